From an optimization exercise on the open Yosys and OpenROAD flow, aimed at small area and a short achievable clock period; shortcuts taken in it are not production practice. RTL that was checked went through simulation tests only; none was proved equivalent to the original. Order is by start time. A run may have started before the one above it ended, and the first run may already hold edits. Some runs may be left out. An edit can pass the tests and still lose a function that they never use. For run 2, only the layout was checked, not whether the RTL still works. Power figures rest on the tool's default switching activity, not on a simulated workload.

==> flow/run.sh <==
#!/bin/bash
# synth_recipe.tcl (not shown) runs the flow's synth.tcl, then flattens the netlist and writes it again
# the make line also repeats each setting of config.mk as NAME=value (left out here)
make -C /OpenROAD-flow-scripts/flow DESIGN_CONFIG=/design/flow/config.mk WORK_HOME=/design/flow/orfs CLKGATE_MAP_FILE= SYNTH_SCRIPT=/design/flow/synth_recipe.tcl finish
==> flow/config.mk <==
export PLATFORM = sky130hd
export DESIGN_NAME = seq_top
export DESIGN_NICKNAME = seq_top
export VERILOG_FILES = /design/flow/design.v
export SDC_FILE = /design/flow/constraint.sdc
export NUM_CORES = 4
export LEC_CHECK = 0
export CAP_MARGIN = 20
export CORE_MARGIN = 2
export CORE_UTILIZATION = 40
export SETUP_SLACK_MARGIN = 1.0
export SLEW_MARGIN = 20
==> flow/constraint.sdc <==
create_clock -name core_clock -period 6.0 [get_ports {clock}]
set_input_delay 1.2000 -clock core_clock [delete_from_list [all_inputs] [get_ports {clock}]]
set_output_delay 1.2000 -clock core_clock [all_outputs]
set_load 0.01 [all_outputs]
==> flow/design.v <==
`default_nettype none
package seq_pkg;
   localparam int seq_prog_depth   = 256;
   localparam int seq_num_inputs   = 4;
   localparam int seq_num_channels = 8;
   localparam int seq_op_hi  = 11;
   localparam int seq_op_lo  = 8;
   localparam int seq_imm_hi = 7;
   localparam int seq_imm_lo = 0;
   localparam int seq_src_hi = 5;   
   localparam int seq_src_lo = 4;
   localparam int seq_cmd_hi = 7;   
   localparam int seq_cmd_lo = 4;
   localparam int seq_dst_hi = 2;
   localparam int seq_dst_lo = 0;
   typedef logic [11:0]                          seq_inst_t;
   typedef logic [$clog2(seq_prog_depth)-1:0]    seq_addr_t;
   typedef logic [7:0]                           seq_byte_t;
   typedef logic [11:0]                          seq_cmd_t;    
   typedef logic [seq_num_channels-1:0]          seq_chan_mask_t;
   typedef enum logic [3:0] {
      op_nop = 4'h0,
      op_ldi = 4'h1,
      op_ldr = 4'h2,
      op_cmd = 4'h3,
      op_dmp = 4'h4,
      op_eqi = 4'h5,
      op_eqr = 4'h6,
      op_jxi = 4'h7,
      op_jxr = 4'h8,
      op_jzi = 4'h9,
      op_jzr = 4'ha    
   } seq_opcode_t;
   typedef enum logic [1:0] {
      state_reset = 2'h0,
      state_ready = 2'h1,
      state_error = 2'h2
   } seq_state_t;
endpackage
`default_nettype wire
`timescale 1ns/1ps
`default_nettype none
module seq_program_memory (
   input  wire logic               clock,
   input  wire logic               prog_wen,
   input  wire seq_pkg::seq_addr_t prog_addr,
   input  wire seq_pkg::seq_inst_t prog_data,
   input  wire seq_pkg::seq_addr_t fetch_addr,
   output seq_pkg::seq_inst_t      inst
);
   seq_pkg::seq_inst_t mem [seq_pkg::seq_prog_depth];   
   always_ff @(posedge clock) begin
      if (prog_wen) begin
         mem[prog_addr] <= prog_data;
      end
   end
   assign inst = mem[fetch_addr];
endmodule
`default_nettype wire
`timescale 1ns/1ps
`default_nettype none
module seq_core (
   input  wire logic               clock,
   input  wire logic               reset,
   input  wire seq_pkg::seq_inst_t inst,
   input  wire logic               inst_en,
   input  wire seq_pkg::seq_byte_t ireg_0,
   input  wire seq_pkg::seq_byte_t ireg_1,
   input  wire seq_pkg::seq_byte_t ireg_2,
   input  wire seq_pkg::seq_byte_t ireg_3,
   output seq_pkg::seq_addr_t      next,
   output seq_pkg::seq_cmd_t       oreg,
   output seq_pkg::seq_chan_mask_t oreg_wen,
   output logic                    error
);
   seq_pkg::seq_state_t     c_state;
   seq_pkg::seq_state_t     n_state;
   seq_pkg::seq_byte_t      c_transfer;
   seq_pkg::seq_byte_t      n_transfer;
   seq_pkg::seq_addr_t      c_addr;
   seq_pkg::seq_addr_t      n_addr;
   seq_pkg::seq_addr_t      step_addr;
   logic [3:0]              opcode;
   seq_pkg::seq_byte_t      imm;
   logic [$clog2(seq_pkg::seq_num_inputs)-1:0]   src;
   logic [3:0]              cmd;
   logic [$clog2(seq_pkg::seq_num_channels)-1:0] dst;
   seq_pkg::seq_byte_t      ireg [seq_pkg::seq_num_inputs];
   seq_pkg::seq_byte_t      ireg_mux;
   seq_pkg::seq_chan_mask_t dst_mask;
   logic                    transfer_zero;
   assign opcode = inst[seq_pkg::seq_op_hi:seq_pkg::seq_op_lo];
   assign imm    = inst[seq_pkg::seq_imm_hi:seq_pkg::seq_imm_lo];
   assign src    = inst[seq_pkg::seq_src_hi:seq_pkg::seq_src_lo];
   assign cmd    = inst[seq_pkg::seq_cmd_hi:seq_pkg::seq_cmd_lo];
   assign dst    = inst[seq_pkg::seq_dst_hi:seq_pkg::seq_dst_lo];
   assign ireg[0]       = ireg_0;
   assign ireg[1]       = ireg_1;
   assign ireg[2]       = ireg_2;
   assign ireg[3]       = ireg_3;
   assign ireg_mux      = ireg[src];
   assign dst_mask      = {{(seq_pkg::seq_num_channels-1){1'b0}}, 1'b1} << dst;   
   assign step_addr     = c_addr + 8'd1;   
   assign transfer_zero = (c_transfer == 8'd0);
   assign next  = c_addr;
   assign error = (c_state == seq_pkg::state_error);
   always_comb begin
      n_state    = c_state;
      n_transfer = c_transfer;
      n_addr     = c_addr;
      oreg       = '0;
      oreg_wen   = '0;
      case (c_state)
         seq_pkg::state_reset: begin
            n_state    = seq_pkg::state_ready;
            n_transfer = '0;
            n_addr     = '0;
         end
         seq_pkg::state_ready: begin
            if (inst_en) begin
               n_addr = step_addr;   
               case (opcode)
                  seq_pkg::op_nop: begin
                     n_transfer = c_transfer;
                  end
                  seq_pkg::op_ldi: begin
                     n_transfer = imm;
                  end
                  seq_pkg::op_ldr: begin
                     n_transfer = ireg_mux;
                  end
                  seq_pkg::op_cmd: begin
                     oreg     = {cmd, c_transfer};
                     oreg_wen = dst_mask;
                  end
                  seq_pkg::op_dmp: begin
                     oreg     = {4'b0000, c_transfer};
                     oreg_wen = dst_mask;
                  end
                  seq_pkg::op_eqi: begin
                     n_transfer = (c_transfer == imm) ? 8'd1 : 8'd0;
                  end
                  seq_pkg::op_eqr: begin
                     n_transfer = (c_transfer == ireg_mux) ? 8'd1 : 8'd0;
                  end
                  seq_pkg::op_jxi: begin
                     n_addr = imm;
                  end
                  seq_pkg::op_jxr: begin
                     n_addr = ireg_mux;
                  end
                  seq_pkg::op_jzi: begin
                     if (transfer_zero) begin
                        n_addr = imm;
                     end
                  end
                  seq_pkg::op_jzr: begin
                     if (transfer_zero) begin
                        n_addr = ireg_mux;
                     end
                  end
                  default: begin   
                     n_state    = seq_pkg::state_error;
                     n_transfer = '0;
                     n_addr     = '0;
                  end
               endcase
            end
         end
         seq_pkg::state_error: begin   
            n_transfer = '0;
            n_addr     = '0;
         end
         default: begin
            n_state    = seq_pkg::state_error;
            n_transfer = '0;
            n_addr     = '0;
         end
      endcase
   end
   always_ff @(posedge clock) begin
      if (reset) begin
         c_state    <= seq_pkg::state_reset;
         c_transfer <= '0;
         c_addr     <= '0;
      end else begin
         c_state    <= n_state;
         c_transfer <= n_transfer;
         c_addr     <= n_addr;
      end
   end
endmodule
`default_nettype wire
`timescale 1ns/1ps
`default_nettype none
module seq_command_bank (
   input  wire logic                    clock,
   input  wire logic                    reset,
   input  wire seq_pkg::seq_cmd_t       oreg,
   input  wire seq_pkg::seq_chan_mask_t oreg_wen,
   output seq_pkg::seq_cmd_t            chan_0,
   output seq_pkg::seq_cmd_t            chan_1,
   output seq_pkg::seq_cmd_t            chan_2,
   output seq_pkg::seq_cmd_t            chan_3,
   output seq_pkg::seq_cmd_t            chan_4,
   output seq_pkg::seq_cmd_t            chan_5,
   output seq_pkg::seq_cmd_t            chan_6,
   output seq_pkg::seq_cmd_t            chan_7,
   output seq_pkg::seq_chan_mask_t      chan_strobe
);
   seq_pkg::seq_cmd_t chan_q [seq_pkg::seq_num_channels];
   always_ff @(posedge clock) begin
      if (reset) begin
         chan_strobe <= '0;
         for (int i = 0; i < seq_pkg::seq_num_channels; i++) begin
            chan_q[i] <= '0;
         end
      end else begin
         chan_strobe <= oreg_wen;   
         for (int i = 0; i < seq_pkg::seq_num_channels; i++) begin
            if (oreg_wen[i]) begin
               chan_q[i] <= oreg;
            end
         end
      end
   end
   assign chan_0 = chan_q[0];
   assign chan_1 = chan_q[1];
   assign chan_2 = chan_q[2];
   assign chan_3 = chan_q[3];
   assign chan_4 = chan_q[4];
   assign chan_5 = chan_q[5];
   assign chan_6 = chan_q[6];
   assign chan_7 = chan_q[7];
endmodule
`default_nettype wire
`timescale 1ns/1ps
`default_nettype none
module seq_top (
   input  wire logic               clock,
   input  wire logic               reset,
   input  wire logic               run,
   input  wire logic               prog_wen,
   input  wire seq_pkg::seq_addr_t prog_addr,
   input  wire seq_pkg::seq_inst_t prog_data,
   input  wire seq_pkg::seq_byte_t ireg_0,
   input  wire seq_pkg::seq_byte_t ireg_1,
   input  wire seq_pkg::seq_byte_t ireg_2,
   input  wire seq_pkg::seq_byte_t ireg_3,
   output seq_pkg::seq_addr_t      pc,
   output logic                    error,
   output seq_pkg::seq_cmd_t       chan_0,
   output seq_pkg::seq_cmd_t       chan_1,
   output seq_pkg::seq_cmd_t       chan_2,
   output seq_pkg::seq_cmd_t       chan_3,
   output seq_pkg::seq_cmd_t       chan_4,
   output seq_pkg::seq_cmd_t       chan_5,
   output seq_pkg::seq_cmd_t       chan_6,
   output seq_pkg::seq_cmd_t       chan_7,
   output seq_pkg::seq_chan_mask_t chan_strobe
);
   logic                    inst_en;
   seq_pkg::seq_inst_t      inst;
   seq_pkg::seq_cmd_t       oreg;
   seq_pkg::seq_chan_mask_t oreg_wen;
   assign inst_en = run & ~prog_wen;   
   seq_program_memory seq_program_memory_inst (
      .clock      (clock),
      .prog_wen   (prog_wen),
      .prog_addr  (prog_addr),
      .prog_data  (prog_data),
      .fetch_addr (pc),
      .inst       (inst)
   );
   seq_core seq_core_inst (
      .clock    (clock),
      .reset    (reset),
      .inst     (inst),
      .inst_en  (inst_en),
      .ireg_0   (ireg_0),
      .ireg_1   (ireg_1),
      .ireg_2   (ireg_2),
      .ireg_3   (ireg_3),
      .next     (pc),
      .oreg     (oreg),
      .oreg_wen (oreg_wen),
      .error    (error)
   );
   seq_command_bank seq_command_bank_inst (
      .clock       (clock),
      .reset       (reset),
      .oreg        (oreg),
      .oreg_wen    (oreg_wen),
      .chan_0      (chan_0),
      .chan_1      (chan_1),
      .chan_2      (chan_2),
      .chan_3      (chan_3),
      .chan_4      (chan_4),
      .chan_5      (chan_5),
      .chan_6      (chan_6),
      .chan_7      (chan_7),
      .chan_strobe (chan_strobe)
   );
endmodule
`default_nettype wire
==> results.cfg, run 1 <==
[clock_tree]
cts_tree = done
numClockSinks = 3202
numCtsBuffers = 325
path_clk_slew_ns = 0.06
cts_buffer_depth = 4
ctsHoldBuffers = 0
cts_root_buf = clkbuf_16
cts_max_level = 5
worstSkewPairLatency_ns = 0.90

[worst_setup_path]
path_class = register to register
crit_arrival_ns = 5.68
cpMaxStageDelayCell = mux4_2
slowest_delay_ns = 0.58
cp-end-kind = register
worstPathCellList = buf_12 > buf_12 > buf_12 > buf_16 > buf_6 > buf_4 > mux4_2 > mux4_2 > mux4_2 > mux2i_2 > a21oi_2 > xor2_1 > nor3_2 > a21oi_1 > or4_4 > o31ai_2
crit_required_ns = 6.75
start_kind = register
critical_path_peak_fanout = 9

[power]
p_leak_nw = 45.0
finalPower_mw = 46.7
irDropWorstVdd_mv = 0.208
power_density_nw_per_um2 = 320

[grt]
grt_pass1_vias = 62800
track_usage_pct = 21.3
grt_max_degree = 192
grt-ovfl-total = 0
grt_first_pass_wirelength_mm = 482
antenna_found_initial = 20

[routing]
wire_per_inst_um = 31.6
dr_total_vias = 63800
dr.pass1.iters = 7
drc_errors = 0
postRouteWirelength_mm = 344
drt-vias-per-instance = 5.85
antenna_left = 0
first_iter_violations = 8633

[timing]
setup_viol_count_final = 0
timing.final.crit_period_ns = 4.93
slew_headroom_pct = 26.6
clock_skew_ns = 0.0738
fmax_mhz = 203
finalHoldViolations = 0
tightest_slew_ns = 1.10
fin_setup_tns_ns = 0
grt_setup_unrepaired = true
fin_crit_sh_pct = 82.2
drv_slew = 0

[synth]
syn_avg_cell_area_sq_um = 21.6
synth_edf_count = 3072
synth_nets = 5831
synth_area_sq_um = 124000
ys.flop_type = edfxtp_1
synth.yosys.seq_area_share_pct = 76.2
syn_inst = 5774
async_reset_ff_share_pct = 0
ys_ff_latch = 3202
synth_warnings = 5
ys_types = 82

[cells_and_area]
areaGrowthSynthToFinish_pct = 17.0
layout-drive-gt1-share_pct = 29.7
fill_cells = 25300
nNetsFinal = 6577

[status]
status = no timing/DRC/antenna violations

[placement]
dp_hpwl_mm = 211
place_congestion = 0.874
port_buffers = 168

[die]
die_height_um = 562
die_w_um = 562
initial_core_util_pct = 40.2
ios = 169
row_count = 204
die-area_sq_um = 316000
core_area_sq_um = 309000

[hold_path]
hold_class = register to register

[job]
drv_cap = 0
[cells by family (layout without fill, tap and decap cells)]
kind of cell / count (synthesis) / after routing / synth area share (%)
multiplexers: 1120 / 1120 / 17.4
adder cells (fa/ha/maj): 1 / 1 / 0.0101
other: 0 / 3 / 0
AND/OR/NAND/NOR: 737 / 737 / 2.71
buffers and inverters: 361 / 1359 / 1.63
flip-flops: 3202 / 3202 / 76.2
AO/OA/AOI/OAI: 342 / 342 / 1.95
XOR/XNOR: 11 / 11 / 0.0774
[cell usage in the layout, fill, tap and decap left out, types with 9 or more instances in the layout]
master	count
buf_12	46
dfxtp_1	123
mux2_2	25
a221oi_1	22
clkbuf_8	20
mux4_2	835
and2_1	12
edfxtp_1	3072
nand2b_1	11
nor2b_1	36
clkbuf_16	343
o21ai_0	21
nor3_1	14
clkinv_1	58
buf_16	13
bufinv_16	28
a21oi_1	68
nand4_1	25
a22o_1	23
nor2_1	387
and3_1	9
mux2i_1	258
buf_4	507
a22oi_1	74
a31oi_1	11
clkbuf_1	62
inv_1	14
buf_6	17
nand3_1	52
clkinv_2	60
clkinvlp_4	13
a211oi_1	15
o22ai_1	25
clkdlybuf4s50_1	155
nand2_1	115
[where the power goes]
| part | total, mW | leakage, nW | switching (mW) | internal (mW) |
|---|---|---|---|---|
| clock | 20.0 | 5.09 | 8.41 | 11.6 |
| combinational | 2.11 | 11.3 | 1.34 | 0.772 |
| sequential | 24.6 | 28.7 | 0.0310 | 24.5 |
[layout make-up]
class                   count  area [sq um]  area share [%]
inverters                  17          65.1          0.0447
clock buffers             408          8780            6.03
repair buffers            763          7290            5.01
multi-input cells        2211         27900            19.1
clock inverters           171          1620            1.11
well taps                4120          5150            3.54
flip-flops and latches   3202         94900            65.1
diodes                      3          7.51         0.00515
[cell usage after synthesis (4+ instances only)]
master / number / area share [%]
nand2b_1: 12 / 0.060
nor3_1: 15 / 0.060
a2bb2oi_1: 7 / 0.049
buf_6: 40 / 0.36
and3_1: 9 / 0.045
a31oi_1: 11 / 0.055
nor4_1: 8 / 0.040
or2_2: 6 / 0.030
and2_1: 18 / 0.090
buf_4: 62 / 0.37
a21oi_1: 71 / 0.29
mux2_2: 25 / 0.23
nor2b_1: 40 / 0.20
buf_1: 22 / 0.066
nand4_1: 25 / 0.13
buf_2: 99 / 0.40
a22oi_1: 81 / 0.49
nand3_1: 52 / 0.21
a221oi_1: 26 / 0.18
xor2_1: 5 / 0.035
nand4b_1: 6 / 0.042
o21ai_0: 24 / 0.097
clkbuf_1: 119 / 0.36
a32oi_1: 4 / 0.028
mux2i_1: 260 / 2.1
a21o_1: 4 / 0.024
nand2_1: 117 / 0.35
nor2_1: 393 / 1.2
dfxtp_1: 130 / 2.1
o2111ai_1: 5 / 0.035
a211oi_1: 16 / 0.097
o22ai_1: 25 / 0.13
a22o_1: 24 / 0.17
xnor2_1: 6 / 0.042
nand3b_1: 4 / 0.024
o211ai_1: 7 / 0.042
or3_1: 4 / 0.020
mux4_2: 835 / 15
inv_1: 15 / 0.045
edfxtp_1: 3072 / 74
o21ai_1: 4 / 0.016
[through the flow]
step | util, % | std cells | hold WS, ns | instance area (sq um) | setup WS, ns
global route | 47.1 | 10900 | 0.488 | 146000 | 0.969
global placement | 43.3 | 10300 | 0.442 | 134000 | 0.163
CTS | 46.9 | 10900 | 0.460 | 145000 | 0.972
detailed placement | 43.3 | 10300 | 0.451 | 134000 | 0.185
finish | 47.1 | 10900 | 0.463 | 146000 | 1.07
floorplan | - | 5774 | 0.476 | 124000 | 1.73
[layer usage]
metal | part of all wire (%) | vias to the layer above | routed length [um] | track usage [%]
met1 | 41 | 34400 | 143000 | 30.7
li1 | - | 25700 | - | -
met3 | 9.2 | 519 | 31500 | 4.29
met4 | 2.9 | 6 | 9980 | 6.00
met5 | 0.010 | - | 35 | 0
met2 | 47 | 3218 | 160000 | 33.2
[registers in the layout (all words and copies together) (netlist names), named ones only]
name	count
seq_program_memory_inst.mem	3072
seq_command_bank_inst.chan_q	96
seq_command_bank_inst.chan_strobe	8
seq_core_inst.c_addr	8
seq_core_inst.c_state	2
seq_core_inst.c_transfer	8
[timing repair]
item / in CTS / in global routing
gates resized for setup: 42 / 61
setup endpoints to repair: 128 / 107
pin swaps: 5 / 14
cloned: 5 / 6
setup buffers: 22 / 30
[critical path, delay by kind of cell, from the launching register on]
| kind | cells | cell delay, ns |
|---|---|---|
| AO/OA/AOI/OAI | 3 | 0.45 |
| AND/OR/NAND/NOR | 2 | 0.75 |
| multiplexers | 4 | 2.05 |
| XOR/XNOR | 1 | 0.19 |
| flip-flops | 1 | 0.36 |
| buffers and inverters | 6 | 0.95 |
[worst paths after layout]
check,end,slack [ns],from,cells after the start
hold / removal,seq_command_bank_inst.chan_q[0][4]$_SDFFE_PP0P_,0.46,seq_command_bank_inst.chan_q[0][4]$_SDFFE_PP0P_,2
setup / recovery,seq_core_inst.c_transfer[0]$_SDFFE_PP0P_,1.07,register,16
setup reg to reg,seq_core_inst.c_transfer[0]$_SDFFE_PP0P_,1.07,register,16
hold reg to reg,seq_command_bank_inst.chan_q[0][4]$_SDFFE_PP0P_,0.46,seq_command_bank_inst.chan_q[0][4]$_SDFFE_PP0P_,2
==> run 2, diff against run 1 <==
==> flow/design.v (replaced) <==
`default_nettype none
package seq_pkg;
   localparam int seq_prog_depth   = 256;
   localparam int seq_num_inputs   = 4;
   localparam int seq_num_channels = 8;
   localparam int seq_op_hi  = 11;
   localparam int seq_op_lo  = 8;
   localparam int seq_imm_hi = 7;
   localparam int seq_imm_lo = 0;
   localparam int seq_src_hi = 5;   
   localparam int seq_src_lo = 4;
   localparam int seq_cmd_hi = 7;   
   localparam int seq_cmd_lo = 4;
   localparam int seq_dst_hi = 2;
   localparam int seq_dst_lo = 0;
   typedef logic [11:0]                          seq_inst_t;
   typedef logic [$clog2(seq_prog_depth)-1:0]    seq_addr_t;
   typedef logic [7:0]                           seq_byte_t;
   typedef logic [11:0]                          seq_cmd_t;    
   typedef logic [seq_num_channels-1:0]          seq_chan_mask_t;
   typedef enum logic [3:0] {
      op_nop = 4'h0,
      op_ldi = 4'h1,
      op_ldr = 4'h2,
      op_cmd = 4'h3,
      op_dmp = 4'h4,
      op_eqi = 4'h5,
      op_eqr = 4'h6,
      op_jxi = 4'h7,
      op_jxr = 4'h8,
      op_jzi = 4'h9,
      op_jzr = 4'ha    
   } seq_opcode_t;
   typedef enum logic [1:0] {
      state_reset = 2'h0,
      state_ready = 2'h1,
      state_error = 2'h2
   } seq_state_t;
endpackage
`default_nettype wire
`timescale 1ns/1ps
`default_nettype none
module seq_mem_bit (
   input  wire logic clock,
   input  wire logic hold,
   input  wire logic we,
   input  wire logic d,
   output logic      q
);
   always_ff @(posedge clock) begin
      q <= (q & hold) | (d & we);
   end
endmodule
module seq_mem_word (
   input  wire logic        clock,
   input  wire logic        hold,
   input  wire logic        we,
   input  wire logic [11:0] d,
   output logic      [11:0] q
);
   for (genvar b = 0; b < 12; b++) begin : g_bit
      seq_mem_bit u_bit (
         .clock (clock),
         .hold  (hold),
         .we    (we),
         .d     (d[b]),
         .q     (q[b])
      );
   end
endmodule
module seq_rd_oct (
   input  wire logic [7:0] s,
   input  wire logic [7:0] a,
   output logic            y
);
   logic [3:0] l1_n;
   for (genvar i = 0; i < 4; i++) begin : g_l1
      assign l1_n[i] = ~((s[2*i] & a[2*i]) | (s[2*i+1] & a[2*i+1]));
   end
   assign y = ~&l1_n;
endmodule
module seq_rd_nand4 (
   input  wire logic [3:0] a,
   output logic            y
);
   assign y = ~&a;
endmodule
module seq_rd_nor2 (
   input  wire logic [1:0] a,
   output logic            y
);
   assign y = ~|a;
endmodule
module seq_rd_nand2 (
   input  wire logic [1:0] a,
   output logic            y
);
   assign y = ~&a;
endmodule
module seq_rd_column (
   input  wire logic [255:0] sel,
   input  wire logic [255:0] bits,
   output logic              y
);
   logic [31:0]  l2;     
   logic [15:0]  l3_n;   
   logic [3:0]   l4;     
   logic [1:0]   l5_n;   
   for (genvar i = 0; i < 32; i++) begin : g_l2
      seq_rd_oct u (.s (sel[8*i+7:8*i]), .a (bits[8*i+7:8*i]), .y (l2[i]));
   end
   for (genvar i = 0; i < 16; i++) begin : g_l3
      seq_rd_nor2 u (.a (l2[2*i+1:2*i]), .y (l3_n[i]));
   end
   for (genvar i = 0; i < 4; i++) begin : g_l4
      seq_rd_nand4 u (.a (l3_n[4*i+3:4*i]), .y (l4[i]));
   end
   for (genvar i = 0; i < 2; i++) begin : g_l5
      seq_rd_nor2 u (.a (l4[2*i+1:2*i]), .y (l5_n[i]));
   end
   seq_rd_nand2 u_l6 (.a (l5_n), .y (y));
endmodule
module seq_program_memory (
   input  wire logic               clock,
   input  wire logic               prog_wen,
   input  wire seq_pkg::seq_addr_t prog_addr,
   input  wire seq_pkg::seq_inst_t prog_data,
   input  wire logic [15:0]        fetch_lo_n,
   input  wire logic [15:0]        fetch_hi_n,
   output seq_pkg::seq_inst_t      inst
);
   localparam int depth = seq_pkg::seq_prog_depth;
   logic [15:0] wlo, whi;
   always_comb begin
      for (int j = 0; j < 16; j++) begin
         wlo[j] = prog_wen & (prog_addr[3:0] == j[3:0]);
         whi[j] = (prog_addr[7:4] == j[3:0]);
      end
   end
   logic [11:0]      word_q [depth];
   logic [depth-1:0] sel;
   logic [depth-1:0] col    [12];
   for (genvar i = 0; i < depth; i++) begin : g_word
      wire we = whi[i/16] & wlo[i%16];
      assign sel[i] = ~(fetch_hi_n[i/16] | fetch_lo_n[i%16]);
      seq_mem_word u_word (
         .clock (clock),
         .hold  (~we),
         .we    (we),
         .d     (prog_data),
         .q     (word_q[i])
      );
      for (genvar b = 0; b < 12; b++) begin : g_col
         assign col[b][i] = word_q[i][b];
      end
   end
   for (genvar b = 0; b < 12; b++) begin : g_read
      seq_rd_column u_col (
         .sel  (sel),
         .bits (col[b]),
         .y    (inst[b])
      );
   end
endmodule
`default_nettype wire
`timescale 1ns/1ps
`default_nettype none
module seq_core (
   input  wire logic               clock,
   input  wire logic               reset,
   input  wire seq_pkg::seq_inst_t inst,
   input  wire logic               inst_en,
   input  wire seq_pkg::seq_byte_t ireg_0,
   input  wire seq_pkg::seq_byte_t ireg_1,
   input  wire seq_pkg::seq_byte_t ireg_2,
   input  wire seq_pkg::seq_byte_t ireg_3,
   output seq_pkg::seq_addr_t      next,
   output logic [15:0]             next_lo_n,
   output logic [15:0]             next_hi_n,
   output seq_pkg::seq_cmd_t       oreg,
   output seq_pkg::seq_chan_mask_t oreg_wen,
   output logic                    error
);
   logic                    c_rdy, c_err;
   seq_pkg::seq_byte_t      c_transfer;
   seq_pkg::seq_addr_t      c_addr;
   logic [15:0]             c_lo_n, c_hi_n;
   logic [3:0]              opcode;
   seq_pkg::seq_byte_t      imm;
   logic [1:0]              src;
   logic [3:0]              cmd;
   logic [2:0]              dst;
   seq_pkg::seq_byte_t      ireg_mux;
   logic                    transfer_zero;
   logic                    ready, exec;
   assign opcode = inst[11:8];
   assign imm    = inst[7:0];
   assign src    = inst[5:4];
   assign cmd    = inst[7:4];
   assign dst    = inst[2:0];
   always_comb begin
      case (src)
         2'd0:    ireg_mux = ireg_0;
         2'd1:    ireg_mux = ireg_1;
         2'd2:    ireg_mux = ireg_2;
         default: ireg_mux = ireg_3;
      endcase
   end
   assign transfer_zero = (c_transfer == 8'd0);
   assign ready         = c_rdy & ~c_err;
   assign exec          = ready & inst_en;
   logic op_ldi, op_ldr, op_wr, op_cmd, op_eqi, op_eqr;
   logic jump_imm, jump_reg, illegal;
   assign op_ldi   = (opcode == seq_pkg::op_ldi);
   assign op_ldr   = (opcode == seq_pkg::op_ldr);
   assign op_cmd   = (opcode == seq_pkg::op_cmd);
   assign op_wr    = (opcode == seq_pkg::op_cmd) | (opcode == seq_pkg::op_dmp);
   assign op_eqi   = (opcode == seq_pkg::op_eqi);
   assign op_eqr   = (opcode == seq_pkg::op_eqr);
   assign jump_imm = (opcode == seq_pkg::op_jxi) | ((opcode == seq_pkg::op_jzi) & transfer_zero);
   assign jump_reg = (opcode == seq_pkg::op_jxr) | ((opcode == seq_pkg::op_jzr) & transfer_zero);
   assign illegal  = (opcode > seq_pkg::op_jzr);
   logic pc_imm, pc_reg, pc_inc, pc_hold;
   assign pc_imm  = exec & jump_imm;
   assign pc_reg  = exec & jump_reg;
   assign pc_inc  = exec & ~jump_imm & ~jump_reg & ~illegal;
   assign pc_hold = ready & ~inst_en;
   logic [15:0] imm_lo, imm_hi, reg_lo, reg_hi;
   assign imm_lo = 16'd1 << imm[3:0];
   assign imm_hi = 16'd1 << imm[7:4];
   assign reg_lo = 16'd1 << ireg_mux[3:0];
   assign reg_hi = 16'd1 << ireg_mux[7:4];
   logic [15:0] lo, hi, lo_inc, hi_inc;
   assign lo     = ~c_lo_n;
   assign hi     = ~c_hi_n;
   assign lo_inc = {lo[14:0], lo[15]};
   assign hi_inc = lo[15] ? {hi[14:0], hi[15]} : hi;
   seq_pkg::seq_addr_t n_addr;
   logic [15:0]        n_lo, n_hi;
   assign n_addr = ({8{pc_imm}}  & imm)
                 | ({8{pc_reg}}  & ireg_mux)
                 | ({8{pc_inc}}  & (c_addr + 8'd1))   
                 | ({8{pc_hold}} & c_addr);
   assign n_lo   = ({16{pc_imm}}  & imm_lo)
                 | ({16{pc_reg}}  & reg_lo)
                 | ({16{pc_inc}}  & lo_inc)
                 | ({16{pc_hold}} & lo)
                 | {15'd0, ~(pc_imm | pc_reg | pc_inc | pc_hold)};
   assign n_hi   = ({16{pc_imm}}  & imm_hi)
                 | ({16{pc_reg}}  & reg_hi)
                 | ({16{pc_inc}}  & hi_inc)
                 | ({16{pc_hold}} & hi)
                 | {15'd0, ~(pc_imm | pc_reg | pc_inc | pc_hold)};
   seq_pkg::seq_byte_t n_transfer;
   always_comb begin
      if (!ready) begin
         n_transfer = '0;   
      end else if (!inst_en) begin
         n_transfer = c_transfer;
      end else if (illegal) begin
         n_transfer = '0;
      end else if (op_ldi) begin
         n_transfer = imm;
      end else if (op_ldr) begin
         n_transfer = ireg_mux;
      end else if (op_eqi) begin
         n_transfer = {7'd0, c_transfer == imm};
      end else if (op_eqr) begin
         n_transfer = {7'd0, c_transfer == ireg_mux};
      end else begin
         n_transfer = c_transfer;
      end
   end
   logic n_err, n_rdy;
   assign n_err = c_err | (c_rdy & exec & illegal);
   assign n_rdy = ~n_err;
   assign oreg     = {op_cmd ? cmd : 4'b0000, c_transfer};
   assign oreg_wen = (exec & op_wr) ? (8'd1 << dst) : 8'd0;
   assign next      = c_addr;
   assign next_lo_n = c_lo_n;
   assign next_hi_n = c_hi_n;
   assign error     = c_err;
   always_ff @(posedge clock) begin
      if (reset) begin
         c_err      <= 1'b0;
         c_rdy      <= 1'b0;
         c_transfer <= '0;
         c_addr     <= '0;
         c_lo_n     <= 16'hfffe;
         c_hi_n     <= 16'hfffe;
      end else begin
         c_err      <= n_err;
         c_rdy      <= n_rdy;
         c_transfer <= n_transfer;
         c_addr     <= n_addr;
         c_lo_n     <= ~n_lo;
         c_hi_n     <= ~n_hi;
      end
   end
endmodule
`default_nettype wire
`timescale 1ns/1ps
`default_nettype none
module seq_command_bank (
   input  wire logic                    clock,
   input  wire logic                    reset,
   input  wire seq_pkg::seq_cmd_t       oreg,
   input  wire seq_pkg::seq_chan_mask_t oreg_wen,
   output seq_pkg::seq_cmd_t            chan_0,
   output seq_pkg::seq_cmd_t            chan_1,
   output seq_pkg::seq_cmd_t            chan_2,
   output seq_pkg::seq_cmd_t            chan_3,
   output seq_pkg::seq_cmd_t            chan_4,
   output seq_pkg::seq_cmd_t            chan_5,
   output seq_pkg::seq_cmd_t            chan_6,
   output seq_pkg::seq_cmd_t            chan_7,
   output seq_pkg::seq_chan_mask_t      chan_strobe
);
   seq_pkg::seq_cmd_t chan_q [seq_pkg::seq_num_channels];
   seq_pkg::seq_cmd_t wdata;
   assign wdata = reset ? '0 : oreg;
   always_ff @(posedge clock) begin
      chan_strobe <= reset ? '0 : oreg_wen;   
   end
   for (genvar i = 0; i < seq_pkg::seq_num_channels; i++) begin : g_chan
      wire load = reset | oreg_wen[i];
      seq_mem_word u_word (
         .clock (clock),
         .hold  (~load),
         .we    (load),
         .d     (wdata),
         .q     (chan_q[i])
      );
   end
   assign chan_0 = chan_q[0];
   assign chan_1 = chan_q[1];
   assign chan_2 = chan_q[2];
   assign chan_3 = chan_q[3];
   assign chan_4 = chan_q[4];
   assign chan_5 = chan_q[5];
   assign chan_6 = chan_q[6];
   assign chan_7 = chan_q[7];
endmodule
`default_nettype wire
`timescale 1ns/1ps
`default_nettype none
module seq_top (
   input  wire logic               clock,
   input  wire logic               reset,
   input  wire logic               run,
   input  wire logic               prog_wen,
   input  wire seq_pkg::seq_addr_t prog_addr,
   input  wire seq_pkg::seq_inst_t prog_data,
   input  wire seq_pkg::seq_byte_t ireg_0,
   input  wire seq_pkg::seq_byte_t ireg_1,
   input  wire seq_pkg::seq_byte_t ireg_2,
   input  wire seq_pkg::seq_byte_t ireg_3,
   output seq_pkg::seq_addr_t      pc,
   output logic                    error,
   output seq_pkg::seq_cmd_t       chan_0,
   output seq_pkg::seq_cmd_t       chan_1,
   output seq_pkg::seq_cmd_t       chan_2,
   output seq_pkg::seq_cmd_t       chan_3,
   output seq_pkg::seq_cmd_t       chan_4,
   output seq_pkg::seq_cmd_t       chan_5,
   output seq_pkg::seq_cmd_t       chan_6,
   output seq_pkg::seq_cmd_t       chan_7,
   output seq_pkg::seq_chan_mask_t chan_strobe
);
   logic                    inst_en;
   seq_pkg::seq_inst_t      inst;
   seq_pkg::seq_cmd_t       oreg;
   seq_pkg::seq_chan_mask_t oreg_wen;
   logic [15:0]             fetch_lo_n;
   logic [15:0]             fetch_hi_n;
   assign inst_en = run & ~prog_wen;   
   seq_program_memory seq_program_memory_inst (
      .clock      (clock),
      .prog_wen   (prog_wen),
      .prog_addr  (prog_addr),
      .prog_data  (prog_data),
      .fetch_lo_n (fetch_lo_n),
      .fetch_hi_n (fetch_hi_n),
      .inst       (inst)
   );
   seq_core seq_core_inst (
      .clock    (clock),
      .reset    (reset),
      .inst     (inst),
      .inst_en  (inst_en),
      .ireg_0   (ireg_0),
      .ireg_1   (ireg_1),
      .ireg_2   (ireg_2),
      .ireg_3   (ireg_3),
      .next      (pc),
      .next_lo_n (fetch_lo_n),
      .next_hi_n (fetch_hi_n),
      .oreg     (oreg),
      .oreg_wen (oreg_wen),
      .error    (error)
   );
   seq_command_bank seq_command_bank_inst (
      .clock       (clock),
      .reset       (reset),
      .oreg        (oreg),
      .oreg_wen    (oreg_wen),
      .chan_0      (chan_0),
      .chan_1      (chan_1),
      .chan_2      (chan_2),
      .chan_3      (chan_3),
      .chan_4      (chan_4),
      .chan_5      (chan_5),
      .chan_6      (chan_6),
      .chan_7      (chan_7),
      .chan_strobe (chan_strobe)
   );
endmodule
`default_nettype wire
--- a/flow/config.mk
+++ b/flow/config.mk
@@ -10,3 +10,4 @@
 export CORE_UTILIZATION = 40
-export SETUP_SLACK_MARGIN = 1.0
+export SETUP_SLACK_MARGIN = 2.8
 export SLEW_MARGIN = 20
+export SYNTH_HIERARCHICAL = 1
==> run 2 against run 1 <==
Still clean. Utilization up 2.1 points. Synthesized area decreased by 7.1%. Die area down 7.0%. Non-clock buffer count grew 30. Fmax increased by 14%. Global-route usage rose by 10 points. Total power grew 1.8%. Clock power up about 10%. Critical path depth increased by 2. Largest power group unchanged.
==> results.cfg, run 2 <==
[timing]
fmax_mhz = 231
fin_crit_sh_pct = 72.3
slew_headroom_pct = 18.9
grt_setup_unrepaired = true
clock_skew_ns = 0.0960
setup_viol_count_final = 0
timing.final.crit_period_ns = 4.34
drv_slew = 0
hold_slack_ns = 0.480
finalHoldViolations = 0
tightest_slew_ns = 1.21
fin_setup_tns_ns = 0

[routing]
dr.pass1.iters = 6
postRouteWirelength_mm = 491
antenna_left = 0
drt-vias-per-instance = 6.94
dr_total_vias = 104000
drc_errors = 0
first_iter_violations = 14900
wire_per_inst_um = 32.6

[placement]
placedCellCount = 14300
place_congestion = 0.997
dp_hpwl_mm = 307
post_dp_cell_area_sq_um = 125000
port_buffers = 168

[die]
die_w_um = 542
die-area_sq_um = 293000
die_height_um = 542
ios = 169
initial_core_util_pct = 40.2
row_count = 197
core_area_sq_um = 288000

[worst_setup_path]
critPathMostFrequentCell = nor3_4
path_class = register to register
crit_buf_inv = 4
slowest_delay_ns = 0.58
cp-end-kind = register
cpMaxStageDelayCell = nand4_1
crit_required_ns = 6.82
worstPathCellList = buf_12 > buf_12 > nor2_4 > a22oi_1 > nand4_1 > nor2_2 > nand4_1 > nor2_1 > nand2_2 > nor3_4 > a21oi_2 > nor3_4 > buf_6 > nand2b_2 > nor3_4 > buf_6 > nor2_4 > a22o_1
reg2reg_depth = 18
critical_path_peak_fanout = 12
crit_arrival_ns = 5.16
path_depth = 18
start_kind = register
cp_top_family = simple AND/OR/NAND/NOR gates

[synth]
syn_inst = 10100
synth.yosys.seq_area_share_pct = 55.8
synth_top_cell_by_area = dfxtp_1
synth_top_cell_area_share_pct = 55.8
synth_nets = 10200
synth_warnings = 14
synth_edf_count = 0
ys_types = 70
ys_ff_latch = 3226
ys.flop_type = dfxtp_1
syn_avg_cell_area_sq_um = 11.4
async_reset_ff_share_pct = 0
post-synth-top-count-cell = dfxtp_1
synth_top_cells_by_count = 3226 x dfxtp_1, 3172 x a22o_1, 1548 x a22oi_1, 549 x nor2_1, 434 x nand4_1
synth_area_sq_um = 116000
synthTopCellsByArea = dfxtp_1 56%, a22o_1 24%, a22oi_1 10%

[grt]
grt-ovfl-total = 0
grt_pass1_vias = 98600
track_usage_pct = 31.8
grt_max_degree = 133
grt_first_pass_wirelength_mm = 704
antenna_found_initial = 14

[job]
drv_cap = 0

[cells_and_area]
layout-drive-gt1-share_pct = 16.7
layout_common_cells = 3187 x dfxtp_1, 3172 x a22o_1, 1452 x a22oi_1
layout.cells.non_filler = 15000
areaGrowthSynthToFinish_pct = 22.5
regMostFlops = seq_program_memory_inst.g_word.u_word.g_bit.u_bit.q
top_regs = seq_program_memory_inst.g_word.u_word.g_bit.u_bit.q: 3072 flops, seq_command_bank_inst.g_chan.u_word.g_bit.u_bit.q: 96 flops
layout_commonest_cell = dfxtp_1
largest_reg_flops = 3072
fin_area_sq_um = 142000
nNetsFinal = 11000
fill_cells = 25400

[clock_tree]
numCtsBuffers = 339
ctsHoldBuffers = 0
cts_max_level = 5
cts_root_buf = clkbuf_16
path_clk_slew_ns = 0.06
worstSkewPairLatency_ns = 0.98
numClockSinks = 3226
cts_tree = done
cts_buffer_depth = 4

[power]
power_frac_seq_pct = 48.5
power_frac_clock_pct = 46.2
power_density_nw_per_um2 = 335
p_int_mw = 36.4
p_leak_nw = 51.9
p_sw_share_pct = 23.4
power_switching_mw = 11.1
irDropWorstVdd_mv = 0.221
p_comb_share_pct = 5.2

[hold_path]
hold_class = register to register
holdPathStages = 1

[status]
status = no timing/DRC/antenna violations
run 2: changes by cell type in the layout (fill, tap and decap cells not counted), sizes merged, moves of 76 or more:
cell / delta
mux4: -828
nor3: +260
dfxtp: +3096
a22oi: +1467
a22o: +3148
nand4: +409
mux2i: -258
nand2: -76
nor2: +157
nand3: +213
edfxtp: -3072
run 2: cell families after synthesis:
group | after synthesis | share of synthesized area (%)
AOI/OAI and AO/OA | 4854 | 34.8
xor gates and xnor gates | 11 | 0.0833
adders and majority gates | 1 | 0.0108
buffers and inverters | 287 | 1.08
DFF | 3226 | 55.8
muxes | 26 | 0.319
and+or+nand+nor | 1712 | 7.86
run 2: area by class of cell:
cell class | instances | area [sq um] | area share, %
well taps | 3781 | 4730 | 3.34
repair buffers | 793 | 7970 | 5.63
clock inverters | 128 | 1760 | 1.24
multi-input cells | 6612 | 52700 | 37.2
flip-flops and latches | 3226 | 64700 | 45.7
inverters | 7 | 26.3 | 0.0185
clock buffers | 479 | 9810 | 6.92
diodes | 18 | 45.0 | 0.0318
run 2: final timing paths:
| kind | from | end | slack [ns] |
|---|---|---|---|
| min | register | register | 0.48 |
| max reg2reg | seq_core_inst.c_lo_n[10]$_SDFF_PP1_ | register | 1.66 |
| max | seq_core_inst.c_lo_n[10]$_SDFF_PP1_ | register | 1.66 |
| min reg2reg | register | register | 0.48 |
run 2: timing repair:
action | 4_1_cts | 5_1_grt
pin swaps | 165 | 117
endpoints found under the setup margin | 3150 | 511
cloned | 14 | 1
setup buffers | 129 | 24
gates resized for setup | 629 | 204
run 2: worst reg2reg max path, cell delays in order, from the launching register on:
cell and delay (ns):
dfxtp_4 0.41, buf_12 0.16, buf_12 0.18, nor2_4 0.11, a22oi_1 0.32, nand4_1 0.18
nor2_2 0.23, nand4_1 0.58, nor2_1 0.33, nand2_2 0.19, nor3_4 0.17, a21oi_2 0.06
nor3_4 0.34, buf_6 0.18, nand2b_2 0.15, nor3_4 0.20, buf_6 0.15, nor2_4 0.05
a22o_1 0.25
run 2: power by group through the flow:
stage                     combinational (mW)  sequential [mW]  clock [mW]
final                                   2.49             23.1        22.0
after floorplan                         1.24             23.3           0
after global placement                  2.23             23.5           0
after CTS                               2.40             23.0        22.1
after detailed placement                2.30             23.5           0
after global routing                    2.57             23.2        23.0
run 2: metrics by stage:
step | power [mW] | util, % | worst slack, ns
floorplan | 24.6 | - | 2.73
global placement | 25.7 | 43.5 | 0.416
detailed placement | 25.8 | 43.5 | 0.282
CTS | 47.5 | 48.8 | 1.99
global route | 48.7 | 49.2 | 1.76
finish | 47.5 | 49.2 | 1.66
run 2: modules after synthesis (local to each module, per instance), excerpt:
module,area [sq um],flip-flops and latches
seq_core,3600,50
seq_command_bank,400,8
seq_rd_oct,36.3,0
seq_mem_bit,28.8,1
seq_top,13.8,0
seq_rd_nand4,6.26,0
seq_rd_nand2,3.75,0
seq_rd_nor2,3.75,0
run 2: per-layer routing:
metal  vias up  track usage, %  wire (um)
met3      1369            7.85      53700
met1     52400            42.2     196000
met4         8            19.0      33100
li1      43700               -          -
met2      6888            46.5     208000
met5         -               0         46
==> run 3, diff against run 2 <==
--- a/flow/design.v
+++ b/flow/design.v
@@ -122,2 +122,20 @@
 endmodule
+module seq_wr_dec (
+   input  wire logic lo,
+   input  wire logic hi,
+   input  wire logic lo_n,
+   input  wire logic hi_n,
+   output logic      hold,
+   output logic      we
+);
+   assign hold = ~(lo & hi);
+   assign we   = ~(lo_n | hi_n);
+endmodule
+module seq_rd_dec (
+   input  wire logic lo_n,
+   input  wire logic hi_n,
+   output logic      sel
+);
+   assign sel = ~(lo_n | hi_n);
+endmodule
 module seq_program_memory (
@@ -132,7 +150,9 @@
    localparam int depth = seq_pkg::seq_prog_depth;
-   logic [15:0] wlo, whi;
+   logic [15:0] wlo, whi, wlo_n, whi_n;
    always_comb begin
       for (int j = 0; j < 16; j++) begin
-         wlo[j] = prog_wen & (prog_addr[3:0] == j[3:0]);
-         whi[j] = (prog_addr[7:4] == j[3:0]);
+         wlo[j]   = prog_wen & (prog_addr[3:0] == j[3:0]);
+         whi[j]   = (prog_addr[7:4] == j[3:0]);
+         wlo_n[j] = ~wlo[j];
+         whi_n[j] = ~whi[j];
       end
@@ -143,7 +163,19 @@
    for (genvar i = 0; i < depth; i++) begin : g_word
-      wire we = whi[i/16] & wlo[i%16];
-      assign sel[i] = ~(fetch_hi_n[i/16] | fetch_lo_n[i%16]);
+      logic hold, we;
+      seq_wr_dec u_wdec (
+         .lo   (wlo[i%16]),
+         .hi   (whi[i/16]),
+         .lo_n (wlo_n[i%16]),
+         .hi_n (whi_n[i/16]),
+         .hold (hold),
+         .we   (we)
+      );
+      seq_rd_dec u_rdec (
+         .lo_n (fetch_lo_n[i%16]),
+         .hi_n (fetch_hi_n[i/16]),
+         .sel  (sel[i])
+      );
       seq_mem_word u_word (
          .clock (clock),
-         .hold  (~we),
+         .hold  (hold),
          .we    (we),
--- a/flow/config.mk
+++ b/flow/config.mk
@@ -8,2 +8,4 @@
 export CAP_MARGIN = 20
+export CELL_PAD_IN_SITES_DETAIL_PLACEMENT = 1
+export CELL_PAD_IN_SITES_GLOBAL_PLACEMENT = 1
 export CORE_MARGIN = 2
@@ -13 +15,2 @@
 export SYNTH_HIERARCHICAL = 1
+export TNS_END_PERCENT = 5
==> run 3 against run 2 <==
Still clean on timing, DRC and antenna. Via count fell by 2.8%. Worst setup slack worse by 0.072 ns. Register-to-register slack got worse by 0.07 ns. Sequential power is essentially flat. Clock-buffer cell count is 39 higher. Routed wire length rose by 8.7%. Design area decreased by 1.1%. Critical path type unchanged.
==> results.cfg, run 3 <==
[status]
status = no timing/DRC/antenna violations

[grt]
track_usage_pct = 35.2
grt-ovfl-total = 0
grt_max_degree = 97
antenna_found_initial = 44
grt_first_pass_wirelength_mm = 747
grt_pass1_vias = 99800

[worst_setup_path]
startpoint = seq_core_inst.c_lo_n[2]$_SDFF_PP1_
cp-end-kind = register
crit_required_ns = 6.83
path_class = register to register
path_depth = 15
start_kind = register
reg2reg_depth = 15
r2r_end = seq_core_inst.c_hi_n[1]$_SDFF_PP1_
slowest_delay_ns = 0.65
r2r_start = seq_core_inst.c_lo_n[2]$_SDFF_PP1_
critical_path_peak_fanout = 12
worstSetupEndpoint = seq_core_inst.c_hi_n[1]$_SDFF_PP1_
ff2ff_setup_slack_ns = 1.59
worstPathCellList = buf_12 > nor2_4 > a22oi_2 > nand4_1 > nor2_4 > nand4_1 > nor2_4 > nand2_4 > buf_12 > buf_12 > mux4_2 > nor3_2 > buf_4 > a221oi_2 > or2_1
cp_top_family = simple AND/OR/NAND/NOR gates
crit_arrival_ns = 5.23
crit_buf_inv = 4
cpMaxStageDelayCell = nand4_1

[synth]
synth_top_cell_area_share_pct = 56.8
synth_top_cells_by_count = 3226 x dfxtp_1, 3172 x a22o_1, 1548 x a22oi_1, 827 x nor2_1, 434 x nand4_1
ys.flop_type = dfxtp_1
synth_top_cell_by_area = dfxtp_1
ys_types = 67
syn_inst = 9912
syn_avg_cell_area_sq_um = 11.5
synth_nets = 9969
synth_area_sq_um = 114000
synth.yosys.seq_area_share_pct = 56.8
synth_warnings = 14
synthTopCellsByArea = dfxtp_1 57%, a22o_1 24%, a22oi_1 10%
post-synth-top-count-cell = dfxtp_1
ys_ff_latch = 3226
synth_edf_count = 0
async_reset_ff_share_pct = 0

[cells_and_area]
layout-drive-gt1-share_pct = 15.0
areaGrowthSynthToFinish_pct = 23.3
regMostFlops = seq_program_memory_inst.g_word.u_word.g_bit.u_bit.q
largest_reg_flops = 3072
top_regs = seq_program_memory_inst.g_word.u_word.g_bit.u_bit.q: 3072 flops, seq_command_bank_inst.g_chan.u_word.g_bit.u_bit.q: 96 flops
nNetsFinal = 11100
fin_util_pct = 49.6
layout_common_cells = 3201 x dfxtp_1, 3172 x a22o_1, 1458 x a22oi_1
fill_cells = 29300
layout_commonest_cell = dfxtp_1

[clock_tree]
cts_root_buf = clkbuf_16
cts_max_level = 5
numClockSinks = 3226
cts_tree = done
path_clk_slew_ns = 0.06
cts_buffer_depth = 4
ctsHoldBuffers = 0
worstSkewPairLatency_ns = 0.95
numCtsBuffers = 351

[timing]
setup_viol_count_final = 0
finalHoldViolations = 0
fmax_mhz = 227
grt_setup_unrepaired = true
tightest_slew_ns = 1.23
slew_headroom_pct = 17.5
fin_crit_sh_pct = 73.5
timing.final.crit_period_ns = 4.41
drv_slew = 0
clock_skew_ns = 0.0435

[routing]
dr.pass1.iters = 6
dr_total_vias = 101000
antenna_left = 0
drc_errors = 0
wire_per_inst_um = 35.5
drt-vias-per-instance = 6.74
first_iter_violations = 11000
postRouteWirelength_mm = 533

[die]
die_w_um = 537
core_area_sq_um = 283000
die-area_sq_um = 288000
ios = 169
initial_core_util_pct = 40.2
row_count = 195
die_height_um = 537

[power]
finalPower_mw = 48.0
irDropWorstVdd_mv = 0.259
power_density_nw_per_um2 = 343
p_leak_nw = 51.8

[placement]
place_congestion = 0.912
port_buffers = 168
dp_hpwl_mm = 339

[job]
drv_cap = 0

[hold_path]
hold_class = register to register
==> run 3: cell types whose count changed after synthesis, sizes merged, moves of 79 or more <==
cell    previous run  this run
buf               96        17
nand3            265        18
nor2             549       827
clkbuf           184        24
nor3             279        33
nand2             41       319
==> run 3: per-layer routing <==
metal,vias to the layer above,routed length [um],part of all wire [%],global-route usage [%]
met1,53000,227000,43,47.7
met3,942,39900,7.5,6.05
met4,6,26000,4.9,15.9
li1,43200,-,-,-
met2,4280,240000,45,54.9
met5,-,36,0.0068,0
==> run 3: area by class of cell <==
cell class | instances | area (sq um) | area share (%)
diodes | 25 | 62.6 | 0.0446
clock buffers | 518 | 10500 | 7.48
clock inverters | 114 | 1520 | 1.09
inverters | 9 | 37.5 | 0.0268
multi-input cells | 6638 | 50900 | 36.3
flip-flops and latches | 3226 | 64700 | 46.1
well taps | 3743 | 4680 | 3.34
repair buffers | 767 | 7750 | 5.53
==> run 3: timing repair <==
item                        CTS  global route
pin swaps                    49           147
gates resized for setup     286           323
setup buffers                62            90
cloned                        6             4
setup endpoints to repair  2898          3187
==> run 3: worst min path at each step <==
stage / startpoint / to / slack (ns) / cells after the start
after floorplan: register / register / 0.46 / 1
after global placement: register / register / 0.47 / 1
after detailed placement: register / register / 0.47 / 1
after CTS: register / register / 0.48 / 1
after global routing: register / register / 0.50 / 1
final: register / register / 0.48 / 1
==> run 3: Yosys stat by module, one instance, submodules excluded, excerpt <==
module | area (sq um) | flops+latches
seq_core | 3600 | 50
seq_program_memory | 483 | 0
seq_command_bank | 400 | 8
seq_rd_oct | 36.3 | 0
seq_mem_bit | 28.8 | 1
seq_top | 13.8 | 0
seq_wr_dec | 7.51 | 0
seq_rd_nand4 | 6.26 | 0
seq_rd_dec | 3.75 | 0
seq_rd_nand2 | 3.75 | 0
seq_rd_nor2 | 3.75 | 0
==> run 3: per-stage QoR <==
stage / hold WS, ns / TNS, ns / setup WS, ns / instances / cell area, sq um
3_3_place_gp: 0.466 / -33.21 / -0.397 / 14200 / 124000
4_1_cts: 0.485 / 0 / 1.64 / 14900 / 138000
3_5_place_dp: 0.471 / -23.09 / -0.314 / 14200 / 124000
6_report: 0.480 / 0 / 1.59 / 15000 / 140000
2_1_floorplan: 0.456 / 0 / 2.81 / 9912 / 114000
5_1_grt: 0.496 / 0 / 1.64 / 15000 / 140000
==> run 3: kinds of logic after synthesis <==
logic type               count (synthesis)  synth area share [%]
AND/OR/NAND/NOR                       1744                  7.12
multiplexers                            26                 0.325
buffers and inverters                   50                 0.194
XOR/XNOR                                11                0.0848
AO/OA/AOI/OAI                         4854                  35.4
flip-flops                            3226                  56.8
adder cells (fa/ha/maj)                  1                0.0110
==> run 3: worst reg2reg max path: stages, from the launching register on <==
cell and delay, ns:
dfxtp_4 0.48, buf_12 0.16, nor2_4 0.09, a22oi_2 0.26, nand4_1 0.29, nor2_4 0.33, nand4_1 0.66, nor2_4 0.45
nand2_4 0.12, buf_12 0.17, buf_12 0.14, mux4_2 0.46, nor3_2 0.24, buf_4 0.17, a221oi_2 0.06, or2_1 0.24
==> run 3: power breakdown <==
part	switching, mW	leakage (nW)	total, mW	internal (mW)
sequential	0.641	26.2	23.1	22.5
combinational	1.21	19.7	2.25	1.05
clock	9.24	5.92	22.7	13.4
total	11.1	51.8	48.0	36.9
==> run 4, diff against run 3 <==
--- a/flow/design.v
+++ b/flow/design.v
@@ -81,8 +81,2 @@
 endmodule
-module seq_rd_nand4 (
-   input  wire logic [3:0] a,
-   output logic            y
-);
-   assign y = ~&a;
-endmodule
 module seq_rd_nor2 (
@@ -102,3 +96,3 @@
    input  wire logic [255:0] bits,
-   output logic              y
+   output logic              y_n
 );
@@ -106,4 +100,5 @@
    logic [15:0]  l3_n;   
-   logic [3:0]   l4;     
-   logic [1:0]   l5_n;   
+   logic [7:0]   l4;     
+   logic [3:0]   l5_n;   
+   logic [1:0]   l6;     
    for (genvar i = 0; i < 32; i++) begin : g_l2
@@ -114,9 +109,12 @@
    end
-   for (genvar i = 0; i < 4; i++) begin : g_l4
-      seq_rd_nand4 u (.a (l3_n[4*i+3:4*i]), .y (l4[i]));
+   for (genvar i = 0; i < 8; i++) begin : g_l4
+      seq_rd_nand2 u (.a (l3_n[2*i+1:2*i]), .y (l4[i]));
    end
-   for (genvar i = 0; i < 2; i++) begin : g_l5
+   for (genvar i = 0; i < 4; i++) begin : g_l5
       seq_rd_nor2 u (.a (l4[2*i+1:2*i]), .y (l5_n[i]));
    end
-   seq_rd_nand2 u_l6 (.a (l5_n), .y (y));
+   for (genvar i = 0; i < 2; i++) begin : g_l6
+      seq_rd_nand2 u (.a (l5_n[2*i+1:2*i]), .y (l6[i]));
+   end
+   seq_rd_nor2 u_l7 (.a (l6), .y (y_n));
 endmodule
@@ -147,3 +145,3 @@
    input  wire logic [15:0]        fetch_hi_n,
-   output seq_pkg::seq_inst_t      inst
+   output seq_pkg::seq_inst_t      inst_n
 );
@@ -192,3 +190,3 @@
          .bits (col[b]),
-         .y    (inst[b])
+         .y_n  (inst_n[b])
       );
@@ -202,3 +200,3 @@
    input  wire logic               reset,
-   input  wire seq_pkg::seq_inst_t inst,
+   input  wire seq_pkg::seq_inst_t inst_n,
    input  wire logic               inst_en,
@@ -219,86 +217,95 @@
    logic [15:0]             c_lo_n, c_hi_n;
-   logic [3:0]              opcode;
-   seq_pkg::seq_byte_t      imm;
-   logic [1:0]              src;
-   logic [3:0]              cmd;
-   logic [2:0]              dst;
-   seq_pkg::seq_byte_t      ireg_mux;
-   logic                    transfer_zero;
-   logic                    ready, exec;
-   assign opcode = inst[11:8];
+   seq_pkg::seq_byte_t ir [4];
+   assign ir[0] = ireg_0;
+   assign ir[1] = ireg_1;
+   assign ir[2] = ireg_2;
+   assign ir[3] = ireg_3;
+   logic [15:0] ir_lo [4];
+   logic [15:0] ir_hi [4];
+   logic [3:0]  ir_eq;
+   for (genvar k = 0; k < 4; k++) begin : g_ir
+      assign ir_lo[k] = 16'd1 << ir[k][3:0];
+      assign ir_hi[k] = 16'd1 << ir[k][7:4];
+      assign ir_eq[k] = (c_transfer == ir[k]);
+   end
+   logic               ready, exec, tz;
+   logic [15:0]        lo, hi, lo_inc, hi_inc;
+   seq_pkg::seq_addr_t addr_inc;
+   assign ready    = c_rdy & ~c_err;
+   assign exec     = ready & inst_en;
+   assign tz       = (c_transfer == 8'd0);
+   assign lo       = ~c_lo_n;
+   assign hi       = ~c_hi_n;
+   assign lo_inc   = {lo[14:0], lo[15]};
+   assign hi_inc   = lo[15] ? {hi[14:0], hi[15]} : hi;
+   assign addr_inc = c_addr + 8'd1;   
+   seq_pkg::seq_inst_t inst;
+   logic [3:0]         op;
+   seq_pkg::seq_byte_t imm;
+   logic [3:0]         src_oh;
+   assign inst   = ~inst_n;
+   assign op     = inst[11:8];
    assign imm    = inst[7:0];
-   assign src    = inst[5:4];
-   assign cmd    = inst[7:4];
-   assign dst    = inst[2:0];
-   always_comb begin
-      case (src)
-         2'd0:    ireg_mux = ireg_0;
-         2'd1:    ireg_mux = ireg_1;
-         2'd2:    ireg_mux = ireg_2;
-         default: ireg_mux = ireg_3;
-      endcase
-   end
-   assign transfer_zero = (c_transfer == 8'd0);
-   assign ready         = c_rdy & ~c_err;
-   assign exec          = ready & inst_en;
-   logic op_ldi, op_ldr, op_wr, op_cmd, op_eqi, op_eqr;
-   logic jump_imm, jump_reg, illegal;
-   assign op_ldi   = (opcode == seq_pkg::op_ldi);
-   assign op_ldr   = (opcode == seq_pkg::op_ldr);
-   assign op_cmd   = (opcode == seq_pkg::op_cmd);
-   assign op_wr    = (opcode == seq_pkg::op_cmd) | (opcode == seq_pkg::op_dmp);
-   assign op_eqi   = (opcode == seq_pkg::op_eqi);
-   assign op_eqr   = (opcode == seq_pkg::op_eqr);
-   assign jump_imm = (opcode == seq_pkg::op_jxi) | ((opcode == seq_pkg::op_jzi) & transfer_zero);
-   assign jump_reg = (opcode == seq_pkg::op_jxr) | ((opcode == seq_pkg::op_jzr) & transfer_zero);
-   assign illegal  = (opcode > seq_pkg::op_jzr);
-   logic pc_imm, pc_reg, pc_inc, pc_hold;
-   assign pc_imm  = exec & jump_imm;
-   assign pc_reg  = exec & jump_reg;
-   assign pc_inc  = exec & ~jump_imm & ~jump_reg & ~illegal;
-   assign pc_hold = ready & ~inst_en;
-   logic [15:0] imm_lo, imm_hi, reg_lo, reg_hi;
+   assign src_oh = 4'd1 << inst[5:4];
+   logic [15:0] imm_lo, imm_hi;
    assign imm_lo = 16'd1 << imm[3:0];
    assign imm_hi = 16'd1 << imm[7:4];
-   assign reg_lo = 16'd1 << ireg_mux[3:0];
-   assign reg_hi = 16'd1 << ireg_mux[7:4];
-   logic [15:0] lo, hi, lo_inc, hi_inc;
-   assign lo     = ~c_lo_n;
-   assign hi     = ~c_hi_n;
-   assign lo_inc = {lo[14:0], lo[15]};
-   assign hi_inc = lo[15] ? {hi[14:0], hi[15]} : hi;
+   logic op_ldi, op_ldr, op_wr, op_cmd, op_eqi, op_eqr, op_jmp, op_jmr;
+   logic keep_t, illegal;
+   assign op_ldi  = (op == seq_pkg::op_ldi);
+   assign op_ldr  = (op == seq_pkg::op_ldr);
+   assign op_cmd  = (op == seq_pkg::op_cmd);
+   assign op_wr   = (op == seq_pkg::op_cmd) | (op == seq_pkg::op_dmp);
+   assign op_eqi  = (op == seq_pkg::op_eqi);
+   assign op_eqr  = (op == seq_pkg::op_eqr);
+   assign op_jmp  = (op == seq_pkg::op_jxi) | ((op == seq_pkg::op_jzi) & tz);
+   assign op_jmr  = (op == seq_pkg::op_jxr) | ((op == seq_pkg::op_jzr) & tz);
+   assign illegal = (op > seq_pkg::op_jzr);
+   assign keep_t  = ~(op_ldi | op_ldr | op_eqi | op_eqr | illegal);
+   logic       s_imm, s_inc, s_hold, s_zero;
+   logic [3:0] s_reg;
+   assign s_imm  = exec & op_jmp;
+   assign s_reg  = {4{exec & op_jmr}} & src_oh;
+   assign s_inc  = exec & ~op_jmp & ~op_jmr & ~illegal;
+   assign s_hold = ready & ~inst_en;
+   assign s_zero = ~ready | (exec & illegal);
+   logic       t_imm, t_eqi, t_hold;
+   logic [3:0] t_reg, t_eqr;
+   assign t_imm  = exec & op_ldi;
+   assign t_reg  = {4{exec & op_ldr}} & src_oh;
+   assign t_eqi  = exec & op_eqi;
+   assign t_eqr  = {4{exec & op_eqr}} & src_oh;
+   assign t_hold = ready & (~inst_en | keep_t);
    seq_pkg::seq_addr_t n_addr;
    logic [15:0]        n_lo, n_hi;
-   assign n_addr = ({8{pc_imm}}  & imm)
-                 | ({8{pc_reg}}  & ireg_mux)
-                 | ({8{pc_inc}}  & (c_addr + 8'd1))   
-                 | ({8{pc_hold}} & c_addr);
-   assign n_lo   = ({16{pc_imm}}  & imm_lo)
-                 | ({16{pc_reg}}  & reg_lo)
-                 | ({16{pc_inc}}  & lo_inc)
-                 | ({16{pc_hold}} & lo)
-                 | {15'd0, ~(pc_imm | pc_reg | pc_inc | pc_hold)};
-   assign n_hi   = ({16{pc_imm}}  & imm_hi)
-                 | ({16{pc_reg}}  & reg_hi)
-                 | ({16{pc_inc}}  & hi_inc)
-                 | ({16{pc_hold}} & hi)
-                 | {15'd0, ~(pc_imm | pc_reg | pc_inc | pc_hold)};
+   always_comb begin
+      n_addr = ({8{s_imm}}  & imm)
+             | ({8{s_inc}}  & addr_inc)
+             | ({8{s_hold}} & c_addr);
+      n_lo   = ({16{s_imm}}  & imm_lo)
+             | ({16{s_inc}}  & lo_inc)
+             | ({16{s_hold}} & lo)
+             | {15'd0, s_zero};
+      n_hi   = ({16{s_imm}}  & imm_hi)
+             | ({16{s_inc}}  & hi_inc)
+             | ({16{s_hold}} & hi)
+             | {15'd0, s_zero};
+      for (int k = 0; k < 4; k++) begin
+         n_addr = n_addr | ({8{s_reg[k]}}  & ir[k]);
+         n_lo   = n_lo   | ({16{s_reg[k]}} & ir_lo[k]);
+         n_hi   = n_hi   | ({16{s_reg[k]}} & ir_hi[k]);
+      end
+   end
    seq_pkg::seq_byte_t n_transfer;
+   logic               eq_bit;
    always_comb begin
-      if (!ready) begin
-         n_transfer = '0;   
-      end else if (!inst_en) begin
-         n_transfer = c_transfer;
-      end else if (illegal) begin
-         n_transfer = '0;
-      end else if (op_ldi) begin
-         n_transfer = imm;
-      end else if (op_ldr) begin
-         n_transfer = ireg_mux;
-      end else if (op_eqi) begin
-         n_transfer = {7'd0, c_transfer == imm};
-      end else if (op_eqr) begin
-         n_transfer = {7'd0, c_transfer == ireg_mux};
-      end else begin
-         n_transfer = c_transfer;
+      eq_bit = t_eqi & (c_transfer == imm);
+      for (int k = 0; k < 4; k++) begin
+         eq_bit = eq_bit | (t_eqr[k] & ir_eq[k]);
+      end
+      n_transfer = ({8{t_imm}}  & imm)
+                 | ({8{t_hold}} & c_transfer)
+                 | {7'd0, eq_bit};
+      for (int k = 0; k < 4; k++) begin
+         n_transfer = n_transfer | ({8{t_reg[k]}} & ir[k]);
       end
@@ -308,4 +315,4 @@
    assign n_rdy = ~n_err;
-   assign oreg     = {op_cmd ? cmd : 4'b0000, c_transfer};
-   assign oreg_wen = (exec & op_wr) ? (8'd1 << dst) : 8'd0;
+   assign oreg     = {op_cmd ? inst[7:4] : 4'b0000, c_transfer};
+   assign oreg_wen = (exec & op_wr) ? (8'd1 << inst[2:0]) : 8'd0;
    assign next      = c_addr;
@@ -402,3 +409,3 @@
    logic                    inst_en;
-   seq_pkg::seq_inst_t      inst;
+   seq_pkg::seq_inst_t      inst_n;
    seq_pkg::seq_cmd_t       oreg;
@@ -415,3 +422,3 @@
       .fetch_hi_n (fetch_hi_n),
-      .inst       (inst)
+      .inst_n     (inst_n)
    );
@@ -420,3 +427,3 @@
       .reset    (reset),
-      .inst     (inst),
+      .inst_n   (inst_n),
       .inst_en  (inst_en),
--- a/flow/config.mk
+++ b/flow/config.mk
@@ -9,5 +9,6 @@
 export CELL_PAD_IN_SITES_DETAIL_PLACEMENT = 1
-export CELL_PAD_IN_SITES_GLOBAL_PLACEMENT = 1
 export CORE_MARGIN = 2
 export CORE_UTILIZATION = 40
+export CTS_CLUSTER_DIAMETER = 100
+export CTS_CLUSTER_SIZE = 20
 export SETUP_SLACK_MARGIN = 2.8
@@ -15,2 +16,2 @@
 export SYNTH_HIERARCHICAL = 1
-export TNS_END_PERCENT = 5
+export TNS_END_PERCENT = 10
==> run 4 against run 3 <==
First-iteration DRC count grew 24%. Worst setup slack improved by 0.45 ns. Still clean on timing, DRC and antenna. Synthesized area is 1.3% higher. Largest power group unchanged.
==> results.cfg, run 4 <==
[routing]
wire_per_inst_um = 34.8
drt-vias-per-instance = 7.08
dr.pass1.iters = 9
first_iter_violations = 13700
dr_total_vias = 105000
drc_errors = 0
antenna_left = 0
postRouteWirelength_mm = 514

[timing]
hold_slack_ns = 0.490
grt_setup_unrepaired = true
clock_skew_ns = 0.0379
slew_headroom_pct = 27.1
drv_slew = 0
setup_viol_count_final = 0
timing.final.crit_period_ns = 3.95
fin_setup_tns_ns = 0
fin_crit_sh_pct = 65.9
finalHoldViolations = 0
tightest_slew_ns = 1.09
fmax_mhz = 253

[clock_tree]
numClockSinks = 3226
path_clk_slew_ns = 0.09
cts_tree = done
cts_root_buf = clkbuf_16
numCtsBuffers = 181
cts_buffer_depth = 3
worstSkewPairLatency_ns = 0.90
ctsHoldBuffers = 0
cts_max_level = 4

[worst_setup_path]
start_kind = register
worstPathCellList = buf_12 > buf_16 > nor2_4 > a22oi_2 > nand4_1 > nor2_2 > nand2_2 > nor2_4 > nand2_4 > nor2_4 > buf_4 > or2_4 > nor4_1 > a311oi_4 > o22ai_2 > o21ai_4
cpMaxStageDelayCell = o21ai_4
crit_arrival_ns = 4.67
slowest_delay_ns = 0.41
path_class = register to register
critical_path_peak_fanout = 7
crit_required_ns = 6.71
cp-end-kind = register
critPathMostFrequentCell = nor2_4

[grt]
grt_pass1_vias = 102000
antenna_found_initial = 37
grt_max_degree = 123
grt-ovfl-total = 0
grt_first_pass_wirelength_mm = 737
track_usage_pct = 33.5

[synth]
syn_avg_cell_area_sq_um = 11.3
synth_top_cell_by_area = dfxtp_1
ys_ff_latch = 3226
synth_top_cells_by_count = 3226 x dfxtp_1, 3172 x a22o_1, 1541 x a22oi_1, 847 x nor2_1, 432 x nand2_1
synth_nets = 10300
synth_edf_count = 0
synth_warnings = 17
synth_top_cell_area_share_pct = 56.1
ys_types = 71
async_reset_ff_share_pct = 0
synthTopCellsByArea = dfxtp_1 56%, a22o_1 24%, a22oi_1 10%
syn_inst = 10200
ys.flop_type = dfxtp_1
synth_area_sq_um = 115000
synth.yosys.seq_area_share_pct = 56.1
post-synth-top-count-cell = dfxtp_1

[cells_and_area]
areaGrowthSynthToFinish_pct = 18.6
largest_reg_flops = 3072
layout_common_cells = 3195 x dfxtp_1, 3170 x a22o_1, 1387 x a22oi_1
top_regs = seq_program_memory_inst.g_word.u_word.g_bit.u_bit.q: 3072 flops, seq_command_bank_inst.g_chan.u_word.g_bit.u_bit.q: 96 flops
layout_commonest_cell = dfxtp_1
regMostFlops = seq_program_memory_inst.g_word.u_word.g_bit.u_bit.q
layout-drive-gt1-share_pct = 15.0
layout.cells.non_filler = 14800
nNetsFinal = 11100

[die]
die_height_um = 541
ios = 169
row_count = 196
initial_core_util_pct = 40.3
core_area_sq_um = 286000
die_w_um = 541
die-area_sq_um = 292000

[power]
irDropWorstVdd_mv = 0.297
power_density_nw_per_um2 = 282
p_leak_nw = 49.1
finalPower_mw = 38.5

[hold_path]
hold_class = register to register

[placement]
dp_hpwl_mm = 330
place_congestion = 0.997
placedCellCount = 14300
port_buffers = 168

[status]
status = no timing/DRC/antenna violations

[job]
drv_cap = 0
-- run 4: power by group --
part / internal [mW] / switching (mW)
clock: 5.64 / 7.39
sequential: 22.4 / 0.661
combinational: 1.10 / 1.30
-- run 4: Yosys stat by module, one instance, submodules excluded, a selection --
module	cells	flip-flops and latches	copies in the design
seq_core	664	50	1
seq_command_bank	47	8	1
seq_rd_oct	5	0	384
seq_mem_bit	2	1	3168
seq_top	1	0	1
seq_wr_dec	2	0	256
seq_rd_dec	1	0	256
seq_rd_nand2	1	0	120
seq_rd_nor2	1	0	252
-- run 4: stage by stage --
stage	util (%)	instance area, sq um	setup slack [ns]
final	47.8	137000	2.05
after global routing	47.8	137000	2.09
after CTS	47.2	135000	2.29
after detailed placement	43.3	124000	0.0800
after global placement	43.3	124000	-0.444
after floorplan	-	115000	2.86
-- run 4: cell families (layout without fill, tap and decap cells) --
| logic type | Yosys count | in the layout | synth area share (%) |
|---|---|---|---|
| muxes | 24 | 24 | 0.285 |
| xor gates and xnor gates | 42 | 42 | 0.319 |
| buffers and inverters | 100 | 904 | 0.397 |
| and+or+nand+nor | 1903 | 1916 | 7.59 |
| DFF | 3226 | 3226 | 56.1 |
| other | 0 | 20 | 0 |
| AOI/OAI and AO/OA | 4908 | 4908 | 35.3 |
| adders and majority gates | 1 | 1 | 0.0109 |
-- run 4: area by class of cell --
cell class / instances / area (sq um)
Sequential cell: 3226 / 64700
Timing Repair Buffer: 686 / 7390
Tap cell: 3762 / 4710
Clock buffer: 186 / 4620
Inverter: 13 / 52.6
Antenna cell: 20 / 50.0
Multi-Input combinational cell: 6891 / 54700
Clock inverter: 19 / 333
Fill cell: 29800 / 149000
-- run 4: final timing paths --
kind,startpoint,endpoint,slack (ns),cells after the start
setup / recovery,seq_core_inst.c_hi_n[0]$_SDFF_PP0_,seq_core_inst.c_lo_n[5]$_SDFF_PP1_,2.05,16
hold / removal,register,register,0.49,1
setup reg to reg,seq_core_inst.c_hi_n[0]$_SDFF_PP0_,seq_core_inst.c_lo_n[5]$_SDFF_PP1_,2.05,16
hold reg to reg,register,register,0.49,1
-- run 4: repair_timing --
action | 4_1_cts | 5_1_grt
gates resized for setup | 1097 | 245
gates cloned | 22 | 0
setup buffers | 167 | 70
hold endpoints to repair | 0 | 0
pin swaps | 190 | 167
endpoints found under the setup margin | 2998 | 2727
-- run 4: per-layer routing --
layer	part of all wire, %	vias to the layer above	global-route usage, %
met3	10	1322	8.08
met2	43	6110	49.8
met5	0.026	-	0
li1	-	43300	-
met4	6.0	12	17.7
met1	40	54000	44.8
-- run 4: worst max-delay path: cells and delay by family (launching register included) --
| kind | cells | cell delay (ns) |
|---|---|---|
| flops | 1 | 0.37 |
| simple gates | 9 | 1.68 |
| compound gates | 4 | 1.09 |
| buf+inv | 3 | 0.55 |
==> run 5, diff against run 4 <==
--- a/flow/config.mk
+++ b/flow/config.mk
@@ -13,5 +13,5 @@
 export CTS_CLUSTER_SIZE = 20
-export SETUP_SLACK_MARGIN = 2.8
+export SETUP_SLACK_MARGIN = 2.3
 export SLEW_MARGIN = 20
 export SYNTH_HIERARCHICAL = 1
-export TNS_END_PERCENT = 10
+export TNS_END_PERCENT = 5
==> run 5 against run 4 <==
Sequential cell count unchanged. Clock-buffer cell count up 6. Still clean. Hold slack worse by 0.00083 ns. Synthesized cell count unchanged. Total power down 0.44%. Synthesized area unchanged. Critical path depth down 10. Die area unchanged. Highest routed layer unchanged. Utilization down 0.55 points. Clock skew up 0.018 ns. Global-route usage down 0.64 points.
==> results.cfg, run 5 <==
[status]
status = no timing/DRC/antenna violations

[clock_tree]
ctsHoldBuffers = 0
cts_buffer_depth = 4
cts_max_level = 4
cts_root_buf = clkbuf_16
cts_tree = done
path_clk_slew_ns = 0.08
numClockSinks = 3226
numCtsBuffers = 188
worstSkewPairLatency_ns = 0.92

[grt]
grt-ovfl-total = 0
grt_first_pass_wirelength_mm = 727
track_usage_pct = 32.8
grt_max_degree = 115
grt_pass1_vias = 101000
antenna_found_initial = 23

[power]
power_frac_clock_pct = 33.9
p_sw_share_pct = 24.0
power_density_nw_per_um2 = 284
p_int_mw = 29.2
p_leak_nw = 48.7
p_comb_share_pct = 6.0
power_switching_mw = 9.18
power_frac_seq_pct = 60.2
irDropWorstVdd_mv = 0.247

[cells_and_area]
top_regs = seq_program_memory_inst.g_word.u_word.g_bit.u_bit.q: 3072 flops, seq_command_bank_inst.g_chan.u_word.g_bit.u_bit.q: 96 flops
multiInputGateArea_sq_um = 53400
layout-drive-gt1-share_pct = 13.3
fin_area_sq_um = 135000
nNetsFinal = 11000
fill_cells = 29900
areaGrowthSynthToFinish_pct = 17.2
seq_area_sq_um = 64700
regMostFlops = seq_program_memory_inst.g_word.u_word.g_bit.u_bit.q
largest_reg_flops = 3072
layout_common_cells = 3198 x dfxtp_1, 3171 x a22o_1, 1406 x a22oi_1
layout_commonest_cell = dfxtp_1

[job]
drv_cap = 0

[routing]
wire_per_inst_um = 34.4
antenna_left = 0
drc_errors = 0
dr_total_vias = 104000
drt-vias-per-instance = 7.04
postRouteWirelength_mm = 508
dr.pass1.iters = 8
first_iter_violations = 13400

[die]
die_height_um = 541
die-area_sq_um = 292000
row_count = 196
initial_core_util_pct = 40.3
die_w_um = 541
core_area_sq_um = 286000
ios = 169

[worst_setup_path]
crit_required_ns = 6.84
crit_arrival_ns = 4.97
start_kind = primary input
cp-end-kind = register
critical_path_peak_fanout = 14
path_class = primary input to register

[synth]
ys_types = 71
synth_top_cells_by_count = 3226 x dfxtp_1, 3172 x a22o_1, 1541 x a22oi_1, 847 x nor2_1, 432 x nand2_1
synthTopCellsByArea = dfxtp_1 56%, a22o_1 24%, a22oi_1 10%
ys_ff_latch = 3226
synth_nets = 10300
synth_edf_count = 0
synth_top_cell_area_share_pct = 56.1
synth.yosys.seq_area_share_pct = 56.1
post-synth-top-count-cell = dfxtp_1
synth_warnings = 17
async_reset_ff_share_pct = 0
ys.flop_type = dfxtp_1
synth_top_cell_by_area = dfxtp_1
syn_avg_cell_area_sq_um = 11.3
synth_area_sq_um = 115000
syn_inst = 10200

[placement]
port_buffers = 168
dp_hpwl_mm = 326
place_congestion = 0.961
post_dp_cell_area_sq_um = 124000
dp_slack_ns = 0.163

[timing]
layout_setup_ws_ns = 1.87
drv_slew = 0
fin_crit_sh_pct = 68.8
clock_skew_ns = 0.0563
grt_setup_unrepaired = true
fmax_mhz = 242
tightest_slew_ns = 1.34
setup_viol_count_final = 0
timing.final.crit_period_ns = 4.13
slew_headroom_pct = 10.8
hold_slack_ns = 0.489
finalHoldViolations = 0
fin_setup_tns_ns = 0

[hold_path]
hold_class = register to register
[run 5: cell count changes in the layout (fill, tap and decap cells not counted), moves of 9 or more]
| cell | change |
|---|---|
| clkbuf_16 | +12 |
| o21ai_0 | +25 |
| nor2_1 | +60 |
| nand2_4 | -10 |
| a22oi_1 | +19 |
| a22oi_2 | -19 |
| buf_8 | -10 |
| buf_6 | -10 |
| nor2_4 | -65 |
| nand2_1 | +11 |
| o21ai_1 | -14 |
| or2_4 | -9 |
[run 5: final cells by class]
class | instances | share of cell area, %
flip-flops and latches | 3226 | 47.9
multi-input cells | 6882 | 39.6
repair buffers | 667 | 5.31
clock buffers | 192 | 3.54
well taps | 3762 | 3.49
clock inverters | 8 | 0.0649
inverters | 13 | 0.0389
diodes | 19 | 0.0352
[run 5: power by group through the flow]
stage	Sequential, mW	Combinational, mW	Clock (mW)
after floorplan	23.3	1.19	0
after global placement	23.5	2.08	0
after detailed placement	23.5	2.16	0
after CTS	23.0	2.22	13.1
after global routing	23.2	2.39	13.8
final	23.1	2.29	13.0
[run 5: routing by layer]
layer | wire [um] | track usage (%) | part of all wire [%] | vias up
li1 | - | - | - | 43300
met1 | 206000 | 43.9 | 40 | 53700
met4 | 32800 | 18.9 | 6.5 | 12
met3 | 48600 | 6.20 | 9.6 | 1260
met2 | 221000 | 49.5 | 43 | 5741
met5 | 103 | 0 | 0.020 | -
[run 5: timing repair]
item                       4_1_cts  5_1_grt
pin swaps                      100      100
cloned                          12       10
setup endpoints to repair     1214     1650
resized for setup              715      269
setup buffers                  112       72
[run 5: worst paths after layout]
kind | start | endpoint | slack [ns] | cells after the start
worst min-delay path | register | register | 0.49 | 1
worst max-delay path | prog_addr[0] | register | 1.87 | 6
worst max register to register | seq_core_inst.c_hi_n[10]$_SDFF_PP1_ | register | 1.95 | 20
worst min register to register | register | register | 0.49 | 1
[run 5: Yosys stat by module (local to each module, per instance), a selection]
module | times used | flip-flops and latches | cells inside
seq_rd_oct | 384 | 0 | 5
seq_top | 1 | 0 | 1
seq_command_bank | 1 | 8 | 47
seq_core | 1 | 50 | 664
seq_rd_nand2 | 120 | 0 | 1
seq_rd_dec | 256 | 0 | 1
[run 5: cell families (layout without fill, tap and decap cells)]
kind of cell,Yosys count,after routing,synth area share [%]
buffers and inverters,100,880,0.397
and+or+nand+nor,1903,1907,7.59
other,0,19,0
muxes,24,24,0.285
xor gates and xnor gates,42,42,0.319
AOI/OAI and AO/OA,4908,4908,35.3
adders and majority gates,1,1,0.0109
DFF,3226,3226,56.1
[run 5: worst max-delay path: stages]
cell,delay (ns)
clkdlybuf4s50_1,0.86
nor2_1,0.62
nand2_2,0.67
buf_4,0.55
nor2_1,0.77
a22o_1,0.25
[run 5: stage by stage]
stage / cells / utilization [%] / power (mW)
2_1_floorplan: 10200 / - / 24.5
3_3_place_gp: 14300 / 43.4 / 25.5
3_5_place_dp: 14300 / 43.5 / 25.7
4_1_cts: 14700 / 46.6 / 38.3
5_1_grt: 14800 / 47.2 / 39.4
6_report: 14800 / 47.2 / 38.3
==> run 6, diff against run 5 <==
--- a/flow/config.mk
+++ b/flow/config.mk
@@ -13,5 +13,5 @@
 export CTS_CLUSTER_SIZE = 20
-export SETUP_SLACK_MARGIN = 2.3
+export SETUP_SLACK_MARGIN = 3.3
 export SLEW_MARGIN = 20
 export SYNTH_HIERARCHICAL = 1
-export TNS_END_PERCENT = 5
+export TNS_END_PERCENT = 10
==> run 6 against run 5 <==
Total power rose by 0.55%. Sequential power barely moved. Synthesized cell count did not move. Die area did not move. Cell count rose by 0.41%. Utilization rose by 0.40 points. Via count rose by 0.81%. Critical path type is now register to register. Global-route usage rose by 0.52 points. Design area rose by 0.84%. Still clean. Synthesized area did not move. Hold slack got worse by 0.0017 ns. Fmax rose by 1.8%. Largest power group unchanged.
==> results.cfg, run 6 <==
[synth]
synth_nets = 10300
post-synth-top-count-cell = dfxtp_1
ys.flop_type = dfxtp_1
syn_avg_cell_area_sq_um = 11.3
synthTopCellsByArea = dfxtp_1 56%, a22o_1 24%, a22oi_1 10%
synth_warnings = 17
synth_top_cell_by_area = dfxtp_1
synth_top_cells_by_count = 3226 x dfxtp_1, 3172 x a22o_1, 1541 x a22oi_1, 847 x nor2_1, 432 x nand2_1
ys_types = 71
async_reset_ff_share_pct = 0
synth_edf_count = 0
synth.yosys.seq_area_share_pct = 56.1
synth_area_sq_um = 115000
syn_inst = 10200
synth_top_cell_area_share_pct = 56.1
ys_ff_latch = 3226

[worst_setup_path]
critical_path_peak_fanout = 9
crit_required_ns = 6.83
cpMaxStageDelayCell = dfxtp_4
crit_buf_inv = 3
cp_top_family = simple AND/OR/NAND/NOR gates
cp-end-kind = register
path_class = register to register
start_kind = register
critPathMostFrequentCell = nor2_1
crit_arrival_ns = 4.89
worstPathCellList = buf_12 > nor2_1 > buf_6 > buf_4 > a22oi_1 > nand4_1 > nor2_1 > nand2_1 > nor2_1 > nand2_1 > nor2_2 > xnor2_1 > nor4_2 > nand4_1 > o41ai_1 > a221oi_1 > o22ai_1
slowest_delay_ns = 0.51

[routing]
drt-vias-per-instance = 7.07
dr.pass1.iters = 6
wire_per_inst_um = 35.0
drc_errors = 0
first_iter_violations = 14000
dr_total_vias = 105000
postRouteWirelength_mm = 519
antenna_left = 0

[placement]
dp_hpwl_mm = 327
port_buffers = 168
place_congestion = 0.998
post_dp_cell_area_sq_um = 124000

[cells_and_area]
fin_area_sq_um = 136000
layout-drive-gt1-share_pct = 14.4
regMostFlops = seq_program_memory_inst.g_word.u_word.g_bit.u_bit.q
top_regs = seq_program_memory_inst.g_word.u_word.g_bit.u_bit.q: 3072 flops, seq_command_bank_inst.g_chan.u_word.g_bit.u_bit.q: 96 flops
nNetsFinal = 11100
layout_common_cells = 3194 x dfxtp_1, 3171 x a22o_1, 1410 x a22oi_1
areaGrowthSynthToFinish_pct = 18.2
layout_commonest_cell = dfxtp_1
largest_reg_flops = 3072

[clock_tree]
numClockSinks = 3226
path_clk_slew_ns = 0.10
worstSkewPairLatency_ns = 0.93
cts_max_level = 4
cts_root_buf = clkbuf_16
cts_buffer_depth = 4
numCtsBuffers = 185
ctsHoldBuffers = 0
cts_tree = done

[timing]
tightest_slew_ns = 1.26
fin_crit_sh_pct = 67.6
finalHoldViolations = 0
clock_skew_ns = 0.0596
grt_setup_unrepaired = true
timing.final.crit_period_ns = 4.05
fmax_mhz = 247
drv_slew = 0
slew_headroom_pct = 15.6
setup_viol_count_final = 0
fin_setup_tns_ns = 0

[power]
p_leak_nw = 49.2
irDropWorstVdd_mv = 0.257
power_density_nw_per_um2 = 283

[die]
die_w_um = 541
initial_core_util_pct = 40.3
ios = 169
die_height_um = 541
die-area_sq_um = 292000
core_area_sq_um = 286000
row_count = 196

[grt]
grt_max_degree = 118
antenna_found_initial = 49
grt_pass1_vias = 101000
track_usage_pct = 33.4
grt_first_pass_wirelength_mm = 732
grt-ovfl-total = 0

[job]
drv_cap = 0

[status]
status = no timing/DRC/antenna violations

[hold_path]
hold_class = register to register
[run 6: final timing paths]
path	start	to	slack (ns)	depth (start not counted)
hold / removal	register	register	0.49	1
setup reg to reg	seq_core_inst.c_lo_n[15]$_SDFF_PP1_	seq_core_inst.c_transfer[0]$_SDFF_PP0_	1.95	17
hold reg to reg	register	register	0.49	1
setup / recovery	seq_core_inst.c_lo_n[15]$_SDFF_PP1_	seq_core_inst.c_transfer[0]$_SDFF_PP0_	1.95	17
[run 6: cell families after synthesis]
family,Yosys count,share of synthesized area (%)
AO/OA/AOI/OAI,4908,35.3
flip-flops,3226,56.1
AND/OR/NAND/NOR,1903,7.59
buffers and inverters,100,0.397
XOR/XNOR,42,0.319
multiplexers,24,0.285
adder cells (fa/ha/maj),1,0.0109
[run 6: area by class of cell]
| class | instances | area, sq um |
|---|---|---|
| fillers | 29800 | 150000 |
| inverters | 13 | 51.3 |
| repair buffers | 713 | 7570 |
| diodes | 28 | 70.1 |
| multi-input cells | 6885 | 54000 |
| clock buffers | 187 | 4650 |
| well taps | 3762 | 4710 |
| flip-flops and latches | 3226 | 64700 |
| clock inverters | 15 | 309 |
[run 6: report_power, final]
part / total (mW) / switching (mW) / internal, mW
Clock: 13.1 / 7.44 / 5.68
Combinational: 2.36 / 1.27 / 1.08
Sequential: 23.1 / 0.646 / 22.4
Total: 38.5 / 9.36 / 29.2
[run 6: worst register-to-register path: cells and delay by family, from the launching register on]
kind | cells | cell delay (ns)
AO/OA/AOI/OAI | 4 | 0.82
buffers and inverters | 3 | 0.50
XOR/XNOR | 1 | 0.12
AND/OR/NAND/NOR | 9 | 1.99
flip-flops | 1 | 0.51
[run 6: through the flow]
stage / util, % / hold WS (ns) / worst slack, ns / std cells / power (mW)
5_1_grt: 47.6 / 0.501 / 2.03 / 14800 / 39.6
3_5_place_dp: 43.4 / 0.471 / 0.0516 / 14300 / 25.7
4_1_cts: 46.3 / 0.489 / 2.11 / 14600 / 38.4
6_report: 47.6 / 0.487 / 1.95 / 14800 / 38.5
2_1_floorplan: - / 0.456 / 3.07 / 10200 / 24.5
3_3_place_gp: 43.4 / 0.466 / 0.0883 / 14300 / 25.5
[run 6: Yosys stat by module (local to each module, per instance), excerpt]
module | flops+latches | cells inside | times used | cell area (sq um)
seq_rd_nand2 | 0 | 1 | 120 | 3.75
seq_rd_oct | 0 | 5 | 384 | 36.3
seq_rd_nor2 | 0 | 1 | 252 | 3.75
seq_command_bank | 8 | 47 | 1 | 400
seq_core | 50 | 664 | 1 | 4860
seq_wr_dec | 0 | 2 | 256 | 7.51
seq_top | 0 | 1 | 1 | 13.8
seq_mem_bit | 1 | 2 | 3168 | 28.8
seq_program_memory | 0 | 96 | 1 | 483
seq_rd_dec | 0 | 1 | 256 | 3.75
[run 6: timing repair]
action	CTS	global route
resized for setup	559	575
endpoints found under the setup margin	3339	3339
endpoints found under the hold margin	0	0
pin swaps	56	134
setup buffers	119	142
cloned	4	15
[run 6: routing by layer]
layer | routed length [um] | track usage (%)
met1 | 209000 | 44.4
met4 | 29600 | 18.1
met5 | 465 | 0.740
met2 | 224000 | 49.2
met3 | 55500 | 8.61
==> run 7, diff against run 6 <==
--- a/flow/design.v
+++ b/flow/design.v
@@ -217,7 +217,25 @@
    logic [15:0]             c_lo_n, c_hi_n;
-   seq_pkg::seq_byte_t ir [4];
-   assign ir[0] = ireg_0;
-   assign ir[1] = ireg_1;
-   assign ir[2] = ireg_2;
-   assign ir[3] = ireg_3;
+   seq_pkg::seq_inst_t      inst;
+   logic [3:0]              opcode;
+   seq_pkg::seq_byte_t      imm;
+   logic [1:0]              src;
+   logic [3:0]              cmd;
+   logic [2:0]              dst;
+   seq_pkg::seq_byte_t      ireg_mux;
+   logic                    transfer_zero;
+   logic                    ready, exec;
+   assign inst   = ~inst_n;
+   assign opcode = inst[11:8];
+   assign imm    = inst[7:0];
+   assign src    = inst[5:4];
+   assign cmd    = inst[7:4];
+   assign dst    = inst[2:0];
+   always_comb begin
+      case (src)
+         2'd0:    ireg_mux = ireg_0;
+         2'd1:    ireg_mux = ireg_1;
+         2'd2:    ireg_mux = ireg_2;
+         default: ireg_mux = ireg_3;
+      endcase
+   end
    logic [15:0] ir_lo [4];
@@ -225,87 +243,77 @@
    logic [3:0]  ir_eq;
-   for (genvar k = 0; k < 4; k++) begin : g_ir
-      assign ir_lo[k] = 16'd1 << ir[k][3:0];
-      assign ir_hi[k] = 16'd1 << ir[k][7:4];
-      assign ir_eq[k] = (c_transfer == ir[k]);
-   end
-   logic               ready, exec, tz;
-   logic [15:0]        lo, hi, lo_inc, hi_inc;
-   seq_pkg::seq_addr_t addr_inc;
-   assign ready    = c_rdy & ~c_err;
-   assign exec     = ready & inst_en;
-   assign tz       = (c_transfer == 8'd0);
-   assign lo       = ~c_lo_n;
-   assign hi       = ~c_hi_n;
-   assign lo_inc   = {lo[14:0], lo[15]};
-   assign hi_inc   = lo[15] ? {hi[14:0], hi[15]} : hi;
-   assign addr_inc = c_addr + 8'd1;   
-   seq_pkg::seq_inst_t inst;
-   logic [3:0]         op;
-   seq_pkg::seq_byte_t imm;
-   logic [3:0]         src_oh;
-   assign inst   = ~inst_n;
-   assign op     = inst[11:8];
-   assign imm    = inst[7:0];
-   assign src_oh = 4'd1 << inst[5:4];
-   logic [15:0] imm_lo, imm_hi;
+   assign ir_lo[0] = 16'd1 << ireg_0[3:0];
+   assign ir_lo[1] = 16'd1 << ireg_1[3:0];
+   assign ir_lo[2] = 16'd1 << ireg_2[3:0];
+   assign ir_lo[3] = 16'd1 << ireg_3[3:0];
+   assign ir_hi[0] = 16'd1 << ireg_0[7:4];
+   assign ir_hi[1] = 16'd1 << ireg_1[7:4];
+   assign ir_hi[2] = 16'd1 << ireg_2[7:4];
+   assign ir_hi[3] = 16'd1 << ireg_3[7:4];
+   assign ir_eq[0] = (c_transfer == ireg_0);
+   assign ir_eq[1] = (c_transfer == ireg_1);
+   assign ir_eq[2] = (c_transfer == ireg_2);
+   assign ir_eq[3] = (c_transfer == ireg_3);
+   assign transfer_zero = (c_transfer == 8'd0);
+   assign ready         = c_rdy & ~c_err;
+   assign exec          = ready & inst_en;
+   logic op_ldi, op_ldr, op_wr, op_cmd, op_eqi, op_eqr;
+   logic jump_imm, jump_reg, illegal;
+   assign op_ldi   = (opcode == seq_pkg::op_ldi);
+   assign op_ldr   = (opcode == seq_pkg::op_ldr);
+   assign op_cmd   = (opcode == seq_pkg::op_cmd);
+   assign op_wr    = (opcode == seq_pkg::op_cmd) | (opcode == seq_pkg::op_dmp);
+   assign op_eqi   = (opcode == seq_pkg::op_eqi);
+   assign op_eqr   = (opcode == seq_pkg::op_eqr);
+   assign jump_imm = (opcode == seq_pkg::op_jxi) | ((opcode == seq_pkg::op_jzi) & transfer_zero);
+   assign jump_reg = (opcode == seq_pkg::op_jxr) | ((opcode == seq_pkg::op_jzr) & transfer_zero);
+   assign illegal  = (opcode > seq_pkg::op_jzr);
+   logic pc_imm, pc_reg, pc_inc, pc_hold;
+   assign pc_imm  = exec & jump_imm;
+   assign pc_reg  = exec & jump_reg;
+   assign pc_inc  = exec & ~jump_imm & ~jump_reg & ~illegal;
+   assign pc_hold = ready & ~inst_en;
+   logic [15:0] imm_lo, imm_hi, reg_lo, reg_hi;
    assign imm_lo = 16'd1 << imm[3:0];
    assign imm_hi = 16'd1 << imm[7:4];
-   logic op_ldi, op_ldr, op_wr, op_cmd, op_eqi, op_eqr, op_jmp, op_jmr;
-   logic keep_t, illegal;
-   assign op_ldi  = (op == seq_pkg::op_ldi);
-   assign op_ldr  = (op == seq_pkg::op_ldr);
-   assign op_cmd  = (op == seq_pkg::op_cmd);
-   assign op_wr   = (op == seq_pkg::op_cmd) | (op == seq_pkg::op_dmp);
-   assign op_eqi  = (op == seq_pkg::op_eqi);
-   assign op_eqr  = (op == seq_pkg::op_eqr);
-   assign op_jmp  = (op == seq_pkg::op_jxi) | ((op == seq_pkg::op_jzi) & tz);
-   assign op_jmr  = (op == seq_pkg::op_jxr) | ((op == seq_pkg::op_jzr) & tz);
-   assign illegal = (op > seq_pkg::op_jzr);
-   assign keep_t  = ~(op_ldi | op_ldr | op_eqi | op_eqr | illegal);
-   logic       s_imm, s_inc, s_hold, s_zero;
-   logic [3:0] s_reg;
-   assign s_imm  = exec & op_jmp;
-   assign s_reg  = {4{exec & op_jmr}} & src_oh;
-   assign s_inc  = exec & ~op_jmp & ~op_jmr & ~illegal;
-   assign s_hold = ready & ~inst_en;
-   assign s_zero = ~ready | (exec & illegal);
-   logic       t_imm, t_eqi, t_hold;
-   logic [3:0] t_reg, t_eqr;
-   assign t_imm  = exec & op_ldi;
-   assign t_reg  = {4{exec & op_ldr}} & src_oh;
-   assign t_eqi  = exec & op_eqi;
-   assign t_eqr  = {4{exec & op_eqr}} & src_oh;
-   assign t_hold = ready & (~inst_en | keep_t);
+   assign reg_lo = ir_lo[src];
+   assign reg_hi = ir_hi[src];
+   logic [15:0] lo, hi, lo_inc, hi_inc;
+   assign lo     = ~c_lo_n;
+   assign hi     = ~c_hi_n;
+   assign lo_inc = {lo[14:0], lo[15]};
+   assign hi_inc = lo[15] ? {hi[14:0], hi[15]} : hi;
    seq_pkg::seq_addr_t n_addr;
    logic [15:0]        n_lo, n_hi;
-   always_comb begin
-      n_addr = ({8{s_imm}}  & imm)
-             | ({8{s_inc}}  & addr_inc)
-             | ({8{s_hold}} & c_addr);
-      n_lo   = ({16{s_imm}}  & imm_lo)
-             | ({16{s_inc}}  & lo_inc)
-             | ({16{s_hold}} & lo)
-             | {15'd0, s_zero};
-      n_hi   = ({16{s_imm}}  & imm_hi)
-             | ({16{s_inc}}  & hi_inc)
-             | ({16{s_hold}} & hi)
-             | {15'd0, s_zero};
-      for (int k = 0; k < 4; k++) begin
-         n_addr = n_addr | ({8{s_reg[k]}}  & ir[k]);
-         n_lo   = n_lo   | ({16{s_reg[k]}} & ir_lo[k]);
-         n_hi   = n_hi   | ({16{s_reg[k]}} & ir_hi[k]);
-      end
-   end
+   assign n_addr = ({8{pc_imm}}  & imm)
+                 | ({8{pc_reg}}  & ireg_mux)
+                 | ({8{pc_inc}}  & (c_addr + 8'd1))   
+                 | ({8{pc_hold}} & c_addr);
+   assign n_lo   = ({16{pc_imm}}  & imm_lo)
+                 | ({16{pc_reg}}  & reg_lo)
+                 | ({16{pc_inc}}  & lo_inc)
+                 | ({16{pc_hold}} & lo)
+                 | {15'd0, ~(pc_imm | pc_reg | pc_inc | pc_hold)};
+   assign n_hi   = ({16{pc_imm}}  & imm_hi)
+                 | ({16{pc_reg}}  & reg_hi)
+                 | ({16{pc_inc}}  & hi_inc)
+                 | ({16{pc_hold}} & hi)
+                 | {15'd0, ~(pc_imm | pc_reg | pc_inc | pc_hold)};
    seq_pkg::seq_byte_t n_transfer;
-   logic               eq_bit;
    always_comb begin
-      eq_bit = t_eqi & (c_transfer == imm);
-      for (int k = 0; k < 4; k++) begin
-         eq_bit = eq_bit | (t_eqr[k] & ir_eq[k]);
-      end
-      n_transfer = ({8{t_imm}}  & imm)
-                 | ({8{t_hold}} & c_transfer)
-                 | {7'd0, eq_bit};
-      for (int k = 0; k < 4; k++) begin
-         n_transfer = n_transfer | ({8{t_reg[k]}} & ir[k]);
+      if (!ready) begin
+         n_transfer = '0;   
+      end else if (!inst_en) begin
+         n_transfer = c_transfer;
+      end else if (illegal) begin
+         n_transfer = '0;
+      end else if (op_ldi) begin
+         n_transfer = imm;
+      end else if (op_ldr) begin
+         n_transfer = ireg_mux;
+      end else if (op_eqi) begin
+         n_transfer = {7'd0, c_transfer == imm};
+      end else if (op_eqr) begin
+         n_transfer = {7'd0, ir_eq[src]};
+      end else begin
+         n_transfer = c_transfer;
       end
@@ -315,4 +323,4 @@
    assign n_rdy = ~n_err;
-   assign oreg     = {op_cmd ? inst[7:4] : 4'b0000, c_transfer};
-   assign oreg_wen = (exec & op_wr) ? (8'd1 << inst[2:0]) : 8'd0;
+   assign oreg     = {op_cmd ? cmd : 4'b0000, c_transfer};
+   assign oreg_wen = (exec & op_wr) ? (8'd1 << dst) : 8'd0;
    assign next      = c_addr;
--- a/flow/config.mk
+++ b/flow/config.mk
@@ -13,3 +13,3 @@
 export CTS_CLUSTER_SIZE = 20
-export SETUP_SLACK_MARGIN = 3.3
+export SETUP_SLACK_MARGIN = 2.8
 export SLEW_MARGIN = 20
==> run 7 against run 6 <==
Fmax decreased by 2.8%. Critical endpoint is now seq_core_inst.c_lo_n[4]$_SDFF_PP1_. Synthesized cell count decreased by 2.0%. Synthesized area decreased by 0.94%. Still clean. Sequential power about the same. First-iteration DRC count decreased by 4.4%. Die area decreased by 0.94%.
==> results.cfg, run 7 <==
[status]
status = no timing/DRC/antenna violations

[routing]
antenna_left = 0
dr_total_vias = 103000
dr.pass1.iters = 7
first_iter_violations = 13400
postRouteWirelength_mm = 507
wire_per_inst_um = 34.7
drc_errors = 0
drt-vias-per-instance = 7.06

[hold_path]
hold_class = register to register
holdPathStages = 1

[cells_and_area]
areaGrowthSynthToFinish_pct = 18.5
layout_common_cells = 3200 x dfxtp_1, 3168 x a22o_1, 1354 x a22oi_1
top_regs = seq_program_memory_inst.g_word.u_word.g_bit.u_bit.q: 3072 flops, seq_command_bank_inst.g_chan.u_word.g_bit.u_bit.q: 96 flops
regMostFlops = seq_program_memory_inst.g_word.u_word.g_bit.u_bit.q
largest_reg_flops = 3072
nNetsFinal = 10900
layout_commonest_cell = dfxtp_1
layout-drive-gt1-share_pct = 14.5
fin_area_sq_um = 135000

[synth]
synth_warnings = 16
synth_area_sq_um = 114000
syn_avg_cell_area_sq_um = 11.4
ys.flop_type = dfxtp_1
synth.yosys.seq_area_share_pct = 56.6
synth_top_cell_by_area = dfxtp_1
synthTopCellsByArea = dfxtp_1 57%, a22o_1 24%, a22oi_1 10%
syn_inst = 10000
synth_edf_count = 0
ys_ff_latch = 3226
post-synth-top-count-cell = dfxtp_1
synth_top_cell_area_share_pct = 56.6
synth_nets = 10100
async_reset_ff_share_pct = 0
synth_top_cells_by_count = 3226 x dfxtp_1, 3168 x a22o_1, 1537 x a22oi_1, 875 x nor2_1, 418 x nand2_1
ys_types = 66

[grt]
track_usage_pct = 33.3
grt_pass1_vias = 102000
grt_max_degree = 114
antenna_found_initial = 30
grt-ovfl-total = 0
grt_first_pass_wirelength_mm = 725

[power]
irDropWorstVdd_mv = 0.261
power_density_nw_per_um2 = 284
p_leak_nw = 48.7

[die]
die_w_um = 538
die-area_sq_um = 289000
core_area_sq_um = 284000
ios = 169
row_count = 196
initial_core_util_pct = 40.1
die_height_um = 538

[timing]
grt_setup_unrepaired = true
fmax_mhz = 240
slew_headroom_pct = 20.3
tightest_slew_ns = 1.20
drv_slew = 0
timing.final.crit_period_ns = 4.17
fin_setup_tns_ns = 0
fin_crit_sh_pct = 69.6
finalHoldViolations = 0
clock_skew_ns = 0.0893
layout_setup_ws_ns = 1.83
setup_viol_count_final = 0

[worst_setup_path]
start_kind = register
crit_required_ns = 6.79
path_class = register to register
slowest_delay_ns = 0.53
r2r_end = seq_core_inst.c_lo_n[4]$_SDFF_PP1_
critical_path_peak_fanout = 12
ff2ff_setup_slack_ns = 1.83
worstPathCellList = buf_12 > buf_12 > nor2_4 > a22oi_1 > nand4_1 > nor2_1 > nand2_1 > nor2_2 > nand2_1 > nor2_1 > buf_4 > inv_1 > nor4_1 > buf_4 > a31o_4 > a21oi_2
cp-end-kind = register
reg2reg_depth = 16
crit_arrival_ns = 4.96
r2r_start = seq_core_inst.c_lo_n[15]$_SDFF_PP1_
cpMaxStageDelayCell = dfxtp_4

[job]
drv_cap = 0

[clock_tree]
path_clk_slew_ns = 0.09
cts_root_buf = clkbuf_16
cts_buffer_depth = 4
cts_max_level = 4
numClockSinks = 3226
worstSkewPairLatency_ns = 0.94
cts_tree = done
numCtsBuffers = 188

[placement]
dp_hpwl_mm = 319
dp_slack_ns = 0.220
post_dp_cell_area_sq_um = 123000
place_congestion = 0.970
port_buffers = 168
==> run 7: changes by cell type after synthesis, moves of 11 or more <==
cell	previous run	this run
clkbuf_1	49	20
nand2b_1	26	13
xor2_1	12	29
nor3_1	40	19
nand2_1	432	418
o21ai_0	45	2
nor2_1	847	875
nand3_1	40	23
nor4_1	20	8
o22ai_1	48	22
a31oi_1	11	0
xnor2_1	30	18
==> run 7: power by group <==
group	internal [mW]	switching [mW]	total [mW]
clock network	5.66	7.35	13.0
logic	1.09	1.22	2.30
registers	22.4	0.658	23.1
total	29.2	9.22	38.4
==> run 7: per-layer routing <==
| layer | global-route usage (%) | part of all wire (%) |
|---|---|---|
| met1 | 42.7 | 39 |
| met2 | 51.5 | 45 |
| met3 | 6.97 | 9.2 |
| met4 | 20.6 | 7.2 |
| met5 | 0 | 0.015 |
==> run 7: repair_timing <==
item	4_1_cts	5_1_grt
setup endpoints to repair	3228	2944
cloned	23	3
setup buffers	198	55
pin swaps	206	137
resized for setup	1029	210
hold buffers	0	0
==> run 7: how the worst max path moves through the flow <==
stage	start	to	slack, ns	cells past startpoint
final	seq_core_inst.c_lo_n[15]$_SDFF_PP1_	seq_core_inst.c_lo_n[4]$_SDFF_PP1_	1.83	16
after global routing	seq_core_inst.c_lo_n[13]$_SDFF_PP1_	seq_core_inst.c_lo_n[7]$_SDFF_PP1_	1.92	19
after CTS	seq_core_inst.c_lo_n[4]$_SDFF_PP1_	seq_core_inst.c_lo_n[4]$_SDFF_PP1_	2.11	17
after detailed placement	seq_core_inst.c_lo_n[3]$_SDFF_PP1_	register	0.22	15
after global placement	seq_core_inst.c_hi_n[4]$_SDFF_PP1_	register	0.23	15
after floorplan	seq_core_inst.c_hi_n[10]$_SDFF_PP1_	seq_core_inst.c_lo_n[4]$_SDFF_PP1_	2.71	14
==> run 7: cells by family (layout without fill, tap and decap cells) <==
kind of cell | Yosys count | in the layout | synth area share (%)
mux | 24 | 24 | 0.315
fa+ha+maj | 1 | 1 | 0.0110
simple gates | 1830 | 1844 | 7.26
flops | 3226 | 3226 | 56.6
xor+xnor | 47 | 47 | 0.361
compound gates | 4816 | 4816 | 35.2
buf+inv | 56 | 879 | 0.264
other cells | 0 | 30 | 0
==> run 7: area by class of cell <==
type / count / area (sq um)
multi-input combinational: 6732 / 53300
fill: 29900 / 149000
clock inverter: 11 / 131
timing repair buffer: 671 / 7470
clock buffer: 192 / 4740
tap: 3762 / 4710
inverter: 5 / 18.8
antenna: 30 / 75.1
sequential: 3226 / 64700
==> run 7: metrics by stage <==
step	utilization [%]	cells	hold slack [ns]	power [mW]
6_report	47.5	14600	0.489	38.4
5_1_grt	47.5	14600	0.502	39.4
4_1_cts	47.0	14500	0.492	38.3
3_5_place_dp	43.1	14100	0.471	25.6
3_3_place_gp	43.1	14100	0.466	25.5
2_1_floorplan	-	10000	0.456	24.5
==> run 7: per-module statistics from Yosys (local to each module, per instance), excerpt <==
| module | flops+latches | times used | cells inside | area (sq um) |
|---|---|---|---|---|
| seq_rd_dec | 0 | 256 | 1 | 3.75 |
| seq_top | 0 | 1 | 1 | 13.8 |
| seq_wr_dec | 0 | 256 | 2 | 7.51 |
| seq_rd_nor2 | 0 | 252 | 1 | 3.75 |
| seq_program_memory | 0 | 1 | 96 | 483 |
| seq_command_bank | 8 | 1 | 47 | 400 |
| seq_rd_nand2 | 0 | 120 | 1 | 3.75 |
| seq_mem_bit | 1 | 3168 | 2 | 28.8 |
| seq_core | 50 | 1 | 460 | 3780 |
| seq_rd_oct | 0 | 384 | 5 | 36.3 |
==> run 7: critical path, delay by kind of cell, from the launching register on <==
kind,cells,cell delay (ns)
AOI/OAI and AO/OA,3,0.48
buffers and inverters,5,0.95
and+or+nand+nor,8,2.05
DFF,1,0.53

[static timing again, ports no longer ideal]
The results above use ideal ports. As a check the final layouts listed here were re-extracted and re-timed, cells and wires unchanged.
Step 1, drivers: a clkbuf_16 drives clock and a buf_2 each remaining input, both assumed.
Step 2 also shifts input and output timing later by t, the mid clock arrival at the registers, as if the neighbouring blocks saw the same clock.
a / b / c = ideal ports / drivers / drivers and shift; a / b = the first two.
run | t (ns) | setup WS [ns] | worst setup path after step 2
run 1 | 0.964 | 1.071 / 1.071 / 0.782 | input to register
run 2 | 1.034 | 1.665 / 1.665 / 1.639 | input to register
run 3 | 1.029 | 1.593 / 1.593 / 0.960 | input to register
run 4 | 0.983 | 2.047 / 2.047 / 1.156 | input to register
run 5 | 1.008 | 1.873 / 1.950 / 0.947 | input to register
run 6 | 1.017 | 1.945 / 1.945 / 1.693 | input to register
run 7 | 1.004 | 1.827 / 1.827 / 1.258 | input to register
After both steps setup and hold are still met in every run listed. For run 5, which loses most, drivers alone change the setup slack by +0.077 ns; drivers and shift together by -0.926 ns.
